Context: an optimization exercise on an open-source flow, tuned for small area. The choices shown serve that exercise and are no tape-out recipe.
Function was checked by simulation only, so behaviour that the tests miss may differ from the original.
Order is by start time. A run may have started before the one above it ended, and the first run may already hold edits.
The series may have gaps, and a smaller design here may also do less where the tests do not look.
Power figures rest on the tool's default switching activity, not on a simulated workload.

<file path="flow/run.sh">
#!/bin/bash
# synth_recipe.tcl (not shown) runs the flow's synth.tcl, then flattens the netlist and writes it again
# the make line also repeats each setting of config.mk as NAME=value (left out here)
make -C /OpenROAD-flow-scripts/flow DESIGN_CONFIG=/design/flow/config.mk WORK_HOME=/design/flow/orfs CLKGATE_MAP_FILE= SYNTH_SCRIPT=/design/flow/synth_recipe.tcl finish
</file>
<file path="flow/config.mk">
export PLATFORM = sky130hd
export DESIGN_NAME = wb_stage_regfile
export DESIGN_NICKNAME = wb_stage_regfile
export VERILOG_FILES = /design/flow/design.v
export SDC_FILE = /design/flow/constraint.sdc
export NUM_CORES = 4
export LEC_CHECK = 0
export CAP_MARGIN = 20
export CORE_MARGIN = 2
export CORE_UTILIZATION = 30
export PLACE_DENSITY = 0.5
export SETUP_SLACK_MARGIN = 0.3
export SLEW_MARGIN = 20
</file>
<file path="flow/constraint.sdc">
create_clock -name core_clock -period 6.0 [get_ports {CLK}]
set_input_delay 1.2000 -clock core_clock [delete_from_list [all_inputs] [get_ports {CLK}]]
set_output_delay 1.2000 -clock core_clock [all_outputs]
set_load 0.01 [all_outputs]
</file>
<file path="flow/design.v">
module wb_stage_regfile #(
    parameter int XLEN  = 32,
    parameter int NREGS = 32
) (
    input  logic                CLK,
    input  logic                rst_n,
    input  logic [31:0]         PC_O,
    input  logic                Reg_Wr_En_O,
    input  logic [4:0]          mem_wb_rd,
    input  logic [XLEN-1:0]     result_O,
    input  logic [1:0]          Src_to_Reg_O,
    input  logic [XLEN-1:0]     DMEM_O,
    input  logic                wb_valid,
    input  logic [4:0]          rs1_addr,
    input  logic [4:0]          rs2_addr,
    output logic [XLEN-1:0]     rs1_data,
    output logic [XLEN-1:0]     rs2_data,
    output logic [XLEN-1:0]     wb_data,
    output logic [4:0]          wb_rd,
    output logic                wb_we,
    output logic [63:0]         instret
);
    logic [XLEN-1:0] regs [NREGS];
    logic [XLEN-1:0] sel_data;
    logic            eff_we;
    logic [63:0]     instret_q;
    always_comb begin
        sel_data = '0;
        case (Src_to_Reg_O)
            2'b00:   sel_data = result_O;
            2'b01:   sel_data = DMEM_O;
            2'b10:   sel_data = PC_O + 32'd4;
            default: sel_data = '0;
        endcase
    end
    always_comb begin
        eff_we = rst_n & Reg_Wr_En_O & wb_valid & (mem_wb_rd != 5'd0);
    end
    assign wb_data = sel_data;
    assign wb_we   = eff_we;
    assign wb_rd   = mem_wb_rd;
    assign instret = instret_q;
    always_ff @(posedge CLK or negedge rst_n) begin
        if (!rst_n) begin
            for (int i = 0; i < NREGS; i++) begin
                regs[i] <= '0;
            end
        end else if (eff_we) begin
            regs[mem_wb_rd] <= sel_data;
        end
    end
    always_ff @(posedge CLK or negedge rst_n) begin
        if (!rst_n) begin
            instret_q <= '0;
        end else if (wb_valid) begin
            instret_q <= instret_q + 64'd1;
        end
    end
    always_comb begin
        rs1_data = '0;
        rs2_data = '0;
        if (rs1_addr != 5'd0) begin
            rs1_data = regs[rs1_addr];
        end
        if (rs2_addr != 5'd0) begin
            rs2_data = regs[rs2_addr];
        end
    end
endmodule
</file>
==> results of run 1 <==
==> cells by family after synthesis <==
kind of cell             after synthesis
AND/OR/NAND/NOR                     1883
AO/OA/AOI/OAI                       2055
adder cells (fa/ha/maj)                2
flip-flops                          1056
buffers and inverters                577
multiplexers                          41
XOR/XNOR                              89
==> stage by stage <==
step | power (mW) | hold WS, ns | utilization [%] | cells
after floorplan | 9.39 | 0.464 | - | 5703
after global placement | 10.8 | 0.460 | 34.7 | 8056
after detailed placement | 10.9 | 0.471 | 34.7 | 8057
after CTS | 18.6 | 0.306 | 37.2 | 8293
after global routing | 19.1 | 0.338 | 37.3 | 8304
final | 18.6 | 0.324 | 37.3 | 8311
==> registers in the layout, summed over array words and instances, names as in the netlist <==
name,flops
instret_q,64
regs,992
==> worst max-delay path: stages <==
cell and delay [ns]:
clkdlybuf4s50_1 0.51, buf_12 0.19, nor2b_1 0.94, a22oi_1 0.23, nor3_1 0.25, a21oi_1 0.06, and3_1 0.19, nand4_1 0.28
buf_12 0.15, clkdlybuf4s50_1 0.52
==> repair_timing <==
item,CTS,global route
hold buffers,0,0
endpoints found under the hold margin,0,0
pin swaps,5,3
setup endpoints to repair,29,36
setup buffers,13,6
resized for setup,3,11
==> cell type report <==
cell class	instances	area [um^2]
fillers	17400	107000
flip-flops and latches	1056	26400
multi-input cells	4070	23600
repair buffers	671	6590
clock buffers	173	3470
well taps	2233	2790
clock inverters	50	602
inverters	46	173
diodes	12	30.0
==> metal layers <==
metal | global-route usage, % | up-vias | wire, um
li1 | - | 21300 | -
met1 | 44.5 | 26200 | 119000
met2 | 50.9 | 4089 | 130000
met3 | 9.47 | 1209 | 35800
met4 | 23.2 | 8 | 25100
met5 | 0 | - | 60
==> cell usage in the layout (no fill, tap or decap), types with 13 or more instances in the layout <==
cell type / n
dfrtp_1: 1056
nand2_1: 747
a22oi_1: 703
o21ai_0: 559
nor2_1: 539
a21oi_1: 471
buf_4: 319
clkdlybuf4s50_1: 274
clkbuf_16: 120
nand3_1: 119
nand4_1: 114
a22o_1: 90
a221oi_1: 88
buf_12: 67
nor2_4: 60
xnor2_1: 49
inv_1: 45
a21oi_2: 45
nor3_1: 44
xor2_1: 40
mux2i_1: 35
and3_1: 32
a222oi_1: 31
clkbuf_8: 27
clkbuf_1: 26
and4_1: 24
clkinv_2: 24
or3_1: 23
or4_1: 20
nor4_1: 19
nor3_2: 19
nand2_2: 18
nor2_2: 15
nand2b_1: 13
a32oi_1: 13
==> power breakdown <==
group	leakage [nW]	switching [mW]	internal, mW
Combinational	10.9	1.46	0.819
Clock	2.00	3.30	4.44
Sequential	14.3	0.795	7.79
Total	27.2	5.56	13.0
==> worst min path at each step <==
stage,slack (ns),to
after global placement,0.46,instret_q[63]
after floorplan,0.46,regs[15][2]
after global routing,0.34,regs[11][0]
after CTS,0.31,regs[11][0]
final,0.32,regs[11][0]
after detailed placement,0.47,instret_q[63]
==> run_results.csv, run 1 <==
group,metric,value,unit
outcome,outcome,"complete, no violations",
setup_path,path_class,"in -> out",
clock_network,cts_buffers,119,
clock_network,htree_levels,3,
routing,drtIter0Drc,8903,
global_route,grt_pass1_vias,49200,
setup_path,endpoint_kind,"output pin",
floorplanning,io_pins,283,
floorplanning,coreArea,171000,um^2
timing,setup_viol,0,
placed_design,port-buffer-count,282,
power,p_leak,27.2,nW
setup_path,critical_path_peak_fanout,16,
clock_network,clock_sinks,1056,
setup_path,regToRegSetupSlack,3.39,ns
yosys,synth_commonest_cells,"dfrtp_1 (1,056), nand2_1 (768), a22oi_1 (706)",
floorplanning,die_w,418,um
setup_path,critPathCapture,"rs1_data[30]",
setup_path,r2r_cells,7,
routing,route.detailed.drc,0,
yosys,synth_warnings,2,
floorplanning,rows,152,
cells_and_area,fin_nets,6083,
routing,first_pass_iters,9,
setup_path,rr_endpoint,"instret_q[26]",
yosys,synthSimpleGateAreaFrac,16.2,%
floorplanning,fp.dieH,418,um
yosys,synth_area_leaders,"dfrtp_1 (51%), a22oi_1 (10%), nand2_1 (5.6%)",
yosys,synth_comb_area_leader,"compound AO/OA/AOI/OAI gates",
yosys,syn_area,51500,um^2
cells_and_area,drive_gt1_share,13.4,%
yosys,synthAdderAreaFrac,0.0486,%
routing,via_per_inst,6.34,
placed_design,place_hpwl,203000,um
yosys,ys_seq_elements,1056,
timing,drv_slew,0,
yosys,seq_area_frac_synth,51.3,%
global_route,grt_usage,34.7,%
clock_network,cts_tree,"done",
timing,hold_viol_final,0,
routing,wl_per_cell,37.3,um
floorplanning,die-area,175000,um^2
placed_design,post-place-ws,0.0343,ns
setup_path,required,4.80,ns
yosys,synth.most_common_cell,"dfrtp_1",
timing,rsz0062_at_grt,"true",
yosys,yosys.cell_types.count,69,
timing,clock_skew,0.00980,ns
setup_path,cp-start-kind,"input port",
clock_network,path_clk_slew,0.06,ns
floorplanning,start_util,30.1,%
routing,drt-total-wl,310000,um
placed_design,gp_congestion,1.00,
yosys,synthMuxAreaShare,0.819,%
timing,fin_crit,5.79,ns
setup_path,crit_start,"rs1_addr[0]",
clock_network,cts.path.max_buffers,3,
setup_path,worstPathArrival,4.59,ns
global_route,antenna_found_initial,13,
yosys,synth-edff-count,0,
yosys,post-synth-top-area-fraction,51.3,%
routing,vias,52700,
timing,worstMarginPinSlew,1.23,ns
timing,finalCritPeriodShare,96.4,%
power,vdd_ir_drop_max,231,uV
clock_network,cts_root_buf,"clkbuf_16",
routing,ant_nets,0,
cells_and_area,area_delta_synth_final,23.8,%
yosys,synth-compound-area-share,25.6,%
timing,fmax,173,MHz
yosys,synth_nets,5822,
yosys,syn_area_per_cell,9.03,um^2
placed_design,placed_area,59400,um^2
yosys,yosys.area_share.xor_xnor,1.51,%
setup_path,reg2reg_from,"instret_q[0]",
power,p_per_area,292,nW/um^2
timing,maxSlewHeadroom,17.6,%
yosys,netlist_instances,5703,
yosys,async_flop_share,100,%
min_path,hold_path_class,"in -> async",
flow_run,cap_violations,0,
clock_network,clk_latency,0.79,ns
global_route,grt_start_max_net_pins,159,
yosys,synthFlopType,"dfrtp_1",
global_route,globalRoute.totalOverflow,0,
yosys,yosys.area.top_type,"dfrtp_1",
timing,final.setup.tns,0,ns
cells_and_area,design_area,63700,um^2
global_route,grt_pass1_wl,421000,um
timing,layout_setup_ws,0.214,ns
==> run 2: changes to the inputs <==
==> flow/design.v (replaced) <==
module rf_hold (
    input  logic        en,
    input  logic        en_n,
    input  logic [31:0] w,
    input  logic [31:0] q,
    output logic [31:0] d
);
    assign d = ({32{en}} & w) | ({32{en_n}} & q);
endmodule
module rf_aoi222 (
    input  logic [2:0] a,
    input  logic [2:0] b,
    output logic       y
);
    assign y = ~|(a & b);
endmodule
module rf_rd_bit (
    input  logic [30:0] sel,
    input  logic [30:0] q,
    output logic        y
);
    logic [10:0] n;
    for (genvar k = 0; k < 10; k++) begin : g_aoi
        rf_aoi222 u_aoi (.a(sel[3*k+2:3*k]), .b(q[3*k+2:3*k]), .y(n[k]));
    end
    assign n[10] = ~(sel[30] & q[30]);
    assign y = ~&n;
endmodule
module wb_stage_regfile (
    input  logic                CLK,
    input  logic                rst_n,
    input  logic [31:0]         PC_O,
    input  logic                Reg_Wr_En_O,
    input  logic [4:0]          mem_wb_rd,
    input  logic [31:0]         result_O,
    input  logic [1:0]          Src_to_Reg_O,
    input  logic [31:0]         DMEM_O,
    input  logic                wb_valid,
    input  logic [4:0]          rs1_addr,
    input  logic [4:0]          rs2_addr,
    output logic [31:0]         rs1_data,
    output logic [31:0]         rs2_data,
    output logic [31:0]         wb_data,
    output logic [4:0]          wb_rd,
    output logic                wb_we,
    output logic [63:0]         instret
);
    logic [31:0] regs [1:31];
    logic [31:0] regs_d [1:31];
    logic [31:1] vld;
    logic [31:0] sel_data;
    logic        eff_we;
    logic [63:0] instret_q;
    logic [31:1] row_we, row_we_n, sel1, sel2;
    always_comb begin
        case (Src_to_Reg_O)
            2'b00:   sel_data = result_O;
            2'b01:   sel_data = DMEM_O;
            2'b10:   sel_data = PC_O + 32'd4;
            default: sel_data = '0;
        endcase
    end
    assign eff_we  = rst_n & Reg_Wr_En_O & wb_valid & (mem_wb_rd != 5'd0);
    assign wb_data = sel_data;
    assign wb_we   = eff_we;
    assign wb_rd   = mem_wb_rd;
    assign instret = instret_q;
    always_comb
        for (int i = 1; i < 32; i++) begin
            row_we[i]   = eff_we && mem_wb_rd == i[4:0];
            row_we_n[i] = ~row_we[i];
            sel1[i]     = vld[i] && rs1_addr == i[4:0];
            sel2[i]     = vld[i] && rs2_addr == i[4:0];
        end
    for (genvar i = 1; i < 32; i++) begin : g_row
        rf_hold u_hold (.en(row_we[i]), .en_n(row_we_n[i]), .w(sel_data), .q(regs[i]), .d(regs_d[i]));
    end
    always_ff @(posedge CLK) begin
        for (int i = 1; i < 32; i++) regs[i] <= regs_d[i];
    end
    always_ff @(posedge CLK or negedge rst_n) begin
        if (!rst_n) vld <= '0;
        else        vld <= vld | row_we;
    end
    always_ff @(posedge CLK or negedge rst_n) begin
        if (!rst_n)        instret_q <= '0;
        else if (wb_valid) instret_q <= instret_q + 64'd1;
    end
    for (genvar b = 0; b < 32; b++) begin : g_bit
        logic [30:0] col;
        for (genvar i = 1; i < 32; i++) begin : g_col
            assign col[i-1] = regs[i][b];
        end
        rf_rd_bit u_rd1 (.sel(sel1), .q(col), .y(rs1_data[b]));
        rf_rd_bit u_rd2 (.sel(sel2), .q(col), .y(rs2_data[b]));
    end
endmodule
--- a/flow/config.mk
+++ b/flow/config.mk
@@ -11,3 +11,4 @@
 export PLACE_DENSITY = 0.5
 export SETUP_SLACK_MARGIN = 0.3
 export SLEW_MARGIN = 20
+export SYNTH_HIERARCHICAL = 1
==> run 2 against run 1 <==
  * Via count is 20% lower
  * Global-route usage is 8.5 points lower
  * Routed wire length is 32% lower
  * Count of clock-buffer cells in the layout is 3 lower
  * Cell area is 14% lower
  * Clock skew is 0.0063 ns higher
  * Hold slack better by 0.15 ns
  * Largest cell class unchanged
  * Highest routed layer unchanged
==> run_results.csv, run 2 <==
group,metric,value,unit
timing,whs,0.474,ns
setup_path,path_cells,"clkdlybuf4s50_1 > nor2b_1 > nor2b_1 > and3_2 > buf_12 > a222oi_1 > nand4_1 > a2111o_1 > clkdlybuf4s50_1",
setup_path,regToRegSetupSlack,3.68,ns
floorplanning,start_util,30.1,%
cells_and_area,top_regs,"regs x992, instret_q x64, vld x31",
yosys,synth_nets,3894,
clock_network,clk_latency,0.72,ns
cells_and_area,area_delta_synth_final,21.6,%
setup_path,endpoint_kind,"output pin",
yosys,yosys.area_share.xor_xnor,1.77,%
yosys,async_flop_share,8.74,%
global_route,antenna_found_initial,7,
clock_network,clock_sinks,1087,
floorplanning,die_w,391,um
routing,wl_per_cell,33.6,um
placed_design,place_hpwl,131000,um
floorplanning,fp.dieH,391,um
cells_and_area,final_cell_mix,"dfxtp_1 (992), a22o_1 (930), a222oi_1 (640), clkdlybuf4s50_1 (272), buf_4 (190)",
floorplanning,die-area,153000,um^2
setup_path,path_delay_family,"buffers and inverters",
setup_path,slowest_delay,0.64,ns
min_path,hold_depth,1,
setup_path,cp-start-kind,"input port",
setup_path,path_class,"in -> out",
cells_and_area,fin_util,36.6,%
power,p_leak,21.4,nW
setup_path,critPathCapture,"rs2_data[10]",
routing,drtIter0Drc,8819,
setup_path,path_buf_inv,3,
clock_network,cts_root_buf,"clkbuf_16",
placed_design,post-place-ws,0.170,ns
setup_path,required,4.80,ns
floorplanning,coreArea,149000,um^2
setup_path,worstPathArrival,4.54,ns
timing,setup_viol,0,
flow_run,cap_violations,0,
setup_path,critical_path_peak_fanout,32,
clock_network,cts.path.max_buffers,3,
yosys,syn_area,45000,um^2
timing,finalCritPeriodShare,95.6,%
power,p_per_area,306,nW/um^2
cells_and_area,largest_reg_flops,992,
timing,fin_crit,5.74,ns
placed_design,port-buffer-count,282,
setup_path,r2r_cells,5,
floorplanning,rows,142,
yosys,yosys.area.top_type,"dfxtp_1",
routing,vias,42000,
yosys,yosys.cell_types.count,48,
yosys,synth-compound-area-share,36.0,%
yosys,synth-edff-count,0,
setup_path,crit_cells,9,
floorplanning,io_pins,283,
setup_path,reg2reg_from,"instret_q[5]",
routing,ant_nets,0,
cells_and_area,design_area,54700,um^2
timing,worstMarginPinSlew,1.04,ns
timing,maxSlewHeadroom,30.8,%
routing,via_per_inst,6.73,
cells_and_area,drive_gt1_share,14.0,%
clock_network,cts_tree,"done",
min_path,hold_path_class,"reg -> reg",
yosys,ys_seq_elements,1087,
timing,layout_setup_ws,0.262,ns
outcome,outcome,"complete, no violations",
cells_and_area,regMostFlops,"regs",
timing,fmax,174,MHz
routing,drt-total-wl,209000,um
yosys,synthAdderAreaFrac,0.0557,%
yosys,synthSimpleGateAreaFrac,7.05,%
clock_network,path_clk_slew,0.05,ns
yosys,netlist_instances,3775,
placed_design,placed_cells,6027,
routing,first_pass_iters,15,
yosys,synth_area_leaders,"dfxtp_1 (44%), a22o_1 (18%), a222oi_1 (14%)",
global_route,grt_usage,26.1,%
yosys,post-synth-top-area-fraction,44.2,%
yosys,seq_area_frac_synth,49.5,%
setup_path,crit_start,"rs2_addr[0]",
yosys,syn_area_per_cell,11.9,um^2
timing,rsz0062_at_grt,"false",
yosys,synth.most_common_cell,"dfxtp_1",
global_route,grt_start_max_net_pins,55,
yosys,synthFlopType,"dfxtp_1",
setup_path,crit_slowest_cell,"a2111o_1",
cells_and_area,post_layout_nonfiller_instances,6235,
clock_network,htree_levels,3,
yosys,synth_warnings,10,
placed_design,placed_area,50800,um^2
cells_and_area,mostFrequentLayoutCell,"dfxtp_1",
timing,clock_skew,0.0161,ns
global_route,grt_pass1_wl,297000,um
setup_path,rr_endpoint,"instret_q[56]",
power,vdd_ir_drop_max,259,uV
yosys,synthMuxAreaShare,0.404,%
power,p_total,16.7,mW
cells_and_area,fin_nets,4316,
yosys,synth_commonest_cells,"dfxtp_1 (992), a22o_1 (930), a222oi_1 (640)",
timing,hold_viol_final,0,
clock_network,cts_buffers,112,
placed_design,gp_congestion,0.878,
routing,route.detailed.drc,0,
yosys,synth_comb_area_leader,"compound AO/OA/AOI/OAI gates",
global_route,globalRoute.totalOverflow,0,
timing,drv_slew,0,
timing,final.setup.tns,0,ns
global_route,grt_pass1_vias,40200,
-- run 2: cell families after synthesis --
| group | count (synthesis) |
|---|---|
| compound gates | 1744 |
| xor+xnor | 91 |
| fa+ha+maj | 2 |
| buf+inv | 254 |
| flops | 1087 |
| mux | 18 |
| simple gates | 579 |
-- run 2: report_power, final --
group          switching [mW]  internal (mW)  total [mW]
Sequential              0.445           7.75        8.19
Clock                    3.13           4.10        7.23
Combinational           0.682          0.601        1.28
-- run 2: per-layer routing --
metal,part of all wire (%),vias up,track usage (%),routed length [um]
met1,41,20800,36.0,85300
met5,0.021,-,0,45
met3,12,505,6.34,24800
met4,5.7,6,13.2,11900
li1,-,17500,-,-
met2,42,3146,37.7,87300
-- run 2: how the worst min path moves through the flow --
stage / end / slack [ns] / startpoint
after floorplan: vld[10] / 0.44 / vld[10]
after global placement: instret_q[63] / 0.46 / instret_q[63]
after detailed placement: instret_q[63] / 0.47 / instret_q[63]
after CTS: instret_q[63] / 0.48 / instret_q[63]
after global routing: instret_q[63] / 0.50 / instret_q[63]
final: instret_q[63] / 0.47 / instret_q[63]
-- run 2: what timing repair did --
item / 4_1_cts / 5_1_grt
pin swaps: 5 / 12
hold endpoints to repair: 0 / 0
endpoints found under the setup margin: 40 / 62
resized for setup: 9 / 17
hold buffers: 0 / 0
setup buffers: 0 / 0
-- run 2: worst register-to-register path, cell delays in order, from the launching register on --
cell and delay (ns):
dfrtp_1 0.44, nand3_1 0.23, nor3_2 0.50, nand4_1 0.51, nor4_1 0.39, xor2_1 0.18
-- run 2: Yosys stat by module, one instance, submodules excluded --
module            area, um^2  flops+latches  cells
rf_aoi222               10.0              0      1
wb_stage_regfile       25900           1087   1701
rf_hold                  350              0     38
rf_rd_bit               27.5              0      4
-- run 2: layout make-up --
type	count	area, um^2
Multi-Input combinational cell	2434	20800
Fill cell	14600	94600
Inverter	42	158
Antenna cell	3	7.51
Sequential cell	1087	22200
Timing Repair Buffer	520	5230
Tap cell	1944	2430
Clock inverter	35	367
Clock buffer	170	3380
==> run 3: changes to the inputs <==
==> flow/flow/run.sh (new file) <==
#!/bin/bash
# Own flow: the standard layout, with smaller port buffers and a clock tree
# built from mid-size buffers without dummy loads. make's output goes to
# standard.log; ORFS keeps each step's log under orfs/logs.
bash standard.sh finish \
  BUFFER_PORTS_ARGS="-buffer_cell sky130_fd_sc_hd__buf_1" \
  CTS_ARGS="-sink_clustering_enable -repair_clock_nets -dont_use_dummy_load -buf_list sky130_fd_sc_hd__clkbuf_8 -sink_clustering_size 16 -sink_clustering_max_diameter 50" \
  > standard.log 2>&1
==> flow/standard.sh (new file) <==
#!/bin/bash
# synth_recipe.tcl (not shown) runs the flow's synth.tcl, then flattens the netlist and writes it again
# the make line also repeats each setting of config.mk as NAME=value (left out here)
make -C /OpenROAD-flow-scripts/flow DESIGN_CONFIG=/design/flow/config.mk WORK_HOME=/design/flow/orfs CLKGATE_MAP_FILE= SYNTH_SCRIPT=/design/flow/synth_recipe.tcl "${@:-finish}"
removed: flow/run.sh
==> run 3 against run 2 <==
  * Core utilization decreased by 3.3 points
  * Largest power group unchanged
  * Global-route usage increased by 0.087 points
  * Register-to-register slack got worse by 0.06 ns
  * Clock power decreased by about 40%
  * First-iteration DRC count decreased by 0.20%
  * Via count decreased by 0.76%
==> run_results.csv, run 3 <==
group,metric,value,unit
timing,hold_viol_final,0,
setup_path,endpoint_kind,"output pin",
timing,rsz0062_at_grt,"false",
global_route,antenna_found_initial,14,
timing,fmax,178,MHz
yosys,synthFlopType,"dfxtp_1",
yosys,synth_area_leaders,"dfxtp_1 (44%), a22o_1 (18%), a222oi_1 (14%)",
clock_network,cts_root_buf,"clkbuf_8",
setup_path,reg2reg_from,"instret_q[5]",
clock_network,cts.path.max_buffers,3,
clock_network,cts.hold.buffers_added,0,
setup_path,rr_endpoint,"instret_q[56]",
clock_network,cts_resized,0,
yosys,netlist_instances,3775,
yosys,syn_area,45000,um^2
global_route,globalRoute.totalOverflow,0,
placed_design,gp_congestion,0.916,
cells_and_area,area_delta_synth_final,10.6,%
yosys,post-synth-top-area-fraction,44.2,%
yosys,synth.most_common_cell,"dfxtp_1",
clock_network,htree_levels,3,
routing,wl_per_cell,34.6,um
routing,vias,41700,
setup_path,path_buf_inv,3,
timing,maxSlewHeadroom,17.7,%
timing,fin_crit,5.62,ns
setup_path,r2r_cells,5,
setup_path,crit_slowest_cell,"and3_2",
routing,met2_length,87300,um
routing,via_per_inst,6.85,
placed_design,port-buffer-count,282,
placed_design,placed_area,48100,um^2
floorplanning,die_w,391,um
setup_path,crit_start,"rs2_addr[0]",
routing,drt-met1-wl,85100,um
power,p_total,13.7,mW
floorplanning,io_pins,283,
setup_path,path_class,"in -> out",
timing,clock_skew,0.0442,ns
setup_path,critical_path_peak_fanout,32,
timing,worstMarginPinSlew,1.23,ns
clock_network,cts_buffers,118,
setup_path,cp-start-kind,"input port",
setup_path,slowest_delay,0.90,ns
global_route,grt_start_max_net_pins,60,
power,p_per_area,275,nW/um^2
placed_design,placed_cells,5958,
routing,drtIter0Drc,8801,
setup_path,path_delay_family,"simple AND/OR/NAND/NOR gates",
routing,ant_nets,0,
routing,route.detailed.drc,0,
cells_and_area,drive_gt1_share,11.4,%
cells_and_area,top_regs,"regs x992, instret_q x64, vld x31",
clock_network,clock_sinks,1087,
clock_network,path_clk_slew,0.07,ns
setup_path,crit_cells,9,
power,vdd_ir_drop_max,149,uV
cells_and_area,design_area,49700,um^2
floorplanning,die-area,153000,um^2
yosys,async_flop_share,8.74,%
global_route,grt_pass1_wl,295000,um
cells_and_area,n_fill_cell,14900,
global_route,grt_usage,26.2,%
timing,setup_viol,0,
setup_path,critPathCapture,"rs2_data[9]",
cells_and_area,mostFrequentLayoutCell,"dfxtp_1",
cells_and_area,post_layout_nonfiller_instances,6082,
yosys,yosys.cell_types.count,48,
yosys,syn_area_per_cell,11.9,um^2
yosys,yosys.area.top_type,"dfxtp_1",
flow_run,cap_violations,0,
floorplanning,fp.dieH,391,um
setup_path,worstPathArrival,4.42,ns
cells_and_area,final_cell_mix,"dfxtp_1 (992), a22o_1 (930), a222oi_1 (640), buf_1 (279), buf_4 (157)",
routing,wl_met3,25000,um
setup_path,regToRegSetupSlack,3.62,ns
cells_and_area,largest_reg_flops,992,
yosys,seq_area_frac_synth,49.5,%
routing,highest_layer,"met5",
global_route,grt_pass1_vias,39700,
setup_path,required,4.80,ns
routing,first_pass_iters,12,
routing,drt-total-wl,211000,um
outcome,outcome,"complete, no violations",
min_path,hold_path_class,"in -> async",
timing,drv_slew,0,
power,p_leak,19.2,nW
floorplanning,coreArea,149000,um^2
yosys,ys_seq_elements,1087,
clock_network,cts_tree,"done",
yosys,synth_commonest_cells,"dfxtp_1 (992), a22o_1 (930), a222oi_1 (640)",
floorplanning,rows,142,
clock_network,post_cts_buffers,0,
cells_and_area,regMostFlops,"regs",
yosys,synth-edff-count,0,
yosys,synth_nets,3894,
yosys,synth_warnings,10,
cells_and_area,fin_nets,4253,
clock_network,clk_latency,0.83,ns
setup_path,path_cells,"buf_1 > nor2b_1 > nor2b_1 > and3_2 > a222oi_1 > buf_4 > nand4_1 > a2111o_1 > buf_1",
placed_design,place_hpwl,131000,um
timing,finalCritPeriodShare,93.6,%
timing,final.setup.tns,0,ns
floorplanning,start_util,30.1,%
timing,layout_setup_ws,0.384,ns
placed_design,post-place-ws,0.543,ns
## run 3: cells by family (layout without fill, tap and decap cells)
group                      after synthesis  after routing  synth area share [%]
DFF                                   1087           1087                  49.5
adders and majority gates                2              2                0.0557
muxes                                   18             18                 0.404
buffers and inverters                  254            611                  5.28
xor gates and xnor gates                91             91                  1.77
other                                    0              6                     0
and+or+nand+nor                        579            579                  7.05
AOI/OAI and AO/OA                     1744           1744                  36.0
## run 3: cell type report
class                      count  area (um^2)  share of cell area (%)
sequential                  1087        22200                    44.7
multi-input combinational   2434        20800                    41.8
timing repair buffer         451         2480                    4.99
tap                         1944         2430                    4.89
clock buffer                 118         1620                    3.27
inverter                      42          158                   0.317
antenna                        6         15.0                  0.0302
## run 3: metal layers
metal / track usage (%) / up-vias
met2: 38.1 / 3141
li1: - / 17200
met3: 6.22 / 597
met1: 35.4 / 20700
met4: 14.6 / 8
met5: 0.0957 / -
## run 3: stage by stage
step | hold WS [ns] | utilization [%]
after floorplan | 0.440 | -
after global placement | 0.460 | 32.2
after detailed placement | 0.465 | 32.2
after CTS | 0.344 | 33.3
after global routing | 0.386 | 33.3
final | 0.376 | 33.3
## run 3: how the worst min path moves through the flow
stage                               end  cells after the start  slack [ns]
after floorplan                 vld[10]                      1        0.44
after global placement    instret_q[63]                      1        0.46
after detailed placement        vld[13]                      1        0.46
after CTS                 instret_q[12]                      1        0.34
after global routing      instret_q[12]                      1        0.39
final                     instret_q[12]                      1        0.38
## run 3: power by group
| part | switching [mW] | internal, mW |
|---|---|---|
| Sequential | 0.463 | 7.74 |
| Clock | 2.58 | 1.73 |
| Combinational | 0.673 | 0.471 |
| Total | 3.72 | 9.94 |
## run 3: Yosys stat by module, one instance, submodules excluded
module | times used | flops+latches | cell area (um^2)
rf_rd_bit | 64 | 0 | 27.5
rf_hold | 31 | 0 | 350
wb_stage_regfile | 1 | 1087 | 25900
rf_aoi222 | 640 | 0 | 10.0
==> run 4: changes to the inputs <==
--- a/flow/design.v
+++ b/flow/design.v
@@ -1,11 +1,11 @@
 module rf_hold (
-    input  logic        en,
-    input  logic        en_n,
-    input  logic [31:0] w,
-    input  logic [31:0] q,
-    output logic [31:0] d
+    input  logic en,
+    input  logic en_n,
+    input  logic w,
+    input  logic q,
+    output logic d
 );
-    assign d = ({32{en}} & w) | ({32{en_n}} & q);
+    assign d = (en & w) | (en_n & q);
 endmodule
 module rf_aoi222 (
     input  logic [2:0] a,
@@ -73,7 +73,9 @@
             sel2[i]     = vld[i] && rs2_addr == i[4:0];
         end
     for (genvar i = 1; i < 32; i++) begin : g_row
-        rf_hold u_hold (.en(row_we[i]), .en_n(row_we_n[i]), .w(sel_data), .q(regs[i]), .d(regs_d[i]));
+        for (genvar b = 0; b < 32; b++) begin : g_bit
+            rf_hold u_hold (.en(row_we[i]), .en_n(row_we_n[i]), .w(sel_data[b]), .q(regs[i][b]), .d(regs_d[i][b]));
+        end
     end
     always_ff @(posedge CLK) begin
         for (int i = 1; i < 32; i++) regs[i] <= regs_d[i];
==> flow/flow/run.sh (replaced) <==
#!/bin/bash
# Own flow: the standard layout, with smaller port buffers and a clock tree
# built from mid-size buffers without dummy loads. make's output goes to
# standard.log; ORFS keeps each step's log under orfs/logs.
bash standard.sh finish \
  BUFFER_PORTS_ARGS="-buffer_cell sky130_fd_sc_hd__buf_1" \
  CTS_ARGS="-sink_clustering_enable -repair_clock_nets -dont_use_dummy_load -buf_list {sky130_fd_sc_hd__clkbuf_4 sky130_fd_sc_hd__clkbuf_8} -sink_clustering_size 18 -sink_clustering_max_diameter 60" \
  > standard.log 2>&1
==> run 4 against run 3 <==
  * Still clean on timing, DRC and antenna
  * Area after synthesis is 4.7% lower
  * Highest routed layer unchanged
  * Power is 0.75% lower
  * Non-clock buffer count fell by 17
  * Critical path type unchanged
==> run_results.csv, run 4 <==
group,metric,value,unit
routing,ant_nets,0,
timing,setup_viol,0,
floorplanning,die-area,146000,um^2
cells_and_area,final_cell_mix,"a22o_1 (992), dfxtp_1 (992), a222oi_1 (640), buf_1 (279), nand4_1 (158)",
routing,first_pass_iters,14,
timing,final.setup.tns,0,ns
yosys,yosys.cell_types.count,40,
global_route,grt_pass1_vias,39200,
floorplanning,coreArea,142000,um^2
global_route,antenna_found_initial,23,
cells_and_area,seq_area,22200,um^2
clock_network,clock_sinks,1087,
routing,route.detailed.drc,0,
power,vdd_ir_drop_max,179,uV
global_route,grt_usage,30.1,%
routing,drtIter0Drc,9956,
routing,wl_per_cell,38.6,um
setup_path,critical_path_peak_fanout,32,
floorplanning,rows,138,
power,p_per_area,274,nW/um^2
placed_design,placed_area,48100,um^2
placed_design,gp_congestion,1.00,
cells_and_area,fin_util,35.0,%
yosys,seq_area_frac_synth,51.9,%
cells_and_area,fin_nets,4213,
yosys,post-synth-top-area-fraction,46.3,%
clock_network,cts.hold.buffers_added,0,
global_route,grt_start_max_net_pins,64,
floorplanning,start_util,30.3,%
cells_and_area,largest_reg_flops,992,
yosys,synth_area_leaders,"dfxtp_1 (46%), a22o_1 (20%), a222oi_1 (15%)",
placed_design,port-buffer-count,282,
clock_network,clk_latency,0.83,ns
cells_and_area,regMostFlops,"regs",
setup_path,endpoint_kind,"output pin",
yosys,synth_nets,3697,
clock_network,cts.path.max_buffers,3,
timing,rsz0062_at_grt,"true",
cells_and_area,drive_gt1_share,9.68,%
yosys,syn_area,42900,um^2
timing,fin_crit,5.71,ns
yosys,synth_commonest_cells,"a22o_1 (992), dfxtp_1 (992), a222oi_1 (640)",
placed_design,place_hpwl,144000,um
clock_network,path_clk_slew,0.11,ns
timing,clock_skew,0.0433,ns
clock_network,cts_tree,"done",
outcome,outcome,"complete, no violations",
routing,via_per_inst,7.04,
yosys,synth-edff-count,0,
yosys,yosys.area.top_type,"dfxtp_1",
timing,finalCritPeriodShare,95.2,%
timing,drv_slew,0,
timing,maxSlewHeadroom,19.9,%
min_path,hold_path_class,"in -> async",
floorplanning,fp.dieH,382,um
setup_path,worstPathArrival,4.51,ns
cells_and_area,multi_input_area,21000,um^2
global_route,grt_pass1_wl,317000,um
clock_network,cts_buffers,103,
clock_network,cts_root_buf,"clkbuf_8",
floorplanning,die_w,382,um
yosys,netlist_instances,3578,
yosys,async_flop_share,8.74,%
floorplanning,io_pins,283,
flow_run,cap_violations,0,
cells_and_area,n_fill_cell,14200,
timing,worstMarginPinSlew,1.20,ns
yosys,synth_warnings,10,
cells_and_area,top_regs,"regs x992, instret_q x64, vld x31",
yosys,ys_seq_elements,1087,
timing,hold_viol_final,0,
setup_path,required,4.80,ns
clock_network,post_cts_buffers,0,
routing,drt-total-wl,231000,um
setup_path,path_class,"in -> out",
timing,fmax,175,MHz
routing,vias,42200,
clock_network,htree_levels,3,
yosys,synthFlopType,"dfxtp_1",
cells_and_area,design_area,49500,um^2
power,p_leak,19.1,nW
setup_path,cp-start-kind,"input port",
cells_and_area,area_delta_synth_final,15.6,%
global_route,globalRoute.totalOverflow,0,
yosys,syn_area_per_cell,12.0,um^2
-- run 4: power by group --
group	switching, mW	internal, mW	leakage, nW
Sequential	0.462	7.74	9.34
Combinational	0.778	0.492	9.07
Clock	2.56	1.52	0.741
Total	3.80	9.75	19.1
-- run 4: per-stage QoR --
step / cells / hold WS, ns / power (mW) / worst slack [ns]
finish: 5988 / 0.368 / 13.6 / 0.286
global route: 5986 / 0.380 / 14.0 / 0.283
floorplan: 3578 / 0.440 / 8.88 / 0.437
detailed placement: 5879 / 0.462 / 9.59 / 0.517
CTS: 5982 / 0.322 / 13.6 / 0.513
global placement: 5879 / 0.461 / 9.58 / 0.532
-- run 4: repair_timing --
action / 4_1_cts / 5_1_grt
gates resized for setup: 0 / 1
hold endpoints to repair: 0 / 0
setup endpoints to repair: 0 / 2
-- run 4: logic make-up after synthesis --
logic type / count (synthesis) / share of synthesized area (%)
AOI/OAI and AO/OA: 1729 / 37.4
DFF: 1087 / 51.9
and+or+nand+nor: 572 / 7.42
xor gates and xnor gates: 91 / 1.86
buffers and inverters: 64 / 0.616
muxes: 33 / 0.774
adders and majority gates: 2 / 0.0584
-- run 4: final timing paths --
kind	slack (ns)	start	cells after the start	endpoint
max	0.29	rs2_addr[0]	7	rs2_data[2]
min	0.37	rst_n	1	vld[1]
max reg2reg	3.40	instret_q[2]	5	instret_q[63]
min reg2reg	0.48	instret_q[63]	1	instret_q[63]
max in group asynchronous	4.37	rst_n	2	instret_q[31]
min in group core_clock	0.48	instret_q[63]	1	instret_q[63]
-- run 4: routing by layer --
metal  track usage, %  share of wire (%)
met5             1.06               0.20
met4             15.8                6.0
met3             8.93                 13
met2             44.0                 42
met1             39.7                 39
-- run 4: Yosys stat by module (local to each module, per instance) --
| module | flops+latches | cells inside | times used | cell area, um^2 |
|---|---|---|---|---|
| wb_stage_regfile | 1087 | 1690 | 1 | 26000 |
| rf_aoi222 | 0 | 1 | 640 | 10.0 |
| rf_hold | 0 | 1 | 992 | 8.76 |
| rf_rd_bit | 0 | 4 | 64 | 27.5 |
-- run 4: area by class of cell --
cell class              instances  share of cell area, %
diodes                          6                 0.0303
clock buffers                 103                   2.86
inverters                      41                  0.311
multi-input cells            2427                   42.4
flip-flops and latches       1087                   44.9
well taps                    1890                   4.77
repair buffers                434                   4.76
-- run 4: critical path, cell delays in order --
cell	delay, ns
buf_1	0.44
nor2_1	0.24
and3_2	0.67
a222oi_1	0.81
nand4_1	0.44
a2111o_1	0.51
buf_1	0.18
==> run 5: changes to the inputs <==
==> flow/flow/run.sh (replaced) <==
#!/bin/bash
# Own flow: the standard layout, with smaller port buffers and a clock tree
# built from mid-size buffers without dummy loads. make's output goes to
# standard.log; ORFS keeps each step's log under orfs/logs.
bash standard.sh finish \
  BUFFER_PORTS_ARGS="-buffer_cell sky130_fd_sc_hd__buf_1" \
  CTS_ARGS="-sink_clustering_enable -repair_clock_nets -dont_use_dummy_load -buf_list sky130_fd_sc_hd__clkbuf_4 -sink_clustering_size 10 -sink_clustering_max_diameter 40" \
  > standard.log 2>&1
--- a/flow/config.mk
+++ b/flow/config.mk
@@ -8,6 +8,7 @@
 export CAP_MARGIN = 20
 export CORE_MARGIN = 2
 export CORE_UTILIZATION = 30
+export GPL_TIMING_DRIVEN = 0
 export PLACE_DENSITY = 0.5
 export SETUP_SLACK_MARGIN = 0.3
 export SLEW_MARGIN = 20
==> run 5 against run 4 <==
  * Power down 0.42%
  * Routed wire length shrank 4.2%
  * Critical path depth grew 2
  * Clock power is 2% lower
  * Combinational power increased by 6%
  * Area after synthesis unchanged
  * Final cell count is 2.0% higher
  * Worst setup slack better by 0.022 ns
  * Critical endpoint is now rs1_data[15]
  * Register-to-register slack worse by 0.15 ns
  * Highest routed layer unchanged
==> run_results.csv, run 5 <==
group,metric,value,unit
cells_and_area,final_cell_mix,"a22o_1 (992), dfxtp_1 (992), a222oi_1 (640), buf_1 (278), clkbuf_4 (177)",
yosys,post-synth-top-area-fraction,46.3,%
floorplanning,coreArea,142000,um^2
timing,finalCritPeriodShare,94.9,%
yosys,yosys.area.top_type,"dfxtp_1",
setup_path,slowest_delay,0.68,ns
yosys,synth_nets,3697,
routing,first_pass_iters,11,
clock_network,cts_buffers,177,
yosys,synthSimpleGateAreaFrac,7.42,%
cells_and_area,drive_gt1_share,12.8,%
global_route,globalRoute.totalOverflow,0,
routing,ant_nets,0,
global_route,grt_pass1_wl,307000,um
power,p_per_area,259,nW/um^2
yosys,yosys.area_share.xor_xnor,1.86,%
clock_network,path_clk_slew,0.06,ns
cells_and_area,largest_reg_flops,992,
yosys,synth_area_leaders,"dfxtp_1 (46%), a22o_1 (20%), a222oi_1 (15%)",
yosys,async_flop_share,8.74,%
placed_design,place_hpwl,153000,um
clock_network,cts_tree,"done",
timing,whs,0.329,ns
floorplanning,rows,138,
timing,drv_slew,0,
setup_path,required,4.80,ns
clock_network,clk_latency,1.25,ns
yosys,ys_seq_elements,1087,
cells_and_area,n_fill_cell,13900,
setup_path,path_class,"in -> out",
setup_path,path_cells,"clkbuf_2 > clkbuf_2 > nor3b_1 > and3_2 > buf_12 > a222oi_1 > nand4_1 > a2111o_1 > buf_1",
clock_network,cts.path.max_buffers,3,
cells_and_area,top_regs,"regs x992, instret_q x64, vld x31",
yosys,synth_comb_area_leader,"compound AO/OA/AOI/OAI gates",
timing,setup_viol,0,
timing,clock_skew,0.0955,ns
yosys,yosys.cell_types.count,40,
yosys,synth_warnings,10,
timing,rsz0062_at_grt,"false",
floorplanning,fp.dieH,382,um
clock_network,htree_levels,4,
min_path,hold_path_class,"in -> reg",
setup_path,cp-start-kind,"input port",
setup_path,endpoint_kind,"output pin",
outcome,outcome,"complete, no violations",
routing,wl_per_cell,36.2,um
routing,vias,42200,
setup_path,worstPathArrival,4.49,ns
power,vdd_ir_drop_max,192,uV
setup_path,path_buf_inv,4,
floorplanning,die_w,382,um
placed_design,port-buffer-count,279,
yosys,synthMuxAreaShare,0.774,%
power,p_total,13.5,mW
yosys,synth-edff-count,0,
global_route,grt_start_max_net_pins,35,
yosys,synth_commonest_cells,"a22o_1 (992), dfxtp_1 (992), a222oi_1 (640)",
setup_path,cp_common_cell,"clkbuf_2",
floorplanning,io_pins,283,
yosys,netlist_instances,3578,
placed_design,gp_congestion,0.977,
timing,fin_crit,5.69,ns
yosys,synthAdderAreaFrac,0.0584,%
routing,drt-total-wl,221000,um
yosys,syn_area_per_cell,12.0,um^2
global_route,grt_pass1_vias,39900,
yosys,syn_area,42900,um^2
routing,drtIter0Drc,8822,
yosys,synthFlopType,"dfxtp_1",
yosys,synth-compound-area-share,37.4,%
routing,via_per_inst,6.90,
clock_network,clock_sinks,1087,
power,p_leak,20.1,nW
timing,maxSlewHeadroom,37.3,%
routing,route.detailed.drc,0,
global_route,grt_usage,29.0,%
cells_and_area,area_delta_synth_final,21.6,%
global_route,antenna_found_initial,14,
floorplanning,die-area,146000,um^2
setup_path,crit_slowest_cell,"a2111o_1",
floorplanning,start_util,30.3,%
yosys,seq_area_frac_synth,51.9,%
timing,fmax,176,MHz
clock_network,cts_root_buf,"clkbuf_4",
setup_path,critical_path_peak_fanout,20,
cells_and_area,fin_nets,4330,
flow_run,cap_violations,0,
timing,hold_viol_final,0,
cells_and_area,regMostFlops,"regs",
setup_path,path_delay_family,"simple AND/OR/NAND/NOR gates",
clock_network,post_cts_buffers,0,
timing,worstMarginPinSlew,0.933,ns
## run 5: cell counts after synthesis
No cell type changed its count.
## run 5: through the flow
stage | setup TNS [ns] | cells | cell area, um^2 | setup slack [ns] | utilization, %
finish | 0 | 6109 | 52100 | 0.308 | 36.8
floorplan | 0 | 3578 | 42900 | 0.437 | -
detailed placement | 0 | 5921 | 50700 | 0.279 | 35.8
CTS | 0 | 6099 | 52100 | 0.386 | 36.8
global placement | -4529.48 | 5747 | 46300 | -5.00 | 32.7
global route | 0 | 6105 | 52100 | 0.360 | 36.8
## run 5: logic make-up (layout without fill, tap and decap cells)
logic type | after synthesis | count (layout)
XOR/XNOR | 91 | 91
buffers and inverters | 64 | 695
AND/OR/NAND/NOR | 572 | 572
flip-flops | 1087 | 1087
multiplexers | 33 | 33
other | 0 | 10
AO/OA/AOI/OAI | 1729 | 1729
adder cells (fa/ha/maj) | 2 | 2
## run 5: layout make-up
cell class | instances | area [um^2] | area share [%]
Clock buffer | 177 | 1330 | 2.55
Sequential cell | 1087 | 22200 | 42.7
Timing Repair Buffer | 454 | 4900 | 9.41
Antenna cell | 10 | 25.0 | 0.0480
Inverter | 41 | 154 | 0.295
Buffer | 23 | 121 | 0.233
Tap cell | 1890 | 2360 | 4.54
Multi-Input combinational cell | 2427 | 21000 | 40.3
## run 5: final timing paths
kind / cells past startpoint / slack (ns) / startpoint / to
worst min-delay path: 2 / 0.33 / wb_valid / instret_q[0]
worst min register to register: 1 / 0.47 / instret_q[63] / instret_q[63]
max in group asynchronous: 4 / 4.52 / rst_n / vld[27]
min in group asynchronous: 2 / 0.53 / rst_n / instret_q[10]
worst max register to register: 5 / 3.25 / instret_q[27] / instret_q[63]
worst max-delay path: 9 / 0.31 / rs1_addr[1] / rs1_data[15]
## run 5: report_power, final
group	internal (mW)	switching, mW	total [mW]
sequential	7.74	0.420	8.16
combinational	0.581	0.762	1.34
clock	1.34	2.65	4.00
## run 5: layer usage
layer / share of wire (%) / GRT usage, % / vias up
li1: - / - / 17500
met3: 13 / 8.66 / 562
met4: 5.9 / 16.6 / 16
met1: 39 / 38.2 / 21000
met2: 42 / 42.0 / 3097
met5: 0.050 / 0 / -
## run 5: what timing repair did
action / CTS / global route
setup endpoints to repair: 2 / 7
resized for setup: 1 / 6
pin swaps: 1 / 2
endpoints found under the hold margin: 23 / 0
hold buffers: 1 / 0
## run 5: worst reg2reg max path, stage by stage, from the launching register on
cell     delay, ns
dfrtp_1       0.42
nand3_1       0.29
nor3_1        0.71
nand2_1       0.42
nor4_1        0.60
xor2_1        0.12
## run 5: per-module statistics from Yosys (local to each module, per instance)
module            area (um^2)  times used  flip-flops and latches  cells inside
rf_aoi222                10.0         640                       0             1
rf_hold                  8.76         992                       0             1
rf_rd_bit                27.5          64                       0             4
wb_stage_regfile        26000           1                    1087          1690
==> run 6: changes to the inputs <==
--- a/flow/config.mk
+++ b/flow/config.mk
@@ -8,8 +8,7 @@
 export CAP_MARGIN = 20
 export CORE_MARGIN = 2
 export CORE_UTILIZATION = 30
-export GPL_TIMING_DRIVEN = 0
 export PLACE_DENSITY = 0.5
-export SETUP_SLACK_MARGIN = 0.3
+export SETUP_SLACK_MARGIN = 0.05
 export SLEW_MARGIN = 20
 export SYNTH_HIERARCHICAL = 1
==> run 6 against run 5 <==
  * Non-clock buffer count is 42 lower
  * First-iteration DRC count is 10% higher
  * Register-to-register slack better by 0.12 ns
==> run_results.csv, run 6 <==
group,metric,value,unit
timing,maxSlewHeadroom,20.9,%
placed_design,post-place-ws,0.517,ns
yosys,yosys.area_share.xor_xnor,1.86,%
yosys,post-synth-top-area-fraction,46.3,%
setup_path,endpoint_kind,"output pin",
cells_and_area,area_delta_synth_final,15.3,%
setup_path,path_delay_family,"simple AND/OR/NAND/NOR gates",
yosys,yosys.area.top_type,"dfxtp_1",
yosys,synthFlopType,"dfxtp_1",
placed_design,gp_congestion,1.00,
setup_path,path_buf_inv,3,
placed_design,port-buffer-count,282,
floorplanning,die_w,382,um
cells_and_area,final_cell_mix,"a22o_1 (992), dfxtp_1 (992), a222oi_1 (640), buf_1 (279), clkbuf_4 (173)",
timing,drv_slew,0,
setup_path,critical_path_peak_fanout,19,
floorplanning,die-area,146000,um^2
timing,clock_skew,0.0800,ns
floorplanning,coreArea,142000,um^2
timing,hold_viol_final,0,
cells_and_area,design_area,49400,um^2
setup_path,cp-start-kind,"input port",
min_path,hold_path_class,"reg -> reg",
cells_and_area,post_layout_nonfiller_instances,6065,
min_path,hold_end,"instret_q[63]",
setup_path,path_class,"in -> out",
min_path,hold_depth,1,
global_route,grt_pass1_wl,318000,um
cells_and_area,drive_gt1_share,11.2,%
clock_network,cts_tree,"done",
setup_path,r2r_cells,5,
cells_and_area,regMostFlops,"regs",
global_route,grt_start_max_net_pins,64,
clock_network,htree_levels,4,
yosys,async_flop_share,8.74,%
clock_network,cts_buffers,171,
yosys,syn_area_per_cell,12.0,um^2
clock_network,clock_sinks,1087,
routing,first_pass_iters,15,
routing,via_per_inst,7.02,
yosys,syn_area,42900,um^2
yosys,synth-edff-count,0,
flow_run,cap_violations,0,
yosys,ys_seq_elements,1087,
setup_path,required,4.80,ns
setup_path,path_cells,"buf_1 > nor2b_1 > and3_2 > buf_4 > a222oi_1 > nand4_1 > a2111o_1 > buf_1",
power,p_per_area,271,nW/um^2
timing,whs,0.476,ns
global_route,grt_pass1_vias,39700,
cells_and_area,fin_nets,4282,
global_route,grt_usage,30.3,%
power,p_total,13.4,mW
yosys,synthSimpleGateAreaFrac,7.42,%
timing,final.setup.tns,0,ns
placed_design,placed_area,48100,um^2
setup_path,crit_slowest_cell,"nand4_1",
yosys,synthMuxAreaShare,0.774,%
routing,ant_nets,0,
timing,fmax,172,MHz
yosys,synth_nets,3697,
routing,vias,42600,
clock_network,cts.hold.buffers_added,1,
cells_and_area,largest_reg_flops,992,
timing,layout_setup_ws,0.187,ns
cells_and_area,fin_util,34.9,%
timing,setup_viol,0,
outcome,outcome,"complete, no violations",
clock_network,path_clk_slew,0.06,ns
floorplanning,start_util,30.3,%
clock_network,cts_root_buf,"clkbuf_4",
setup_path,cp_common_cell,"buf_1",
timing,worstMarginPinSlew,1.19,ns
timing,rsz0062_at_grt,"false",
setup_path,slowest_delay,0.69,ns
global_route,globalRoute.totalOverflow,0,
placed_design,placed_cells,5879,
yosys,synth_commonest_cells,"a22o_1 (992), dfxtp_1 (992), a222oi_1 (640)",
cells_and_area,top_regs,"regs x992, instret_q x64, vld x31",
floorplanning,rows,138,
routing,wl_per_cell,38.2,um
routing,drt-total-wl,232000,um
setup_path,rr_endpoint,"instret_q[63]",
floorplanning,io_pins,283,
clock_network,cts_resized,0,
routing,route.detailed.drc,0,
setup_path,worstPathArrival,4.61,ns
yosys,netlist_instances,3578,
clock_network,cts.path.max_buffers,3,
timing,finalCritPeriodShare,96.9,%
routing,drtIter0Drc,9736,
yosys,synth_area_leaders,"dfxtp_1 (46%), a22o_1 (20%), a222oi_1 (15%)",
placed_design,place_hpwl,144000,um
setup_path,reg2reg_from,"instret_q[2]",
power,p_leak,19.2,nW
clock_network,clk_latency,1.23,ns
yosys,synth_warnings,10,
global_route,antenna_found_initial,25,
yosys,synthAdderAreaFrac,0.0584,%
power,vdd_ir_drop_max,214,uV
setup_path,regToRegSetupSlack,3.37,ns
yosys,synth_comb_area_leader,"compound AO/OA/AOI/OAI gates",
min_path,min-delay-start,"instret_q[63]",
floorplanning,fp.dieH,382,um
yosys,synth-compound-area-share,37.4,%
yosys,yosys.cell_types.count,40,
yosys,seq_area_frac_synth,51.9,%
timing,fin_crit,5.81,ns
clock_network,post_cts_buffers,0,
==> run 6: modules after synthesis, one instance, submodules excluded <==
module	area, um^2	cells
rf_rd_bit	27.5	4
rf_hold	8.76	1
rf_aoi222	10.0	1
wb_stage_regfile	26000	1690
==> run 6: worst max path at each step <==
stage	startpoint	slack, ns	to	cells after the start
finish	rs2_addr[0]	0.19	rs2_data[17]	8
global route	rs2_addr[0]	0.21	rs2_data[17]	8
CTS	rs2_addr[0]	0.51	rs2_data[2]	7
detailed placement	rs2_addr[0]	0.52	rs2_data[2]	7
global placement	rs1_addr[1]	0.53	rs1_data[2]	7
floorplan	rs1_addr[4]	0.44	rs1_data[0]	6
==> run 6: logic make-up (layout without fill, tap and decap cells) <==
| family | Yosys count | after routing |
|---|---|---|
| adders and majority gates | 2 | 2 |
| AOI/OAI and AO/OA | 1729 | 1729 |
| DFF | 1087 | 1087 |
| xor gates and xnor gates | 91 | 91 |
| buffers and inverters | 64 | 647 |
| other | 0 | 14 |
| muxes | 33 | 33 |
| and+or+nand+nor | 572 | 572 |
==> run 6: area by class of cell <==
type | instances | area, um^2
fill | 14200 | 92200
sequential | 1087 | 22200
multi-input combinational | 2427 | 21000
timing repair buffer | 435 | 2370
tap | 1890 | 2360
clock buffer | 171 | 1280
inverter | 41 | 154
antenna | 14 | 35.0
==> run 6: metal layers <==
metal	share of wire (%)	track usage, %
met1	39	39.3
met2	41	43.6
met3	13	10.5
met4	6.5	17.4
met5	0.056	0
==> run 6: power breakdown <==
group / total, mW / leakage (nW) / switching [mW] / internal (mW)
sequential: 8.20 / 9.34 / 0.463 / 7.74
combinational: 1.27 / 9.07 / 0.777 / 0.493
clock: 3.94 / 0.787 / 2.64 / 1.30
total: 13.4 / 19.2 / 3.88 / 9.53
==> run 7: changes to the inputs <==
==> flow/config.mk (replaced) <==
export PLATFORM = sky130hd
export DESIGN_NAME = wb_stage_regfile
export DESIGN_NICKNAME = wb_stage_regfile
export VERILOG_FILES = /design/flow/design.v
export SDC_FILE = /design/flow/constraint.sdc
export NUM_CORES = 4
export LEC_CHECK = 0
export CAP_MARGIN = 5
export CORE_MARGIN = 2
export CORE_UTILIZATION = 30
export PLACE_DENSITY = 0.5
export SETUP_SLACK_MARGIN = 0.3
export SLEW_MARGIN = 5
export SYNTH_HIERARCHICAL = 1
==> run 7 against run 6 <==
  * Worst setup slack gained 0.058 ns
  * Non-clock buffer count is the same
  * Final cell count is the same
  * Register-to-register slack lost 0.02 ns
  * Routed wire length is essentially flat
  * Count of clock-buffer cells in the layout is the same
  * Critical path type unchanged
  * Largest power group unchanged
==> run_results.csv, run 7 <==
group,metric,value,unit
outcome,outcome,"complete, no violations",
placed_design,port-buffer-count,282,
min_path,min-delay-start,"instret_q[63]",
yosys,synth-compound-area-share,37.4,%
yosys,synthSimpleGateAreaFrac,7.42,%
yosys,ys_seq_elements,1087,
cells_and_area,multi_input_area,21000,um^2
timing,finalCritPeriodShare,95.9,%
routing,drtIter0Drc,9925,
cells_and_area,fin_nets,4282,
setup_path,path_buf_inv,2,
floorplanning,rows,138,
power,vdd_ir_drop_max,214,uV
setup_path,critPathCapture,"rs1_data[15]",
cells_and_area,post_layout_nonfiller_instances,6065,
yosys,yosys.area.top_type,"dfxtp_1",
clock_network,cts_buffers,171,
yosys,seq_area_frac_synth,51.9,%
cells_and_area,area_delta_synth_final,15.3,%
clock_network,htree_levels,4,
clock_network,cts.path.max_buffers,3,
timing,clock_skew,0.0797,ns
timing,final.setup.tns,0,ns
clock_network,cts_tree,"done",
yosys,yosys.cell_types.count,40,
cells_and_area,top_regs,"regs x992, instret_q x64, vld x31",
setup_path,worstPathArrival,4.55,ns
yosys,synth_commonest_cells,"a22o_1 (992), dfxtp_1 (992), a222oi_1 (640)",
cells_and_area,regMostFlops,"regs",
flow_run,cap_violations,0,
setup_path,cp-start-kind,"input port",
setup_path,required,4.80,ns
yosys,synth_warnings,10,
timing,fmax,174,MHz
floorplanning,coreArea,142000,um^2
yosys,synth_area_leaders,"dfxtp_1 (46%), a22o_1 (20%), a222oi_1 (15%)",
placed_design,place_hpwl,144000,um
routing,drt-total-wl,232000,um
setup_path,endpoint_kind,"output pin",
global_route,antenna_found_initial,25,
yosys,syn_area,42900,um^2
cells_and_area,drive_gt1_share,11.2,%
routing,ant_nets,0,
yosys,synthMuxAreaShare,0.774,%
floorplanning,die-area,146000,um^2
min_path,hold_path_class,"reg -> reg",
yosys,synthAdderAreaFrac,0.0584,%
timing,drv_slew,0,
cells_and_area,final_cell_mix,"a22o_1 (992), dfxtp_1 (992), a222oi_1 (640), buf_1 (278), clkbuf_4 (173)",
power,p_leak,19.2,nW
setup_path,path_class,"in -> out",
cells_and_area,seq_area,22200,um^2
setup_path,critical_path_peak_fanout,32,
setup_path,path_cells,"buf_1 > nor3b_1 > and3_2 > a222oi_1 > nand4_1 > a2111o_1 > buf_1",
setup_path,crit_cells,7,
yosys,netlist_instances,3578,
timing,hold_viol_final,0,
setup_path,crit_start,"rs1_addr[1]",
cells_and_area,largest_reg_flops,992,
global_route,globalRoute.totalOverflow,0,
routing,via_per_inst,7.00,
yosys,synth_comb_area_leader,"compound AO/OA/AOI/OAI gates",
floorplanning,die_w,382,um
setup_path,cp_common_cell,"buf_1",
setup_path,rr_endpoint,"instret_q[63]",
routing,wl_per_cell,38.2,um
routing,vias,42400,
yosys,synth-edff-count,0,
yosys,synth_nets,3697,
clock_network,clock_sinks,1087,
routing,first_pass_iters,14,
floorplanning,io_pins,283,
clock_network,clk_latency,1.23,ns
timing,rsz0062_at_grt,"false",
setup_path,crit_slowest_cell,"nand4_1",
yosys,yosys.area_share.xor_xnor,1.86,%
global_route,grt_usage,30.3,%
global_route,grt_start_max_net_pins,64,
power,p_per_area,271,nW/um^2
yosys,synthFlopType,"dfxtp_1",
power,p_total,13.4,mW
timing,worstMarginPinSlew,1.26,ns
yosys,async_flop_share,8.74,%
global_route,grt_pass1_vias,39700,
timing,fin_crit,5.75,ns
floorplanning,fp.dieH,382,um
timing,maxSlewHeadroom,15.9,%
cells_and_area,n_fill_cell,14200,
routing,route.detailed.drc,0,
floorplanning,start_util,30.3,%
timing,setup_viol,0,
placed_design,gp_congestion,1.00,
setup_path,r2r_cells,5,
placed_design,placed_cells,5879,
clock_network,cts_root_buf,"clkbuf_4",
clock_network,path_clk_slew,0.06,ns
global_route,grt_pass1_wl,318000,um
yosys,post-synth-top-area-fraction,46.3,%
setup_path,regToRegSetupSlack,3.35,ns
setup_path,path_delay_family,"simple AND/OR/NAND/NOR gates",
setup_path,slowest_delay,0.68,ns
setup_path,reg2reg_from,"instret_q[2]",
timing,whs,0.476,ns
yosys,syn_area_per_cell,12.0,um^2
==> run 7: area by class of cell <==
cell class,count,area share (%)
repair buffers,435,4.80
diodes,14,0.0709
clock buffers,171,2.60
multi-input cells,2427,42.4
well taps,1890,4.79
flip-flops and latches,1087,45.0
inverters,41,0.311
==> run 7: what timing repair did <==
| item | CTS | global route |
|---|---|---|
| endpoints found under the setup margin | 0 | 2 |
| gates resized for setup | 0 | 1 |
| endpoints found under the hold margin | 32 | 0 |
| hold buffers | 1 | 0 |
| setup buffers | 0 | 0 |
==> run 7: worst min path at each step <==
stage / to / slack [ns] / depth (start not counted)
2_1_floorplan: vld[10] / 0.44 / 1
3_3_place_gp: vld[31] / 0.46 / 1
3_5_place_dp: vld[6] / 0.46 / 1
4_1_cts: instret_q[63] / 0.48 / 1
5_1_grt: vld[31] / 0.51 / 1
6_report: instret_q[63] / 0.48 / 1
==> run 7: per-module statistics from Yosys, one instance, submodules excluded <==
module / flip-flops and latches / copies in the design / cells inside / area (um^2)
rf_aoi222: 0 / 640 / 1 / 10.0
rf_hold: 0 / 992 / 1 / 8.76
rf_rd_bit: 0 / 64 / 4 / 27.5
wb_stage_regfile: 1087 / 1 / 1690 / 26000
==> run 7: worst reg2reg max path, delay by kind of cell (launching register included) <==
| kind | cells | cell delay [ns] |
|---|---|---|
| xor gates and xnor gates | 1 | 0.12 |
| and+or+nand+nor | 4 | 1.86 |
| DFF | 1 | 0.51 |
==> run 7: logic make-up after synthesis <==
group / Yosys count
and+or+nand+nor: 572
muxes: 33
DFF: 1087
adders and majority gates: 2
buffers and inverters: 64
xor gates and xnor gates: 91
AOI/OAI and AO/OA: 1729
==> run 7: report_power, final <==
| group | switching (mW) | internal, mW |
|---|---|---|
| Clock | 2.63 | 1.30 |
| Combinational | 0.778 | 0.493 |
| Sequential | 0.463 | 7.74 |
==> run 7: routing by layer <==
| layer | part of all wire, % | wire length, um | GRT usage, % |
|---|---|---|---|
| met1 | 39 | 90000 | 39.3 |
| met2 | 41 | 95200 | 43.6 |
| met3 | 13 | 30900 | 10.5 |
| met4 | 6.8 | 15700 | 17.4 |
| met5 | 0.057 | 132 | 0 |
==> run 7: stage by stage <==
stage	util (%)	setup slack, ns	area (um^2)
final	34.9	0.245	49400
after global routing	34.9	0.302	49400
after CTS	34.9	0.513	49400
after detailed placement	34.0	0.517	48100
after global placement	34.0	0.532	48100
after floorplan	-	0.437	42900
==> run 8: changes to the inputs <==
--- a/flow/config.mk
+++ b/flow/config.mk
@@ -5,10 +5,10 @@
 export SDC_FILE = /design/flow/constraint.sdc
 export NUM_CORES = 4
 export LEC_CHECK = 0
-export CAP_MARGIN = 5
+export CAP_MARGIN = 20
 export CORE_MARGIN = 2
 export CORE_UTILIZATION = 30
 export PLACE_DENSITY = 0.5
 export SETUP_SLACK_MARGIN = 0.3
-export SLEW_MARGIN = 5
+export SLEW_MARGIN = 20
 export SYNTH_HIERARCHICAL = 1
==> run 8 against run 7 <==
  * Critical endpoint is now rs1_data[2]
  * Cell area unchanged
  * Non-clock buffer count unchanged
  * Die area unchanged
  * Still clean
  * Hold slack about the same
  * Routed wire length about the same
  * Flip-flop and latch count unchanged
  * Final cell count about the same
  * Combinational power about the same
==> run_results.csv, run 8 <==
group,metric,value,unit
global_route,grt_pass1_wl,318000,um
timing,drv_slew,0,
yosys,yosys.cell_types.count,40,
power,p_per_area,271,nW/um^2
global_route,grt_pass1_vias,39700,
power,p_leak,19.2,nW
cells_and_area,design_area,49400,um^2
timing,fin_crit,5.69,ns
timing,final.setup.tns,0,ns
timing,clock_skew,0.0794,ns
timing,rsz0062_at_grt,"false",
clock_network,cts_tree,"done",
power,vdd_ir_drop_max,212,uV
floorplanning,io_pins,283,
placed_design,placed_area,48100,um^2
yosys,ys_seq_elements,1087,
cells_and_area,final_cell_mix,"a22o_1 (992), dfxtp_1 (992), a222oi_1 (640), buf_1 (278), clkbuf_4 (173)",
setup_path,cp-start-kind,"input port",
floorplanning,start_util,30.3,%
setup_path,path_class,"in -> out",
timing,hold_viol_final,0,
clock_network,cts_root_buf,"clkbuf_4",
clock_network,cts.path.max_buffers,3,
yosys,synth_warnings,10,
yosys,post-synth-top-area-fraction,46.3,%
yosys,syn_area_per_cell,12.0,um^2
yosys,synthFlopType,"dfxtp_1",
cells_and_area,drive_gt1_share,11.2,%
yosys,synth_nets,3697,
yosys,syn_area,42900,um^2
cells_and_area,area_delta_synth_final,15.3,%
floorplanning,fp.dieH,382,um
min_path,hold_path_class,"reg -> reg",
yosys,seq_area_frac_synth,51.9,%
routing,vias,42400,
cells_and_area,largest_reg_flops,992,
timing,setup_viol,0,
timing,layout_setup_ws,0.314,ns
floorplanning,die-area,146000,um^2
clock_network,clock_sinks,1087,
power,p_total,13.4,mW
setup_path,required,4.80,ns
placed_design,post-place-ws,0.517,ns
routing,drtIter0Drc,9882,
outcome,outcome,"complete, no violations",
timing,finalCritPeriodShare,94.8,%
floorplanning,rows,138,
global_route,globalRoute.totalOverflow,0,
timing,fmax,176,MHz
routing,wl_per_cell,38.2,um
timing,worstMarginPinSlew,1.20,ns
clock_network,path_clk_slew,0.06,ns
setup_path,endpoint_kind,"output pin",
yosys,yosys.area.top_type,"dfxtp_1",
setup_path,r2r_cells,5,
setup_path,critical_path_peak_fanout,32,
routing,via_per_inst,6.99,
min_path,hold_depth,1,
clock_network,post_cts_buffers,0,
routing,route.detailed.drc,0,
routing,first_pass_iters,15,
routing,ant_nets,0,
global_route,grt_start_max_net_pins,64,
cells_and_area,regMostFlops,"regs",
clock_network,htree_levels,4,
cells_and_area,seq_area,22200,um^2
floorplanning,die_w,382,um
placed_design,place_hpwl,144000,um
flow_run,cap_violations,0,
floorplanning,coreArea,142000,um^2
setup_path,worstPathArrival,4.49,ns
placed_design,port-buffer-count,282,
cells_and_area,fin_nets,4282,
global_route,antenna_found_initial,25,
cells_and_area,multi_input_area,21000,um^2
yosys,synth_commonest_cells,"a22o_1 (992), dfxtp_1 (992), a222oi_1 (640)",
yosys,synth-edff-count,0,
global_route,grt_usage,30.3,%
routing,drt-total-wl,232000,um
clock_network,cts_buffers,171,
cells_and_area,n_fill_cell,14200,
yosys,async_flop_share,8.74,%
placed_design,gp_congestion,1.00,
clock_network,clk_latency,1.22,ns
yosys,netlist_instances,3578,
cells_and_area,top_regs,"regs x992, instret_q x64, vld x31",
timing,maxSlewHeadroom,19.8,%
timing,whs,0.476,ns
yosys,synth_area_leaders,"dfxtp_1 (46%), a22o_1 (20%), a222oi_1 (15%)",
run 8: changes by cell type in the layout (fill, tap and decap cells not counted), sizes merged:
cell,change
diode,-2
run 8: logic make-up after synthesis:
| family | count (synthesis) | share of synthesized area, % |
|---|---|---|
| xor+xnor | 91 | 1.86 |
| buf+inv | 64 | 0.616 |
| flops | 1087 | 51.9 |
| compound gates | 1729 | 37.4 |
| fa+ha+maj | 2 | 0.0584 |
| mux | 33 | 0.774 |
| simple gates | 572 | 7.42 |
run 8: timing repair:
item,4_1_cts,5_1_grt
hold endpoints to repair,32,0
endpoints found under the setup margin,0,2
hold buffers,1,0
resized for setup,0,1
run 8: layout make-up:
| class | count | area share [%] |
|---|---|---|
| Sequential cell | 1087 | 45.0 |
| Multi-Input combinational cell | 2427 | 42.4 |
| Timing Repair Buffer | 435 | 4.80 |
| Tap cell | 1890 | 4.79 |
| Clock buffer | 171 | 2.60 |
| Inverter | 41 | 0.311 |
| Antenna cell | 12 | 0.0608 |
run 8: stage by stage:
stage	instances	utilization (%)
floorplan	3578	-
global placement	5879	34.0
detailed placement	5879	34.0
CTS	6051	34.9
global route	6054	34.9
finish	6063	34.9
run 8: per-module statistics from Yosys, one instance, submodules excluded:
| module | cells | flip-flops and latches | area, um^2 |
|---|---|---|---|
| rf_rd_bit | 4 | 0 | 27.5 |
| rf_hold | 1 | 0 | 8.76 |
| rf_aoi222 | 1 | 0 | 10.0 |
| wb_stage_regfile | 1690 | 1087 | 26000 |
run 8: path summary, 6_finish.rpt:
kind | start | end | slack (ns)
max | rs1_addr[1] | rs1_data[2] | 0.31
min | instret_q[63] | instret_q[63] | 0.48
max reg2reg | instret_q[2] | instret_q[63] | 3.36
min reg2reg | instret_q[63] | instret_q[63] | 0.48
max in group asynchronous | rst_n | instret_q[53] | 4.10
min in group asynchronous | rst_n | vld[14] | 0.62
run 8: critical path: stages:
cell and delay [ns]:
buf_1 0.43, nor3b_1 0.20, and3_2 0.62, a222oi_1 0.85
nand4_1 0.47, a2111o_1 0.52, buf_1 0.17
run 8: power by group:
part / switching [mW] / internal [mW]
sequential: 0.462 / 7.74
combinational: 0.777 / 0.493
clock: 2.64 / 1.30
total: 3.88 / 9.53
run 8: metal layers:
| layer | routed length (um) | global-route usage [%] | share of wire (%) | vias up |
|---|---|---|---|---|
| li1 | - | - | - | 17400 |
| met1 | 89600 | 39.3 | 39 | 20900 |
| met2 | 95500 | 43.6 | 41 | 3405 |
| met3 | 31200 | 10.5 | 13 | 689 |
| met4 | 15400 | 17.4 | 6.6 | 20 |
| met5 | 272 | 0 | 0.12 | - |
==> run 9: changes to the inputs <==
--- a/flow/config.mk
+++ b/flow/config.mk
@@ -7,8 +7,8 @@
 export LEC_CHECK = 0
 export CAP_MARGIN = 20
 export CORE_MARGIN = 2
-export CORE_UTILIZATION = 30
-export PLACE_DENSITY = 0.5
+export CORE_UTILIZATION = 40
+export PLACE_DENSITY = 0.7
 export SETUP_SLACK_MARGIN = 0.3
 export SLEW_MARGIN = 20
 export SYNTH_HIERARCHICAL = 1
==> run 9 against run 8 <==
  * Largest cell class unchanged
  * Via count grew 3.6%
  * Sequential share of layout area increased by 0.77 points
  * Core utilization grew 11 points
  * Final cell count decreased by 8.1%
  * Worst setup slack improved by 0.15 ns
==> run_results.csv, run 9 <==
group,metric,value,unit
timing,whs,0.109,ns
clock_network,cts_buffers,147,
routing,drt-total-wl,208000,um
power,pwr-share-comb,9.3,%
cells_and_area,fin_nets,4279,
yosys,yosys.area.top_type,"dfxtp_1",
setup_path,path_class,"in -> out",
timing,drv_slew,0,
setup_path,worstPathArrival,4.34,ns
yosys,synthFlopType,"dfxtp_1",
timing,rsz0062_at_grt,"false",
cells_and_area,area_delta_synth_final,13.4,%
yosys,seq_area_frac_synth,51.9,%
clock_network,cts.hold.buffers_added,0,
power,p_clk_share,27.6,%
flow_run,cap_violations,0,
cells_and_area,final_cell_mix,"a22o_1 (992), dfxtp_1 (992), a222oi_1 (640), buf_1 (279), buf_4 (168)",
setup_path,required,4.80,ns
yosys,synth_commonest_cells,"a22o_1 (992), dfxtp_1 (992), a222oi_1 (640)",
yosys,post-synth-top-area-fraction,46.3,%
setup_path,path_delay_family,"simple AND/OR/NAND/NOR gates",
floorplanning,coreArea,107000,um^2
routing,drtIter0Drc,11200,
setup_path,r2r_cells,5,
setup_path,path_cells,"buf_1 > nor2_1 > and3_1 > a222oi_1 > nand4_1 > a2111o_1 > buf_1",
placed_design,gp_congestion,0.992,
yosys,synthAdderAreaFrac,0.0584,%
yosys,yosys.cell_types.count,40,
setup_path,path_buf_inv,2,
global_route,antenna_found_initial,28,
yosys,synth_area_leaders,"dfxtp_1 (46%), a22o_1 (20%), a222oi_1 (15%)",
global_route,grt_start_max_net_pins,65,
yosys,synth_warnings,10,
power,p_int,9.36,mW
floorplanning,rows,120,
setup_path,cp_common_cell,"buf_1",
setup_path,crit_slowest_cell,"nand4_1",
timing,hold_viol_final,0,
yosys,synth-edff-count,0,
power,p_per_area,267,nW/um^2
min_path,hold_path_class,"in -> async",
floorplanning,io_pins,283,
clock_network,cts_resized,0,
clock_network,cts.path.max_buffers,3,
clock_network,clk_latency,1.07,ns
global_route,globalRoute.totalOverflow,0,
routing,first_pass_iters,17,
routing,vias,43900,
cells_and_area,top_regs,"regs x992, instret_q x64, vld x31",
power,vdd_ir_drop_max,174,uV
cells_and_area,design_area,48600,um^2
timing,maxSlewHeadroom,13.4,%
cells_and_area,regMostFlops,"regs",
clock_network,path_clk_slew,0.12,ns
routing,via_per_inst,7.89,
global_route,grt_usage,35.8,%
outcome,outcome,"complete, no violations",
yosys,ys_seq_elements,1087,
power,p_leak,19.2,nW
timing,finalCritPeriodShare,92.3,%
yosys,synthMuxAreaShare,0.774,%
setup_path,critical_path_peak_fanout,13,
yosys,synth-compound-area-share,37.4,%
timing,fmax,181,MHz
clock_network,htree_levels,4,
setup_path,slowest_delay,0.73,ns
timing,clock_skew,0.0653,ns
floorplanning,fp.dieH,331,um
yosys,synth_comb_area_leader,"compound AO/OA/AOI/OAI gates",
setup_path,crit_cells,7,
power,swShare,27.9,%
floorplanning,die-area,110000,um^2
clock_network,cts_tree,"done",
placed_design,port-buffer-count,282,
setup_path,cp-start-kind,"input port",
cells_and_area,drive_gt1_share,9.62,%
yosys,yosys.area_share.xor_xnor,1.86,%
cells_and_area,largest_reg_flops,992,
yosys,syn_area_per_cell,12.0,um^2
floorplanning,start_util,40.2,%
floorplanning,die_w,331,um
yosys,netlist_instances,3578,
setup_path,endpoint_kind,"output pin",
yosys,syn_area,42900,um^2
timing,worstMarginPinSlew,1.30,ns
timing,fin_crit,5.54,ns
global_route,grt_pass1_vias,40900,
clock_network,cts_root_buf,"clkbuf_4",
power,p_seq_share,63.1,%
timing,final.setup.tns,0,ns
clock_network,post_cts_buffers,0,
timing,setup_viol,0,
routing,route.detailed.drc,0,
clock_network,clock_sinks,1087,
routing,wl_per_cell,37.3,um
global_route,grt_pass1_wl,292000,um
yosys,async_flop_share,8.74,%
yosys,synth_nets,3697,
power,power.switching,3.63,mW
routing,ant_nets,0,
placed_design,place_hpwl,122000,um
placed_design,placed_area,47400,um^2
yosys,synthSimpleGateAreaFrac,7.42,%
cells_and_area,post_layout_nonfiller_instances,5572,
placed_design,placed_cells,5413,
[run 9: logic make-up after synthesis]
| group | count (synthesis) |
|---|---|
| AOI/OAI and AO/OA | 1729 |
| xor gates and xnor gates | 91 |
| adders and majority gates | 2 |
| buffers and inverters | 64 |
| DFF | 1087 |
| muxes | 33 |
| and+or+nand+nor | 572 |
[run 9: Yosys stat by module, one instance, submodules excluded]
| module | cells inside | cell area, um^2 | flops+latches |
|---|---|---|---|
| rf_hold | 1 | 8.76 | 0 |
| rf_rd_bit | 4 | 27.5 | 0 |
| wb_stage_regfile | 1690 | 26000 | 1087 |
| rf_aoi222 | 1 | 10.0 | 0 |
[run 9: stage by stage]
| stage | utilization, % | power (mW) | setup slack [ns] |
|---|---|---|---|
| final | 45.6 | 13.0 | 0.461 |
| after detailed placement | 44.5 | 9.49 | 0.876 |
| after global routing | 45.6 | 13.4 | 0.450 |
| after CTS | 45.5 | 12.9 | 0.871 |
| after floorplan | - | 8.88 | 0.437 |
| after global placement | 44.5 | 9.45 | 0.878 |
[run 9: final timing paths]
path                               start             to  slack (ns)
max                          rs2_addr[0]   rs2_data[29]        0.46
min                                rst_n        vld[31]        0.11
max reg2reg                 instret_q[2]  instret_q[63]        3.51
min reg2reg                instret_q[63]  instret_q[63]        0.49
max in group asynchronous          rst_n  instret_q[48]        4.58
min in group core_clock    instret_q[63]  instret_q[63]        0.49
[run 9: metal layers]
| metal | wire length [um] | up-vias | global-route usage, % |
|---|---|---|---|
| met5 | 423 | - | 1.69 |
| met4 | 17500 | 36 | 24.5 |
| met3 | 37000 | 1127 | 16.7 |
| met2 | 79800 | 4528 | 48.0 |
| met1 | 73200 | 20900 | 45.1 |
| li1 | - | 17300 | - |
[run 9: power groups by stage]
stage                     Combinational [mW]  Clock [mW]  Sequential [mW]
after CTS                               1.18        3.56             8.16
after detailed placement                1.18           0             8.32
final                                   1.21        3.58             8.19
after global routing                    1.26        3.85             8.24
after global placement                  1.15           0             8.31
after floorplan                        0.673           0             8.21
[run 9: cell type report]
class / instances / area (um^2)
fillers: 9939 / 58000
flip-flops and latches: 1087 / 22200
multi-input cells: 2427 / 20900
repair buffers: 456 / 2450
well taps: 1403 / 1760
clock buffers: 147 / 1100
inverters: 41 / 154
diodes: 11 / 27.5
[run 9: worst reg2reg max path, delay by kind of cell, from the launching register on]
family / cells / cell delay, ns
XOR/XNOR: 1 / 0.18
flip-flops: 1 / 0.50
AND/OR/NAND/NOR: 4 / 1.72
==> run 10: changes to the inputs <==
--- a/flow/design.v
+++ b/flow/design.v
@@ -6,6 +6,15 @@
     output logic d
 );
     assign d = (en & w) | (en_n & q);
+endmodule
+module rf_ha (
+    input  logic a,
+    input  logic b,
+    output logic s,
+    output logic c
+);
+    assign s = a ^ b;
+    assign c = a & b;
 endmodule
 module rf_aoi222 (
     input  logic [2:0] a,
@@ -52,14 +61,38 @@
     logic        eff_we;
     logic [63:0] instret_q;
     logic [31:1] row_we, row_we_n, sel1, sel2;
-    always_comb begin
-        case (Src_to_Reg_O)
-            2'b00:   sel_data = result_O;
-            2'b01:   sel_data = DMEM_O;
-            2'b10:   sel_data = PC_O + 32'd4;
-            default: sel_data = '0;
-        endcase
+    logic [31:0] pc4;
+    logic [31:2] pc_c;
+    logic [4:0]  pc_blk;
+    assign pc4[1:0]  = PC_O[1:0];
+    assign pc_blk[0] = 1'b1;
+    for (genvar k = 0; k < 4; k++) begin : g_pc_blk
+        localparam int LO = 2 + 8*k;
+        localparam int HI = (k == 3) ? 31 : LO + 7;
+        assign pc_blk[k+1] = pc_blk[k] & (&PC_O[HI:LO]);
+        if (k > 0) begin : g_cin
+            assign pc_c[LO] = pc_blk[k];
+        end
+        for (genvar i = LO; i <= HI; i++) begin : g_bit
+            if (i == 2) begin : g_first
+                assign pc4[i]    = ~PC_O[i];
+                assign pc_c[i+1] = PC_O[i];
+            end else if (i < HI) begin : g_mid
+                rf_ha u_ha (.a(PC_O[i]), .b(pc_c[i]), .s(pc4[i]), .c(pc_c[i+1]));
+            end else begin : g_last
+                assign pc4[i] = PC_O[i] ^ pc_c[i];
+            end
+        end
     end
+    logic        src_res, src_mem, src_pc;
+    logic [31:0] sel_data_n;
+    assign src_res = (Src_to_Reg_O == 2'b00);
+    assign src_mem = (Src_to_Reg_O == 2'b01);
+    assign src_pc  = (Src_to_Reg_O == 2'b10);
+    for (genvar b = 0; b < 32; b++) begin : g_wb
+        rf_aoi222 u_sel (.a({src_pc, src_mem, src_res}), .b({pc4[b], DMEM_O[b], result_O[b]}), .y(sel_data_n[b]));
+    end
+    assign sel_data = ~sel_data_n;
     assign eff_we  = rst_n & Reg_Wr_En_O & wb_valid & (mem_wb_rd != 5'd0);
     assign wb_data = sel_data;
     assign wb_we   = eff_we;
@@ -84,9 +117,24 @@
         if (!rst_n) vld <= '0;
         else        vld <= vld | row_we;
     end
+    logic [63:0] instret_d;
+    logic [63:0] cnt_c;
+    logic [8:0]  cnt_blk;
+    assign cnt_blk[0] = wb_valid;
+    for (genvar k = 0; k < 8; k++) begin : g_cnt_blk
+        assign cnt_blk[k+1] = cnt_blk[k] & (&instret_q[8*k+7:8*k]);
+        assign cnt_c[8*k]   = cnt_blk[k];
+        for (genvar i = 8*k; i < 8*k+8; i++) begin : g_bit
+            if (i < 8*k+7) begin : g_mid
+                rf_ha u_ha (.a(instret_q[i]), .b(cnt_c[i]), .s(instret_d[i]), .c(cnt_c[i+1]));
+            end else begin : g_last
+                assign instret_d[i] = instret_q[i] ^ cnt_c[i];
+            end
+        end
+    end
     always_ff @(posedge CLK or negedge rst_n) begin
-        if (!rst_n)        instret_q <= '0;
-        else if (wb_valid) instret_q <= instret_q + 64'd1;
+        if (!rst_n) instret_q <= '0;
+        else        instret_q <= instret_d;
     end
     for (genvar b = 0; b < 32; b++) begin : g_bit
         logic [30:0] col;
--- a/flow/config.mk
+++ b/flow/config.mk
@@ -7,8 +7,8 @@
 export LEC_CHECK = 0
 export CAP_MARGIN = 20
 export CORE_MARGIN = 2
-export CORE_UTILIZATION = 40
-export PLACE_DENSITY = 0.7
+export CORE_UTILIZATION = 30
+export PLACE_DENSITY = 0.5
 export SETUP_SLACK_MARGIN = 0.3
 export SLEW_MARGIN = 20
 export SYNTH_HIERARCHICAL = 1
==> run 10 against run 9 <==
  * Sequential share of layout area rose by 0.34 points
  * Flip-flop and latch count did not move
  * Via count fell by 6.7%
  * Maximum frequency fell by 0.31%
  * Largest power group unchanged
  * Highest routed layer unchanged
==> run_results.csv, run 10 <==
group,metric,value,unit
outcome,outcome,"complete, no violations",
floorplanning,start_util,30.2,%
setup_path,slowest_delay,0.60,ns
cells_and_area,area_delta_synth_final,14.4,%
setup_path,reg2reg_from,"instret_q[26]",
placed_design,gp_congestion,0.996,
setup_path,rr_endpoint,"instret_q[63]",
yosys,synthFlopType,"dfxtp_1",
global_route,grt_pass1_wl,306000,um
power,p_total,13.2,mW
yosys,syn_area_per_cell,12.4,um^2
power,power.switching,3.74,mW
timing,setup_viol,0,
yosys,synth-edff-count,0,
timing,worstMarginPinSlew,1.22,ns
cells_and_area,fin_nets,4182,
routing,via_per_inst,6.98,
setup_path,cp-start-kind,"input port",
min_path,min-delay-start,"instret_q[63]",
timing,clock_skew,0.0553,ns
routing,route.detailed.drc,0,
floorplanning,die-area,144000,um^2
flow_run,cap_violations,0,
setup_path,path_class,"in -> out",
yosys,netlist_instances,3392,
cells_and_area,largest_reg_flops,992,
yosys,yosys.area.top_type,"dfxtp_1",
placed_design,placed_area,46900,um^2
power,p_leak,19.0,nW
placed_design,post-place-ws,0.710,ns
clock_network,post_cts_buffers,0,
setup_path,cp_common_cell,"buf_1",
cells_and_area,top_regs,"regs x992, instret_q x64, vld x31",
yosys,post-synth-top-area-fraction,47.1,%
timing,drv_slew,0,
yosys,seq_area_frac_synth,52.7,%
clock_network,clock_sinks,1087,
setup_path,crit_slowest_cell,"and3_2",
setup_path,path_cells,"buf_1 > nor2_1 > and2_1 > and3_2 > a222oi_1 > nand4_1 > a2111o_1 > buf_1",
clock_network,path_clk_slew,0.06,ns
global_route,antenna_found_initial,18,
clock_network,cts.hold.buffers_added,1,
clock_network,cts.path.max_buffers,3,
cells_and_area,post_layout_nonfiller_instances,5874,
setup_path,regToRegSetupSlack,3.12,ns
placed_design,placed_cells,5690,
min_path,hold_path_class,"reg -> reg",
yosys,synth_commonest_cells,"a22o_1 (992), dfxtp_1 (992), a222oi_1 (672)",
placed_design,port-buffer-count,282,
yosys,synth_area_leaders,"dfxtp_1 (47%), a22o_1 (21%), a222oi_1 (16%)",
routing,drt-total-wl,223000,um
power,p_int,9.44,mW
global_route,grt_usage,29.9,%
power,p_seq_share,61.7,%
timing,hold_viol_final,0,
timing,whs,0.467,ns
placed_design,place_hpwl,136000,um
timing,maxSlewHeadroom,18.8,%
min_path,hold_end,"instret_q[63]",
timing,fmax,180,MHz
yosys,syn_area,42200,um^2
yosys,async_flop_share,8.74,%
clock_network,clk_latency,1.16,ns
yosys,synth_nets,3590,
timing,rsz0062_at_grt,"false",
global_route,grt_pass1_vias,38400,
power,p_per_area,273,nW/um^2
floorplanning,io_pins,283,
timing,final.setup.tns,0,ns
cells_and_area,n_fill_cell,14000,
power,p_clk_share,29.4,%
clock_network,cts_tree,"done",
yosys,yosys.cell_types.count,34,
power,vdd_ir_drop_max,125,uV
timing,finalCritPeriodShare,92.6,%
setup_path,path_buf_inv,2,
cells_and_area,design_area,48200,um^2
clock_network,cts_buffers,166,
cells_and_area,fin_util,34.6,%
floorplanning,fp.dieH,379,um
global_route,globalRoute.totalOverflow,0,
floorplanning,coreArea,140000,um^2
routing,first_pass_iters,14,
power,swShare,28.4,%
floorplanning,rows,137,
routing,drtIter0Drc,9548,
setup_path,r2r_cells,11,
power,pwr-share-comb,8.9,%
cells_and_area,final_cell_mix,"a22o_1 (992), dfxtp_1 (992), a222oi_1 (672), buf_1 (281), clkbuf_4 (167)",
clock_network,cts_root_buf,"clkbuf_4",
routing,ant_nets,0,
setup_path,endpoint_kind,"output pin",
timing,fin_crit,5.56,ns
clock_network,cts_resized,0,
routing,vias,41000,
global_route,grt_start_max_net_pins,66,
setup_path,path_delay_family,"simple AND/OR/NAND/NOR gates",
timing,layout_setup_ws,0.444,ns
min_path,hold_depth,1,
cells_and_area,regMostFlops,"regs",
routing,wl_per_cell,38.0,um
clock_network,htree_levels,4,
setup_path,critical_path_peak_fanout,32,
cells_and_area,drive_gt1_share,11.1,%
yosys,synth_warnings,10,
yosys,ys_seq_elements,1087,
floorplanning,die_w,379,um
setup_path,required,4.80,ns
setup_path,worstPathArrival,4.36,ns
## run 10: changes by cell type after synthesis, sizes merged, moves of 31 or more
cell | previous run | this run
a222oi | 640 | 672
xor2 | 62 | 12
ha | 2 | 81
mux2i | 32 | 0
o22ai | 31 | 0
nand3 | 44 | 6
nand2 | 133 | 68
## run 10: logic make-up (layout without fill, tap and decap cells)
logic type / Yosys count / in the layout / synth area share (%)
compound gates: 1730 / 1730 / 38.3
xor+xnor: 12 / 12 / 0.249
fa+ha+maj: 81 / 81 / 2.40
buf+inv: 76 / 666 / 0.727
flops: 1087 / 1087 / 52.8
other cells: 0 / 16 / 0
simple gates: 406 / 406 / 5.56
## run 10: layout make-up
type                    instances  area, um^2  share of cell area (%)
repair buffers                436        2270                    4.71
inverters                      64         240                   0.498
flip-flops and latches       1087       22200                    46.1
clock buffers                 166        1250                    2.58
well taps                    1876        2350                    4.87
multi-input cells            2229       19800                    41.2
diodes                         16        40.0                  0.0830
## run 10: worst max path at each step
stage	depth (start not counted)	slack, ns	startpoint	to
after floorplan	5	1.09	mem_wb_rd[1]	regs[21][0]
after global placement	8	0.69	rs1_addr[2]	rs1_data[13]
after detailed placement	9	0.71	rs1_addr[2]	rs1_data[29]
after CTS	7	0.70	rs1_addr[1]	rs1_data[16]
after global routing	8	0.47	rs2_addr[2]	rs2_data[29]
final	8	0.44	rs1_addr[0]	rs1_data[24]
## run 10: worst register-to-register path, cell delays in order (launching register included)
cell and delay (ns):
dfrtp_1 0.38, nand4_1 0.18, or4_1 0.65, nor4_2 0.34, ha_1 0.21, ha_1 0.14, ha_1 0.14, ha_1 0.14
ha_1 0.15, ha_1 0.15, ha_1 0.15, xor2_1 0.13
## run 10: modules after synthesis (local to each module, per instance)
module,area [um^2],times used,flops+latches
rf_rd_bit,27.5,64,0
rf_ha,12.5,81,0
wb_stage_regfile,24000,1,1087
rf_hold,8.76,992,0
rf_aoi222,10.0,672,0
## run 10: routing by layer
metal  GRT usage [%]  part of all wire [%]
met5               0                 0.039
met4            16.9                   6.3
met3            9.88                    13
met2            43.1                    41
met1            38.9                    39
## run 10: power by group through the flow
| stage | combinational, mW | sequential (mW) | clock, mW |
|---|---|---|---|
| after global routing | 1.25 | 8.19 | 4.22 |
| after global placement | 1.14 | 8.27 | 0 |
| after floorplan | 0.633 | 8.17 | 0 |
| after CTS | 1.16 | 8.11 | 3.94 |
| final | 1.17 | 8.14 | 3.88 |
| after detailed placement | 1.16 | 8.27 | 0 |
==> run 11: changes to the inputs <==
--- a/flow/flow/run.sh
+++ b/flow/flow/run.sh
@@ -1,6 +1,6 @@
 #!/bin/bash
 # Own flow: the standard layout, with smaller port buffers and a clock tree
-# built from mid-size buffers without dummy loads. make's output goes to
+# built from small buffers without dummy loads. make's output goes to
 # standard.log; ORFS keeps each step's log under orfs/logs.
 bash standard.sh finish \
   BUFFER_PORTS_ARGS="-buffer_cell sky130_fd_sc_hd__buf_1" \
--- a/flow/config.mk
+++ b/flow/config.mk
@@ -8,7 +8,7 @@
 export CAP_MARGIN = 20
 export CORE_MARGIN = 2
 export CORE_UTILIZATION = 30
-export PLACE_DENSITY = 0.5
+export PLACE_DENSITY = 0.6
 export SETUP_SLACK_MARGIN = 0.3
 export SLEW_MARGIN = 20
 export SYNTH_HIERARCHICAL = 1
==> run 11 against run 10 <==
  * Still clean on timing, DRC and antenna
  * Final cell count grew 0.44%
  * Via count is 2.2% higher
  * Area after synthesis did not move
  * Highest routed layer unchanged
==> run_results.csv, run 11 <==
group,metric,value,unit
yosys,synthFlopType,"dfxtp_1",
yosys,synth_commonest_cells,"a22o_1 (992), dfxtp_1 (992), a222oi_1 (672)",
power,vdd_ir_drop_max,189,uV
timing,rsz0062_at_grt,"false",
floorplanning,io_pins,283,
yosys,netlist_instances,3392,
yosys,synth_area_leaders,"dfxtp_1 (47%), a22o_1 (21%), a222oi_1 (16%)",
power,pwr-share-comb,9.0,%
placed_design,placed_area,47200,um^2
timing,whs,0.462,ns
clock_network,clock_sinks,1087,
setup_path,critical_path_peak_fanout,14,
setup_path,rr_endpoint,"instret_q[63]",
setup_path,r2r_cells,11,
cells_and_area,largest_reg_flops,992,
yosys,post-synth-top-area-fraction,47.1,%
placed_design,gp_congestion,0.992,
clock_network,htree_levels,4,
routing,route.detailed.drc,0,
cells_and_area,seq_area,22200,um^2
floorplanning,rows,137,
clock_network,cts_tree,"done",
setup_path,regToRegSetupSlack,3.08,ns
yosys,syn_area_per_cell,12.4,um^2
power,swShare,28.2,%
min_path,min-delay-start,"instret_q[63]",
power,power.switching,3.70,mW
power,p_per_area,271,nW/um^2
setup_path,endpoint_kind,"output pin",
timing,drv_slew,0,
setup_path,required,4.80,ns
timing,clock_skew,0.0840,ns
timing,final.setup.tns,0,ns
power,p_seq_share,61.8,%
timing,worstMarginPinSlew,1.18,ns
routing,wl_per_cell,36.3,um
global_route,grt_pass1_wl,297000,um
yosys,synth-edff-count,0,
placed_design,place_hpwl,132000,um
clock_network,cts_root_buf,"clkbuf_4",
routing,drtIter0Drc,9841,
yosys,yosys.area.top_type,"dfxtp_1",
global_route,globalRoute.totalOverflow,0,
clock_network,path_clk_slew,0.05,ns
setup_path,worstPathArrival,4.39,ns
global_route,grt_pass1_vias,38900,
min_path,hold_path_class,"reg -> reg",
cells_and_area,final_cell_mix,"a22o_1 (992), dfxtp_1 (992), a222oi_1 (672), buf_1 (281), buf_4 (177)",
cells_and_area,multi_input_area,19800,um^2
floorplanning,coreArea,140000,um^2
power,p_clk_share,29.2,%
flow_run,cap_violations,0,
yosys,synth_warnings,10,
yosys,seq_area_frac_synth,52.7,%
routing,vias,41900,
setup_path,path_class,"in -> out",
cells_and_area,top_regs,"regs x992, instret_q x64, vld x31",
placed_design,port-buffer-count,282,
global_route,antenna_found_initial,15,
routing,via_per_inst,7.10,
cells_and_area,n_fill_cell,14000,
yosys,yosys.cell_types.count,34,
timing,finalCritPeriodShare,93.2,%
cells_and_area,area_delta_synth_final,15.0,%
clock_network,cts_buffers,165,
floorplanning,die-area,144000,um^2
power,p_int,9.44,mW
yosys,syn_area,42200,um^2
routing,ant_nets,0,
timing,setup_viol,0,
cells_and_area,fin_nets,4214,
clock_network,clk_latency,1.11,ns
global_route,grt_start_max_net_pins,66,
floorplanning,fp.dieH,379,um
global_route,grt_usage,28.6,%
timing,fin_crit,5.59,ns
yosys,ys_seq_elements,1087,
min_path,hold_depth,1,
timing,hold_viol_final,0,
floorplanning,start_util,30.2,%
timing,maxSlewHeadroom,21.4,%
yosys,synth_nets,3590,
min_path,hold_end,"instret_q[63]",
cells_and_area,regMostFlops,"regs",
setup_path,cp-start-kind,"input port",
power,p_leak,19.2,nW
setup_path,reg2reg_from,"instret_q[31]",
clock_network,cts.path.max_buffers,3,
routing,drt-total-wl,214000,um
routing,first_pass_iters,13,
yosys,async_flop_share,8.74,%
cells_and_area,drive_gt1_share,10.7,%
timing,fmax,179,MHz
cells_and_area,design_area,48500,um^2
power,p_total,13.1,mW
outcome,outcome,"complete, no violations",
floorplanning,die_w,379,um
run 11: cell counts after synthesis:
No cell type changed its count.
run 11: modules after synthesis, one instance, submodules excluded:
module / flops+latches / times used
rf_hold: 0 / 992
rf_ha: 0 / 81
wb_stage_regfile: 1087 / 1
rf_aoi222: 0 / 672
rf_rd_bit: 0 / 64
run 11: timing repair:
item / CTS / global route
setup endpoints to repair: 1 / 1
gates resized for setup: 2 / 1
hold buffers: 1 / 0
pin swaps: 1 / 1
endpoints found under the hold margin: 14 / 0
setup buffers: 0 / 1
run 11: final cells by class:
| cell class | count | share of cell area, % |
|---|---|---|
| Inverter | 64 | 0.496 |
| Timing Repair Buffer | 469 | 5.33 |
| Sequential cell | 1087 | 45.9 |
| Clock buffer | 165 | 2.56 |
| Tap cell | 1876 | 4.84 |
| Antenna cell | 10 | 0.0516 |
| Multi-Input combinational cell | 2229 | 40.9 |
run 11: routing by layer:
layer  GRT usage [%]  wire length, um
met5           0.892              277
met4            18.3            15200
met3            8.31            30000
met2            41.2            88800
met1            37.0            79800
run 11: power groups by stage:
stage	Sequential (mW)	Combinational, mW	Clock, mW
floorplan	8.17	0.633	0
global placement	8.25	1.13	0
detailed placement	8.26	1.16	0
CTS	8.10	1.16	3.87
global route	8.18	1.24	4.15
finish	8.13	1.18	3.83
run 11: worst max-delay path, cell delays in order:
cell      delay [ns]
buf_1           0.46
nor2b_1         0.13
and3_1          0.61
buf_4           0.42
a222oi_1        0.36
nand4_1         0.51
a2111o_1        0.54
buf_1           0.14
run 11: worst max-delay path by stage:
stage,start,endpoint
floorplan,mem_wb_rd[1],regs[21][0]
global placement,PC_O[6],wb_data[31]
detailed placement,PC_O[6],wb_data[31]
CTS,PC_O[6],wb_data[31]
global route,PC_O[6],wb_data[31]
finish,rs1_addr[1],rs1_data[12]
run 11: cell families (layout without fill, tap and decap cells):
group | after synthesis | in the layout | share of synthesized area, %
buf+inv | 76 | 698 | 0.727
other cells | 0 | 10 | 0
compound gates | 1730 | 1730 | 38.3
fa+ha+maj | 81 | 81 | 2.40
xor+xnor | 12 | 12 | 0.249
flops | 1087 | 1087 | 52.8
simple gates | 406 | 406 | 5.56
run 11: through the flow:
stage               utilization, %  setup slack, ns  cells
floorplan                        -             1.09   3392
finish                        34.7            0.409   5900
global route                  34.7            0.323   5896
detailed placement            33.8            0.209   5723
CTS                           34.7            0.366   5889
global placement              33.8            0.274   5723
==> run 12: changes to the inputs <==
--- a/flow/design.v
+++ b/flow/design.v
@@ -15,6 +15,12 @@
 );
     assign s = a ^ b;
     assign c = a & b;
+endmodule
+module rf_inv (
+    input  logic a,
+    output logic y
+);
+    assign y = ~a;
 endmodule
 module rf_aoi222 (
     input  logic [2:0] a,
@@ -60,7 +66,8 @@
     logic [31:0] sel_data;
     logic        eff_we;
     logic [63:0] instret_q;
-    logic [31:1] row_we, row_we_n, sel1, sel2;
+    logic [31:1] row_we, row_we_n_lo, row_we_n_hi, sel1, sel2;
+    logic [31:0] sel_data_lo, sel_data_hi;
     logic [31:0] pc4;
     logic [31:2] pc_c;
     logic [4:0]  pc_blk;
@@ -92,7 +99,11 @@
     for (genvar b = 0; b < 32; b++) begin : g_wb
         rf_aoi222 u_sel (.a({src_pc, src_mem, src_res}), .b({pc4[b], DMEM_O[b], result_O[b]}), .y(sel_data_n[b]));
     end
-    assign sel_data = ~sel_data_n;
+    for (genvar b = 0; b < 32; b++) begin : g_wb_inv
+        rf_inv u_lo (.a(sel_data_n[b]), .y(sel_data_lo[b]));
+        rf_inv u_hi (.a(sel_data_n[b]), .y(sel_data_hi[b]));
+    end
+    assign sel_data = sel_data_lo;
     assign eff_we  = rst_n & Reg_Wr_En_O & wb_valid & (mem_wb_rd != 5'd0);
     assign wb_data = sel_data;
     assign wb_we   = eff_we;
@@ -101,13 +112,17 @@
     always_comb
         for (int i = 1; i < 32; i++) begin
             row_we[i]   = eff_we && mem_wb_rd == i[4:0];
-            row_we_n[i] = ~row_we[i];
             sel1[i]     = vld[i] && rs1_addr == i[4:0];
             sel2[i]     = vld[i] && rs2_addr == i[4:0];
         end
     for (genvar i = 1; i < 32; i++) begin : g_row
+        rf_inv u_en_lo (.a(row_we[i]), .y(row_we_n_lo[i]));
+        rf_inv u_en_hi (.a(row_we[i]), .y(row_we_n_hi[i]));
+        logic [31:0] en_n, w;
+        assign en_n = {{16{row_we_n_hi[i]}}, {16{row_we_n_lo[i]}}};
+        assign w    = (i < 16) ? sel_data_lo : sel_data_hi;
         for (genvar b = 0; b < 32; b++) begin : g_bit
-            rf_hold u_hold (.en(row_we[i]), .en_n(row_we_n[i]), .w(sel_data[b]), .q(regs[i][b]), .d(regs_d[i][b]));
+            rf_hold u_hold (.en(row_we[i]), .en_n(en_n[b]), .w(w[b]), .q(regs[i][b]), .d(regs_d[i][b]));
         end
     end
     always_ff @(posedge CLK) begin
--- a/flow/config.mk
+++ b/flow/config.mk
@@ -8,7 +8,7 @@
 export CAP_MARGIN = 20
 export CORE_MARGIN = 2
 export CORE_UTILIZATION = 30
-export PLACE_DENSITY = 0.6
+export PLACE_DENSITY = 0.5
 export SETUP_SLACK_MARGIN = 0.3
 export SLEW_MARGIN = 20
 export SYNTH_HIERARCHICAL = 1
==> run 12 against run 11 <==
  * Via count shrank 1.6%
  * Maximum frequency grew 1.9%
  * Global-route usage shrank 0.83 points
  * Power shrank 0.38%
  * Area after synthesis grew 0.63%
  * Cell area grew 0.70%
  * Flip-flop and latch count is the same
  * Largest power group unchanged
==> run_results.csv, run 12 <==
group,metric,value,unit
cells_and_area,fin_nets,4253,
setup_path,cp_common_cell,"buf_1",
clock_network,cts_buffers,160,
clock_network,htree_levels,4,
setup_path,cp-start-kind,"input port",
power,p_leak,19.3,nW
cells_and_area,largest_reg_flops,992,
cells_and_area,n_fill_cell,14100,
global_route,grt_start_max_net_pins,65,
yosys,yosys.area.top_type,"dfxtp_1",
routing,met2_length,87800,um
routing,wl_per_cell,35.7,um
clock_network,path_clk_slew,0.11,ns
yosys,synth_area_leaders,"dfxtp_1 (47%), a22o_1 (20%), a222oi_1 (16%)",
timing,finalCritPeriodShare,91.4,%
floorplanning,die-area,144000,um^2
routing,ant_nets,0,
flow_run,cap_violations,0,
cells_and_area,top_regs,"regs x992, instret_q x64, vld x31",
yosys,synth-edff-count,0,
setup_path,regToRegSetupSlack,3.28,ns
routing,wl_met3,27100,um
placed_design,post-place-ws,0.258,ns
clock_network,clk_latency,1.23,ns
yosys,seq_area_frac_synth,52.4,%
timing,hold_viol_final,0,
setup_path,path_buf_inv,3,
floorplanning,coreArea,140000,um^2
routing,drt-met1-wl,84300,um
setup_path,crit_cells,8,
power,vdd_ir_drop_max,161,uV
floorplanning,io_pins,283,
timing,fin_crit,5.49,ns
power,p_per_area,268,nW/um^2
setup_path,rr_endpoint,"instret_q[63]",
min_path,hold_path_class,"in -> async",
yosys,syn_area_per_cell,12.2,um^2
clock_network,cts.hold.buffers_added,0,
setup_path,required,4.80,ns
timing,fmax,182,MHz
yosys,synth_warnings,10,
global_route,antenna_found_initial,4,
timing,drv_slew,0,
setup_path,reg2reg_from,"instret_q[24]",
setup_path,path_delay_family,"simple AND/OR/NAND/NOR gates",
yosys,yosys.cell_types.count,32,
floorplanning,rows,137,
cells_and_area,drive_gt1_share,9.33,%
setup_path,endpoint_kind,"output pin",
global_route,globalRoute.totalOverflow,0,
setup_path,worstPathArrival,4.29,ns
timing,layout_setup_ws,0.515,ns
floorplanning,start_util,30.3,%
global_route,grt_pass1_wl,294000,um
timing,clock_skew,0.0583,ns
clock_network,cts.path.max_buffers,3,
timing,maxSlewHeadroom,29.2,%
global_route,grt_pass1_vias,38600,
cells_and_area,area_delta_synth_final,15.1,%
placed_design,port-buffer-count,282,
routing,route.detailed.drc,0,
setup_path,path_class,"in -> out",
routing,via_per_inst,6.94,
setup_path,r2r_cells,11,
yosys,synthFlopType,"dfxtp_1",
yosys,post-synth-top-area-fraction,46.8,%
setup_path,slowest_delay,0.53,ns
timing,rsz0062_at_grt,"false",
yosys,netlist_instances,3466,
outcome,outcome,"complete, no violations",
setup_path,path_cells,"buf_1 > nor3b_1 > and3_1 > buf_4 > a222oi_1 > nand4_1 > a2111o_1 > buf_1",
routing,vias,41200,
placed_design,gp_congestion,0.976,
clock_network,clock_sinks,1087,
yosys,synth_commonest_cells,"a22o_1 (992), dfxtp_1 (992), a222oi_1 (672)",
yosys,syn_area,42400,um^2
timing,final.setup.tns,0,ns
setup_path,critical_path_peak_fanout,17,
yosys,ys_seq_elements,1087,
routing,drtIter0Drc,9121,
clock_network,cts_root_buf,"clkbuf_4",
timing,setup_viol,0,
cells_and_area,final_cell_mix,"a22o_1 (992), dfxtp_1 (992), a222oi_1 (672), buf_1 (281), clkbuf_4 (161)",
routing,drt-total-wl,212000,um
cells_and_area,regMostFlops,"regs",
routing,first_pass_iters,13,
yosys,async_flop_share,8.74,%
setup_path,crit_slowest_cell,"and3_1",
floorplanning,fp.dieH,380,um
floorplanning,die_w,380,um
global_route,grt_usage,27.7,%
yosys,synth_nets,3664,
routing,highest_layer,"met5",
timing,worstMarginPinSlew,1.06,ns
placed_design,place_hpwl,139000,um
clock_network,cts_tree,"done",
-- run 12: cell types whose count changed after synthesis, sizes merged, moves of 6 or more --
cell    previous run  this run
nand2b            10         4
o21bai             1        31
nor2              13        41
clkbuf             5        14
nor2b             17        11
or2               26         6
inv               64       128
nor3              28         5
-- run 12: power by group --
part           total, mW  internal, mW  switching (mW)
Combinational       1.14         0.463           0.682
Sequential          8.14          7.73           0.407
Clock               3.81          1.22            2.59
Total               13.1          9.41            3.68
-- run 12: worst max-delay path by stage --
| stage | startpoint | endpoint | slack [ns] |
|---|---|---|---|
| 2_1_floorplan | rs1_addr[4] | rs1_data[0] | 0.44 |
| 3_3_place_gp | PC_O[2] | wb_data[30] | 0.26 |
| 3_5_place_dp | PC_O[2] | wb_data[24] | 0.26 |
| 4_1_cts | PC_O[9] | wb_data[24] | 0.31 |
| 5_1_grt | PC_O[14] | wb_data[24] | 0.38 |
| 6_report | rs1_addr[1] | rs1_data[0] | 0.51 |
-- run 12: area by class of cell --
class,instances,area (um^2),area share [%]
Antenna cell,8,20.0,0.0410
Clock buffer,160,1200,2.46
Inverter,128,480,0.984
Multi-Input combinational cell,2228,19900,40.7
Sequential cell,1087,22200,45.6
Tap cell,1876,2350,4.81
Timing Repair Buffer,450,2640,5.40
-- run 12: cell families (layout without fill, tap and decap cells) --
kind of cell	after synthesis	in the layout	synth area share (%)
flip-flops	1087	1087	52.4
XOR/XNOR	12	12	0.248
adder cells (fa/ha/maj)	81	81	2.39
AO/OA/AOI/OAI	1759	1759	38.6
buffers and inverters	151	738	1.39
other	0	8	0
AND/OR/NAND/NOR	376	376	4.96
-- run 12: timing repair --
action,CTS,global route
endpoints found under the setup margin,3,4
pin swaps,1,1
resized for setup,0,1
setup buffers,1,1
-- run 12: per-stage QoR --
step                power, mW  area [um^2]  cells  hold slack, ns  utilization [%]
floorplan                8.81        42400   3466           0.449                -
global placement         9.38        47600   5767           0.454             34.0
detailed placement       9.40        47600   5767           0.468             34.0
CTS                      13.1        48800   5928          0.0195             34.9
global route             13.5        48800   5934           0.116             34.9
finish                   13.1        48800   5937           0.107             34.9
-- run 12: Yosys stat by module, one instance, submodules excluded --
module	copies in the design	flip-flops and latches	area, um^2	cells inside
rf_inv	126	0	3.75	1
wb_stage_regfile	1	1087	23800	1339
rf_ha	81	0	12.5	1
rf_rd_bit	64	0	27.5	4
rf_aoi222	672	0	10.0	1
rf_hold	992	0	8.76	1
-- run 12: layer usage --
metal	global-route usage [%]	vias up
met2	39.9	3358
li1	-	17000
met3	6.08	502
met1	38.3	20400
met5	0	-
met4	15.2	2

re-timing with driven ports:
Ports are ideal in the flow. The routed layouts listed here were re-timed in OpenROAD. Step 1 (the two cells are an assumption about what drives the block):
set clk [get_ports {CLK}]
set_driving_cell -lib_cell sky130_fd_sc_hd__clkbuf_16 $clk
set_driving_cell -lib_cell sky130_fd_sc_hd__buf_2 [delete_from_list [all_inputs] $clk]
Step 2 adds t to the input delays and takes it off the output delays; t is the mean of the earliest and latest rising clock arrival at the registers after step 1. Input paths then give back, and output paths get back, about the clock's delay inside the block. Slacks: no drivers / after step 1 / after step 2; pairs: no drivers / after step 1.
| run | t, ns | setup WS [ns] | clock arrival spread, ns | slew at the worst register clock pin (ns) |
|---|---|---|---|---|
| run 1 | 0.875 | 0.214 / 0.187 / 0.187 | 0.051 / 0.051 | 0.07 / 0.07 |
| run 2 | 0.799 | 0.262 / 0.207 / 0.207 | 0.039 / 0.039 | 0.07 / 0.07 |
| run 3 | 0.924 | 0.384 / 0.337 / 0.337 | 0.107 / 0.107 | 0.10 / 0.10 |
| run 4 | 0.873 | 0.286 / 0.115 / 0.115 | 0.090 / 0.090 | 0.12 / 0.12 |
| run 5 | 1.244 | 0.308 / 0.285 / 0.285 | 0.195 / 0.195 | 0.12 / 0.12 |
| run 6 | 1.266 | 0.187 / 0.155 / 0.155 | 0.111 / 0.112 | 0.12 / 0.12 |
| run 7 | 1.268 | 0.245 / 0.059 / 0.059 | 0.110 / 0.111 | 0.12 / 0.12 |
| run 8 | 1.262 | 0.314 / 0.122 / 0.122 | 0.113 / 0.113 | 0.12 / 0.12 |
| run 9 | 1.142 | 0.461 / 0.327 / 0.327 | 0.199 / 0.198 | 0.12 / 0.12 |
| run 10 | 1.237 | 0.444 / 0.274 / 0.274 | 0.156 / 0.156 | 0.11 / 0.11 |
| run 11 | 1.212 | 0.409 / 0.247 / 0.247 | 0.231 / 0.232 | 0.12 / 0.12 |
| run 12 | 1.240 | 0.515 / 0.493 / 0.493 | 0.133 / 0.133 | 0.12 / 0.12 |
After both steps setup and hold are still met in every run listed. For run 8, which loses most, drivers alone change the setup slack by -0.192 ns; drivers and shift together by -0.192 ns.
